Context: an optimization exercise on an open-source flow, tuned for a short achievable clock period and few clock cycles. The choices shown serve that exercise and are no tape-out recipe.
Where RTL was checked, it was by simulation tests only, not by an equivalence proof against the original.
Runs are listed by start time; runs that overlapped did not see each other's results, and the first one shown may already differ from the original design.
The series may have gaps, and a smaller design here may also do less where the tests do not look.
Function not checked in runs 2 and 4 to 6: the RTL went through the layout flow alone.

===== flow/run.sh =====
#!/bin/bash
# synth_recipe.tcl (not shown) runs the flow's synth.tcl, then flattens the netlist and writes it again
# the make line also repeats each setting of config.mk as NAME=value (left out here)
make -C /OpenROAD-flow-scripts/flow DESIGN_CONFIG=/design/flow/config.mk WORK_HOME=/design/flow/orfs CLKGATE_MAP_FILE= SYNTH_SCRIPT=/design/flow/synth_recipe.tcl finish

===== flow/config.mk =====
export PLATFORM = sky130hd
export DESIGN_NAME = cpuCore
export DESIGN_NICKNAME = cpuCore
export VERILOG_FILES = /design/flow/design.v
export SDC_FILE = /design/flow/constraint.sdc
export NUM_CORES = 4
export LEC_CHECK = 0
export CAP_MARGIN = 20
export CORE_MARGIN = 2
export CORE_UTILIZATION = 40
export SLEW_MARGIN = 20

===== flow/constraint.sdc =====
create_clock -name core_clock -period 8.5 [get_ports {clock}]
set_input_delay 1.7000 -clock core_clock [delete_from_list [all_inputs] [get_ports {clock}]]
set_output_delay 1.7000 -clock core_clock [all_outputs]
set_load 0.01 [all_outputs]

===== flow/design.v =====
`timescale 1ns/100ps
package isaPkg;
	typedef logic [32-1:0]    word_t;
	typedef logic [5-1:0] regIndex_t;
	typedef enum logic [5:0] {
		OP_SPECIAL = 6'h00,  
		OP_J       = 6'h02,
		OP_BEQ     = 6'h04,
		OP_BNE     = 6'h05,
		OP_ADDIU   = 6'h09,
		OP_ORI     = 6'h0d,
		OP_LUI     = 6'h0f,
		OP_LW      = 6'h23,
		OP_SW      = 6'h2b
	} opcode_t;
	typedef enum logic [5:0] {
		FN_ADDU = 6'h21,
		FN_SUBU = 6'h23,
		FN_AND  = 6'h24,
		FN_OR   = 6'h25,
		FN_SLT  = 6'h2a
	} funct_t;
	typedef struct packed {
		regIndex_t  rd;
		logic [4:0] shamt;
		funct_t     funct;
	} rTypeLow_t;
	typedef union packed {
		rTypeLow_t   rType;
		logic [15:0] immediate;
	} lowHalf_t;
	typedef struct packed {
		opcode_t   opcode;
		regIndex_t rs;
		regIndex_t rt;
		lowHalf_t  low;
	} instrFields_t;
	typedef enum logic [2:0] {ALU_ADD, ALU_SUB, ALU_AND, ALU_OR, ALU_SLT, ALU_UPPER} aluOp_t;
endpackage
`timescale 1ns/100ps
package pipePkg;
	typedef struct packed {
		logic [32-1:0] instruction;  
		logic [32-1:0] pcPlus4;
	} fetchBundle_t;
	typedef struct packed {
		logic      regWrite;
		logic      memRead;        
		logic      memWrite;       
		logic      useImmediate;   
		logic      isBranch;
		logic      branchOnEqual;  
		logic      isJump;
		logic      isFlow;         
		logic [2:0] aluOp;
		logic [5-1:0] dest;
		logic [5-1:0] rs;
		logic [5-1:0] rt;
		logic [32-1:0] operandA;       
		logic [32-1:0] operandB;       
		logic [32-1:0] immediate;      
		logic [32-1:0] pcPlus4;
		logic [32-1:0] jumpTarget;
	} execBundle_t;
	typedef struct packed {
		logic      regWrite;
		logic [5-1:0] dest;
		logic [32-1:0] value;
	} writeBundle_t;
	typedef struct packed {
		logic  resolve;  
		logic  taken;
		logic [32-1:0] target;
	} redirect_t;
	typedef struct packed {
		logic  read;
		logic  write;    
		logic [32-1:0] address;
		logic [32-1:0] writeData;
	} dataRequest_t;
endpackage
`timescale 1ns/100ps
module fetchUnit (
	input  logic                  clock,
	input  logic                  reset,
	input  logic                  flowInDecode,
	input  pipePkg::redirect_t    redirect,
	input  isaPkg::word_t         instruction,
	output isaPkg::word_t         fetchAddress,
	output pipePkg::fetchBundle_t fetchBundle
);
	isaPkg::word_t pc;
	isaPkg::word_t pcPlus4;
	isaPkg::word_t nextPc;
	logic  injectNop;  
	assign fetchAddress = pc;  
	assign pcPlus4      = pc + 32'd4;
	assign injectNop    = flowInDecode | redirect.resolve;
	always_comb begin
		if (redirect.resolve) begin
			nextPc = redirect.taken ? redirect.target : pc;  
		end else if (flowInDecode) begin
			nextPc = pc;       
		end else begin
			nextPc = pcPlus4;  
		end
	end
	always_ff @(posedge clock) begin
		if (reset) begin
			pc <= 32'h0000_0000;
		end else begin
			pc <= nextPc;
		end
	end
	always_ff @(posedge clock) begin
		if (reset) begin
			fetchBundle.instruction <= 32'h0000_0000;
			fetchBundle.pcPlus4     <= '0;
		end else begin
			fetchBundle.instruction <= injectNop ? 32'h0000_0000 : instruction;
			fetchBundle.pcPlus4     <= pcPlus4;  
		end
	end
endmodule
`timescale 1ns/100ps
module registerFile (
	input  logic                  clock,
	input  logic                  reset,
	input  isaPkg::regIndex_t     readIndexA,
	input  isaPkg::regIndex_t     readIndexB,
	output isaPkg::word_t         readDataA,
	output isaPkg::word_t         readDataB,
	input  pipePkg::writeBundle_t writeBundle
);
	isaPkg::word_t regs [32];
	logic  writeEnable;
	assign writeEnable = writeBundle.regWrite && (writeBundle.dest != '0);  
	always_ff @(posedge clock) begin
		if (reset) begin
			for (int i = 0; i < 32; i++) begin
				regs[i] <= '0;
			end
		end else if (writeEnable) begin
			regs[writeBundle.dest] <= writeBundle.value;
		end
	end
	assign readDataA = (readIndexA == '0) ? '0 :
		(writeEnable && writeBundle.dest == readIndexA) ? writeBundle.value : regs[readIndexA];
	assign readDataB = (readIndexB == '0) ? '0 :
		(writeEnable && writeBundle.dest == readIndexB) ? writeBundle.value : regs[readIndexB];
endmodule
`timescale 1ns/100ps
module decodeUnit (
	input  logic                  clock,
	input  logic                  reset,
	input  pipePkg::fetchBundle_t fetchBundle,
	input  pipePkg::writeBundle_t writeBundle,
	output logic                  flowInDecode,
	output pipePkg::execBundle_t  execBundle
);
	isaPkg::instrFields_t fields;
	pipePkg::execBundle_t  decoded;    
	isaPkg::word_t        signExt;
	isaPkg::word_t        zeroExt;    
	isaPkg::word_t        readDataA;
	isaPkg::word_t        readDataB;
	assign fields  = isaPkg::instrFields_t'(fetchBundle.instruction);
	assign signExt = {{(32-16){fields.low.immediate[15]}}, fields.low.immediate};
	assign zeroExt = {{(32-16){1'b0}}, fields.low.immediate};
	registerFile regFile (
		.clock      (clock),
		.reset      (reset),
		.readIndexA (fields.rs),
		.readIndexB (fields.rt),
		.readDataA  (readDataA),
		.readDataB  (readDataB),
		.writeBundle(writeBundle)
	);
	always_comb begin
		decoded            = '0;  
		decoded.aluOp      = isaPkg::ALU_ADD;
		decoded.dest       = (fields.opcode == isaPkg::OP_SPECIAL) ? fields.low.rType.rd : fields.rt;
		decoded.rs         = fields.rs;
		decoded.rt         = fields.rt;
		decoded.operandA   = readDataA;
		decoded.operandB   = readDataB;
		decoded.immediate  = signExt;
		decoded.pcPlus4    = fetchBundle.pcPlus4;
		decoded.jumpTarget = {fetchBundle.pcPlus4[32-1 -: 4],
			fetchBundle.instruction[25:0], 2'b00};
		case (fields.opcode)
			isaPkg::OP_SPECIAL: begin
				decoded.regWrite = 1'b1;
				case (fields.low.rType.funct)
					isaPkg::FN_ADDU: decoded.aluOp = isaPkg::ALU_ADD;
					isaPkg::FN_SUBU: decoded.aluOp = isaPkg::ALU_SUB;
					isaPkg::FN_AND:  decoded.aluOp = isaPkg::ALU_AND;
					isaPkg::FN_OR:   decoded.aluOp = isaPkg::ALU_OR;
					isaPkg::FN_SLT:  decoded.aluOp = isaPkg::ALU_SLT;
					default: decoded.regWrite = 1'b0;  
				endcase
			end
			isaPkg::OP_ADDIU: begin
				decoded.regWrite     = 1'b1;
				decoded.useImmediate = 1'b1;
			end
			isaPkg::OP_ORI: begin
				decoded.regWrite     = 1'b1;
				decoded.useImmediate = 1'b1;
				decoded.aluOp        = isaPkg::ALU_OR;
				decoded.immediate    = zeroExt;  
			end
			isaPkg::OP_LUI: begin
				decoded.regWrite     = 1'b1;
				decoded.useImmediate = 1'b1;
				decoded.aluOp        = isaPkg::ALU_UPPER;
			end
			isaPkg::OP_LW: begin
				decoded.regWrite     = 1'b1;
				decoded.memRead      = 1'b1;
				decoded.useImmediate = 1'b1;  
			end
			isaPkg::OP_SW: begin
				decoded.memWrite     = 1'b1;
				decoded.useImmediate = 1'b1;
			end
			isaPkg::OP_BEQ: begin
				decoded.isBranch      = 1'b1;
				decoded.branchOnEqual = 1'b1;
			end
			isaPkg::OP_BNE:  decoded.isBranch = 1'b1;
			isaPkg::OP_J:    decoded.isJump   = 1'b1;
			default: decoded.regWrite = 1'b0;
		endcase
		decoded.isFlow = decoded.isBranch | decoded.isJump;
	end
	assign flowInDecode = decoded.isFlow;  
	always_ff @(posedge clock) begin
		if (reset) begin
			execBundle <= '0;
		end else begin
			execBundle <= decoded;
		end
	end
endmodule
`timescale 1ns/100ps
module executeUnit (
	input  logic                  clock,
	input  logic                  reset,
	input  pipePkg::execBundle_t  execBundle,
	input  isaPkg::word_t         readData,
	output pipePkg::writeBundle_t writeBundle,
	output pipePkg::redirect_t    redirect,
	output pipePkg::dataRequest_t dataRequest
);
	logic  forwardA;
	logic  forwardB;
	logic  operandsEqual;
	isaPkg::word_t operandA;      
	isaPkg::word_t operandB;      
	isaPkg::word_t aluB;
	isaPkg::word_t aluResult;
	isaPkg::word_t branchTarget;
	assign forwardA = writeBundle.regWrite && (writeBundle.dest != '0)
		&& (writeBundle.dest == execBundle.rs);
	assign forwardB = writeBundle.regWrite && (writeBundle.dest != '0)
		&& (writeBundle.dest == execBundle.rt);
	assign operandA = forwardA ? writeBundle.value : execBundle.operandA;
	assign operandB = forwardB ? writeBundle.value : execBundle.operandB;
	assign aluB     = execBundle.useImmediate ? execBundle.immediate : operandB;
	always_comb begin
		case (execBundle.aluOp)
			isaPkg::ALU_ADD:   aluResult = operandA + aluB;  
			isaPkg::ALU_SUB:   aluResult = operandA - aluB;
			isaPkg::ALU_AND:   aluResult = operandA & aluB;
			isaPkg::ALU_OR:    aluResult = operandA | aluB;
			isaPkg::ALU_SLT:   aluResult = {{(32-1){1'b0}}, $signed(operandA) < $signed(aluB)};
			isaPkg::ALU_UPPER: aluResult = aluB << 16;  
			default:   aluResult = '0;
		endcase
	end
	assign operandsEqual = (operandA == operandB);
	assign branchTarget  = execBundle.pcPlus4 + (execBundle.immediate << 2);
	assign redirect.resolve = execBundle.isFlow;
	assign redirect.taken   = execBundle.isJump
		| (execBundle.isBranch & (operandsEqual == execBundle.branchOnEqual));
	assign redirect.target  = execBundle.isJump ? execBundle.jumpTarget : branchTarget;
	assign dataRequest.read      = execBundle.memRead;
	assign dataRequest.write     = execBundle.memWrite;
	assign dataRequest.address   = aluResult;
	assign dataRequest.writeData = operandB;           
	always_ff @(posedge clock) begin
		if (reset) begin
			writeBundle <= '0;
		end else begin
			writeBundle.regWrite <= execBundle.regWrite;
			writeBundle.dest     <= execBundle.dest;
			writeBundle.value    <= execBundle.memRead ? readData : aluResult;  
		end
	end
endmodule
`timescale 1ns/100ps
module cpuCore (
	input  logic                  clock,
	input  logic                  reset,
	output isaPkg::word_t         fetchAddress,
	input  isaPkg::word_t         instruction,
	output logic                  dataRead,
	output logic                  dataWrite,     
	output isaPkg::word_t         dataAddress,
	output isaPkg::word_t         dataWriteData,
	input  isaPkg::word_t         readData
);
	pipePkg::dataRequest_t dataRequest;     
	assign dataRead      = dataRequest.read;
	assign dataWrite     = dataRequest.write;
	assign dataAddress   = dataRequest.address;
	assign dataWriteData = dataRequest.writeData;
	logic         flowInDecode;  
	pipePkg::redirect_t    redirect;      
	pipePkg::fetchBundle_t fetchBundle;
	pipePkg::execBundle_t  execBundle;
	pipePkg::writeBundle_t writeBundle;   
	fetchUnit fetchStage (
		.clock       (clock),
		.reset       (reset),
		.flowInDecode(flowInDecode),
		.redirect    (redirect),
		.instruction (instruction),
		.fetchAddress(fetchAddress),
		.fetchBundle (fetchBundle)
	);
	decodeUnit decodeStage (
		.clock       (clock),
		.reset       (reset),
		.fetchBundle (fetchBundle),
		.writeBundle (writeBundle),
		.flowInDecode(flowInDecode),
		.execBundle  (execBundle)
	);
	executeUnit executeStage (
		.clock      (clock),
		.reset      (reset),
		.execBundle (execBundle),
		.readData   (readData),
		.writeBundle(writeBundle),
		.redirect   (redirect),
		.dataRequest(dataRequest)
	);
endmodule

==> results of run 1 <==
==> synthesized netlist by cell type, types with 85 or more instances <==
master    count
edfxtp_1   1024
nor3_1      780
clkbuf_1    525
mux4_2      449
nor2_1      352
and2_1      322
dfxtp_1     273
mux2i_1     259
a21oi_1     251
o21ai_0     241
nand2_1     190
ha_1        142
inv_1       136
o211ai_1     88
nor2b_1      85
==> cells in the final DEF (no fill, tap or decap), types with 25 or more instances in the layout <==
cell and instances:
clkbuf_16 153, clkdlybuf4s50_1 162, a21o_1 54, nand3_1 49
nor2_1 349, mux2_2 77, o21ai_0 208, or2_2 25
clkbuf_1 42, inv_1 133, xnor2_1 70, and2_1 322
nand4_1 26, nand2_1 183, clkinv_1 26, mux2i_1 259
conb_1 32, a21oi_1 248, o21ai_4 32, a211oi_1 75
mux4_2 449, a221oi_1 69, nor2b_1 84, edfxtp_1 1024
buf_4 144, xor2_1 36, nor3_1 779, a22oi_1 67
o211ai_1 88, ha_1 140, o21a_1 40, dfxtp_1 251
==> final timing paths <==
| kind | from | to | slack (ns) |
|---|---|---|---|
| worst min-delay path | fetchStage.fetchBundle[23] | decodeStage.execBundle[55] | 0.44 |
| worst max-delay path | executeStage.writeBundle[35] | dataAddress[20] | 0.24 |
| worst max register to register | executeStage.writeBundle[35] | executeStage.writeBundle[29] | 2.38 |
| worst min register to register | fetchStage.fetchBundle[23] | decodeStage.execBundle[55] | 0.44 |
==> state kept, by name (all words and copies together) (netlist names) <==
signal                    count
fetchStage.fetchBundle       64
fetchStage.pc                32
executeStage.writeBundle     38
decodeStage.execBundle      139
decodeStage.regFile.regs   1024
==> cells by family (layout without fill, tap and decap cells) <==
kind of cell	after synthesis	in the layout
XOR/XNOR	106	106
adder cells (fa/ha/maj)	145	145
AO/OA/AOI/OAI	1105	1105
buffers and inverters	765	729
multiplexers	788	788
AND/OR/NAND/NOR	1950	1950
other	1	34
flip-flops	1297	1297
==> layer usage <==
| metal | GRT usage, % | part of all wire (%) |
|---|---|---|
| met2 | 44.48 | 46 |
| met4 | 11.94 | 4.7 |
| met3 | 5.775 | 10 |
| met5 | 0 | 0.030 |
| met1 | 37.74 | 39 |
==> what timing repair did <==
item / CTS / global route
endpoints found under the setup margin: 9 / 14
resized for setup: 9 / 26
hold endpoints to repair: 0 / 0
gates cloned: 0 / 0
pin swaps: 1 / 4
==> through the flow <==
step | std cells | setup slack, ns | area, sq um | util [%]
4_1_cts | 8519 | 0.0007607 | 81620 | 45.16
3_5_place_dp | 8259 | 0.6426 | 76930 | 42.56
3_3_place_gp | 8259 | 0.7475 | 76930 | 42.56
2_1_floorplan | 6188 | 1.822 | 72840 | -
5_1_grt | 8522 | 0.02117 | 81820 | 45.27
6_report | 8524 | 0.2389 | 81820 | 45.27
==> area by class of cell <==
class                      instances  area share, %
timing repair buffer             324          3.731
antenna                            2       0.006117
tap                             2370          3.624
multi-input combinational       4126          41.97
clock buffer                     206          5.057
clock inverter                    54         0.6269
sequential                      1297          44.32
inverter                         145         0.6682
==> flow_summary.yaml, run 1 <==
outcome:
  outcome: "timing/DRC/antenna clean"
sta:
  fmax_mhz: 121.0
  slew_headroom_pct: 13.39
  finalSetupTns_ns: 0
  setup_viol: 0
  drv_slew: 0
  rsz0062_at_grt: "no"
  worst_slew_pin_slew_ns: 1.295
  fin_crit_ns: 8.261
  finalCritPeriodShare_pct: 97.19
  clock_skew_ns: 0.04421
  whs_ns: 0.4358
  hold_viol: 0
critical_path:
  crit_chain: "or4_4, o2111a_2, nand2_1, buf_6, a21o_1, mux2_2, inv_1, ha_1, or3_1, a211oi_1, or3_4, a221oi_4, or2_2, a21o_1, a2111oi_1, mux2i_1, nand2_1, clkdlybuf4s50_1"
  startpoint_type: "flip-flop"
  max_stage_delay_ns: 0.56
  cpLargestDelayFamily: "simple AND/OR/NAND/NOR gates"
  arrival_ns: 6.56
  critPathCaptureType: "primary output"
  critPathSlowestCell: "or4_4"
  path_buf_inv: 3
  worstPathRequired_ns: 6.80
  crit_fanout: 29
  criticalPathCategory: "flip-flop to primary output"
  ff2ff_path_depth: 16
  crit_cells: 18
synthesis:
  synthArstFlopShare_pct: 0
  synth_fa_ha_area_share_pct: 2.526
  synthTopCellsByArea: "edfxtp_1 (42%), mux4_2 (14%), dfxtp_1 (7.5%), nor3_1 (5.4%), mux2i_1 (3.6%)"
  synth-simple-area-share_pct: 13.65
  synth_edf_count: 1024
  synthesis.area_sq_um: 72730
  synthCells: 6157
  ys_warn_count: 4
  yosys_most_used_dff: "edfxtp_1"
  synth_area_leader_cell: "edfxtp_1"
  yosys.area.top_type_share_pct: 42.28
  yosysSeqAreaShare_pct: 49.80
  synthMuxAreaShare_pct: 18.71
  syn-mean-instance-area_sq_um: 11.81
  yosysUniqueCellTypes: 83
  synth_comb_area_leader: "multiplexers"
  ys_ff_latch: 1297
  synth-xor-area-share_pct: 1.277
  synth_compound_area_share_pct: 10.00
clock_tree:
  cts_tree: "done"
  clock_path_buffers: 3
  cts_inserted_buffers: 148
  root_buffer: "clkbuf_16"
  cts_htree_levels: 4
  clkTransAtPathRegs_ns: 0.06
  cts_hold_buffers: 0
  cts_setup_buffers: 0
  clkSinkCount: 1297
  clk_latency_ns: 0.82
floorplanning:
  core_region_area_sq_um: 180700
  dieArea_sq_um: 185200
  rows: 156
  start_util_pct: 40.24
  die_y_um: 430.4
  die_w_um: 430.4
  ios: 164
global_route:
  globalRouteOverflowTotal: 0
  grt_usage_pct: 28.17
  grt_pass1_wl_mm: 382.4
  grt_pass1_vias: 53120
  antenna_found_initial: 12
  grt_start_max_net_pins: 126
worst_hold_path:
  holdPathStages: 1
  hp-class: "flip-flop to flip-flop"
placed_design:
  gp_congestion: 0.9490
  portBuffers: 163
  hpwl_mm: 168.3
detailed_routing:
  drc: 0
  drt-initial-drc-count: 6807
  first_pass_iters: 8
  postRouteAntennaNets: 0
  drt_wl_total_mm: 265.7
  viasPerCell: 6.392
  wl_per_cell_um: 31.17
  vias: 54490
final_layout:
  drive_gt1_share_pct: 16.74
  multi_input_area_sq_um: 34340
  seq_area_sq_um: 36260
  fillers: 16430
  finalNetCount: 6253
  syn_to_final_growth_pct: 12.51
run:
  maxCapViolCount: 0
Testbench counts, summed over its fixed seeds: cycles 38,639.
Power of run 1 is not shown: the default activity estimate is doubtful for this run.
==> run 2: changes to the inputs <==
==> flow/design.v (replaced) <==
`timescale 1ns/100ps
package isaPkg;
	typedef logic [32-1:0]    word_t;
	typedef logic [5-1:0] regIndex_t;
	typedef enum logic [5:0] {
		OP_SPECIAL = 6'h00,  
		OP_J       = 6'h02,
		OP_BEQ     = 6'h04,
		OP_BNE     = 6'h05,
		OP_ADDIU   = 6'h09,
		OP_ORI     = 6'h0d,
		OP_LUI     = 6'h0f,
		OP_LW      = 6'h23,
		OP_SW      = 6'h2b
	} opcode_t;
	typedef enum logic [5:0] {
		FN_ADDU = 6'h21,
		FN_SUBU = 6'h23,
		FN_AND  = 6'h24,
		FN_OR   = 6'h25,
		FN_SLT  = 6'h2a
	} funct_t;
	typedef struct packed {
		regIndex_t  rd;
		logic [4:0] shamt;
		funct_t     funct;
	} rTypeLow_t;
	typedef union packed {
		rTypeLow_t   rType;
		logic [15:0] immediate;
	} lowHalf_t;
	typedef struct packed {
		opcode_t   opcode;
		regIndex_t rs;
		regIndex_t rt;
		lowHalf_t  low;
	} instrFields_t;
	typedef enum logic [2:0] {ALU_ADD, ALU_SUB, ALU_AND, ALU_OR, ALU_SLT, ALU_UPPER} aluOp_t;
endpackage
`timescale 1ns/100ps
package pipePkg;
	typedef struct packed {
		logic [32-1:0] instruction;  
		logic [32-1:0] pcPlus4;
	} fetchBundle_t;
	typedef struct packed {
		logic      regWrite;
		logic      memRead;        
		logic      memWrite;       
		logic      useImmediate;   
		logic      isBranch;
		logic      branchOnEqual;  
		logic      isJump;
		logic      isFlow;         
		logic [2:0] aluOp;
		logic [5-1:0] dest;
		logic [5-1:0] rs;
		logic [5-1:0] rt;
		logic [32-1:0] operandA;       
		logic [32-1:0] operandB;       
		logic [32-1:0] immediate;      
		logic [32-1:0] pcPlus4;
		logic [32-1:0] jumpTarget;
	} execBundle_t;
	typedef struct packed {
		logic      regWrite;
		logic [5-1:0] dest;
		logic [32-1:0] value;
	} writeBundle_t;
	typedef struct packed {
		logic  resolve;  
		logic  taken;
		logic [32-1:0] target;
	} redirect_t;
	typedef struct packed {
		logic  read;
		logic  write;    
		logic [32-1:0] address;
		logic [32-1:0] writeData;
	} dataRequest_t;
endpackage
`timescale 1ns/100ps
module registerFile (
	input  logic        clock,
	input  logic        reset,
	input  logic [4:0]  readIndexA,
	input  logic [4:0]  readIndexB,
	output logic [31:0] readDataA,
	output logic [31:0] readDataB,
	input  logic        writeEnable,   
	input  logic [4:0]  writeIndex,
	input  logic [31:0] writeValue
);
	logic [31:0] regs [1:31];
	always_ff @(posedge clock) begin
		if (reset) begin
			for (int i = 1; i < 32; i++) regs[i] <= '0;
		end else if (writeEnable) begin
			regs[writeIndex] <= writeValue;
		end
	end
	assign readDataA = (readIndexA == 5'd0) ? '0 : regs[readIndexA];
	assign readDataB = (readIndexB == 5'd0) ? '0 : regs[readIndexB];
endmodule
`timescale 1ns/100ps
module cpuCore (
	input  logic                  clock,
	input  logic                  reset,
	output isaPkg::word_t         fetchAddress,
	input  isaPkg::word_t         instruction,
	output logic                  dataRead,
	output logic                  dataWrite,     
	output isaPkg::word_t         dataAddress,
	output isaPkg::word_t         dataWriteData,
	input  isaPkg::word_t         readData
);
	localparam int BTB_N = 4;
	logic [29:0] pc;
	logic [BTB_N-1:0]       btbValid;
	logic [BTB_N-1:0][29:0] btbTag;
	logic [BTB_N-1:0][29:0] btbTarget;
	logic [1:0]             btbNext;     
	logic        dValid;
	logic [31:0] dInstr;
	logic [29:0] dPc;
	logic [29:0] dPcPlus4;
	logic        dPredTaken;   
	logic [29:0] dPredTarget;
	logic        exRegWrite;
	logic        exIsLoad;
	logic        exIsStore;
	logic        exIsJump;
	logic        exIsBranch;
	logic        exBranchEq;
	logic        exPredTaken;
	logic        exTargetOk;   
	logic        exOpArith;    
	logic        exOpAnd;
	logic        exOpOr;
	logic        exOpSlt;
	logic        exCarryIn;
	logic [4:0]  exDest;
	logic [31:0] exA;          
	logic [31:0] exB;          
	logic [31:0] exRt;         
	logic [29:0] exPc;
	logic [29:0] exPcPlus4;
	logic [29:0] exTarget;
	logic        memRead;
	logic        memWrite;
	logic        memRegWrite;
	logic [4:0]  memDest;
	logic [31:0] memAlu;
	logic [31:0] memStoreData;
	logic [BTB_N-1:0] btbHitVec;
	logic             btbHit;
	logic [29:0]      btbHitTarget;
	logic [29:0]      pcPlus4;
	assign fetchAddress = {pc, 2'b00};
	assign pcPlus4      = pc + 30'd1;
	always_comb begin
		btbHitTarget = '0;
		for (int i = 0; i < BTB_N; i++) begin
			btbHitVec[i] = btbValid[i] && (btbTag[i] == pc);
			btbHitTarget = btbHitTarget | ({30{btbHitVec[i]}} & btbTarget[i]);
		end
	end
	assign btbHit = |btbHitVec;
	logic [5:0]  op;
	logic [5:0]  fn;
	logic [4:0]  rs;
	logic [4:0]  rt;
	logic [4:0]  rd;
	logic [15:0] imm;
	logic        isSpecial;
	logic        rAdd, rSub, rAnd, rOr, rSlt, rAlu;
	logic        isJ, isBeq, isBne, isBr, isAddiu, isOri, isLui, isLw, isSw;
	logic        usesRs, usesRt, useImm, invertB, writesReg;
	logic [4:0]  dDest;
	logic        dRegWrite;
	logic [31:0] immValue;
	logic [29:0] branchTarget;
	logic [29:0] jumpTarget;
	logic [29:0] flowTarget;
	logic        dRedirect;    
	logic        loadUse;
	logic        stall;
	logic        exMispredict;
	logic [29:0] exRedirectPc;
	assign op  = dInstr[31:26];
	assign rs  = dInstr[25:21];
	assign rt  = dInstr[20:16];
	assign rd  = dInstr[15:11];
	assign fn  = dInstr[5:0];
	assign imm = dInstr[15:0];
	assign isSpecial = (op == 6'h00);
	assign rAdd      = isSpecial && (fn == 6'h21);
	assign rSub      = isSpecial && (fn == 6'h23);
	assign rAnd      = isSpecial && (fn == 6'h24);
	assign rOr       = isSpecial && (fn == 6'h25);
	assign rSlt      = isSpecial && (fn == 6'h2a);
	assign rAlu      = rAdd | rSub | rAnd | rOr | rSlt;
	assign isJ       = (op == 6'h02);
	assign isBeq     = (op == 6'h04);
	assign isBne     = (op == 6'h05);
	assign isBr      = isBeq | isBne;
	assign isAddiu   = (op == 6'h09);
	assign isOri     = (op == 6'h0d);
	assign isLui     = (op == 6'h0f);
	assign isLw      = (op == 6'h23);
	assign isSw      = (op == 6'h2b);
	assign writesReg = rAlu | isAddiu | isOri | isLui | isLw;
	assign usesRs    = rAlu | isBr | isAddiu | isOri | isLw | isSw;
	assign usesRt    = rAlu | isBr | isSw;
	assign useImm    = isAddiu | isOri | isLui | isLw | isSw;
	assign invertB   = rSub | rSlt;
	assign dDest     = isSpecial ? rd : rt;
	assign dRegWrite = writesReg && (dDest != 5'd0);
	always_comb begin
		if (isLui)      immValue = {imm, 16'h0000};
		else if (isOri) immValue = {16'h0000, imm};
		else            immValue = {{16{imm[15]}}, imm};
	end
	assign branchTarget = dPcPlus4 + {{14{imm[15]}}, imm};
	assign jumpTarget   = {dPcPlus4[29:26], dInstr[25:0]};
	assign flowTarget   = isJ ? jumpTarget : branchTarget;
	logic [31:0] rfA;
	logic [31:0] rfB;
	logic [31:0] memValue;
	logic        memValueWrite;
	assign memValue      = memRead ? readData : memAlu;
	registerFile regFile (
		.clock      (clock),
		.reset      (reset),
		.readIndexA (rs),
		.readIndexB (rt),
		.readDataA  (rfA),
		.readDataB  (rfB),
		.writeEnable(memRegWrite),
		.writeIndex (memDest),
		.writeValue (memValue)
	);
	logic [31:0] aluResult;
	logic        fwdMemA, fwdMemB, fwdExA, fwdExB;
	logic [31:0] baseA, baseB;
	logic [31:0] nextA, nextB, nextRt;
	assign fwdMemA = memRegWrite && (memDest == rs);
	assign fwdMemB = memRegWrite && (memDest == rt);
	assign fwdExA  = exRegWrite && (exDest == rs);
	assign fwdExB  = exRegWrite && (exDest == rt);
	assign baseA   = fwdMemA ? memValue : rfA;
	assign baseB   = fwdMemB ? memValue : rfB;
	assign nextA  = (fwdExA && !isLui) ? aluResult : (isLui ? 32'd0 : baseA);
	assign nextB  = (fwdExB && !useImm) ? (aluResult ^ {32{invertB}})
		: (useImm ? immValue : (baseB ^ {32{invertB}}));
	assign nextRt = fwdExB ? aluResult : baseB;
	assign loadUse = exIsLoad && (((exDest == rs) && usesRs) || ((exDest == rt) && usesRt));
	assign stall   = dValid && loadUse;
	assign dRedirect = dValid && !dPredTaken && (isJ || (isBr && imm[15]));
	logic [31:0] sum;
	logic        sltBit;
	logic        operandsEqual;
	logic        exTaken;
	assign sum    = exA + exB + {31'd0, exCarryIn};
	assign sltBit = (exA[31] == exB[31]) ? exA[31] : sum[31];  
	assign aluResult = ({32{exOpArith}} & sum)
		| ({32{exOpAnd}} & (exA & exB))
		| ({32{exOpOr}}  & (exA | exB))
		| {31'd0, exOpSlt & sltBit};
	assign operandsEqual = (exA == exRt);
	assign exTaken       = exIsJump || (exIsBranch && (operandsEqual == exBranchEq));
	assign exMispredict  = (exTaken != exPredTaken) || (exTaken && !exTargetOk);
	assign exRedirectPc  = exTaken ? exTarget : exPcPlus4;
	logic [BTB_N-1:0] exBtbMatch;
	always_comb begin
		for (int i = 0; i < BTB_N; i++) exBtbMatch[i] = btbValid[i] && (btbTag[i] == exPc);
	end
	always_ff @(posedge clock) begin
		if (reset) begin
			btbValid <= '0;
			btbNext  <= '0;
		end else if (exIsJump || exIsBranch) begin
			if (exTaken) begin
				if (exBtbMatch == '0) begin
					btbValid[btbNext]  <= 1'b1;
					btbTag[btbNext]    <= exPc;
					btbTarget[btbNext] <= exTarget;
					btbNext            <= btbNext + 2'd1;
				end
			end else begin
				btbValid <= btbValid & ~exBtbMatch;
			end
		end
	end
	always_ff @(posedge clock) begin
		if (reset) begin
			pc <= '0;
		end else if (exMispredict) begin
			pc <= exRedirectPc;
		end else if (stall) begin
			pc <= pc;
		end else if (dRedirect) begin
			pc <= flowTarget;
		end else if (btbHit) begin
			pc <= btbHitTarget;
		end else begin
			pc <= pcPlus4;
		end
	end
	always_ff @(posedge clock) begin
		if (reset || exMispredict) begin
			dValid <= 1'b0;
		end else if (!stall) begin
			dValid <= !dRedirect;
		end
		if (!stall) begin
			dInstr      <= instruction;
			dPc         <= pc;
			dPcPlus4    <= pcPlus4;
			dPredTaken  <= btbHit;
			dPredTarget <= btbHitTarget;
		end
	end
	always_ff @(posedge clock) begin
		if (reset || exMispredict || stall || !dValid) begin
			exRegWrite  <= 1'b0;
			exIsLoad    <= 1'b0;
			exIsStore   <= 1'b0;
			exIsJump    <= 1'b0;
			exIsBranch  <= 1'b0;
			exPredTaken <= 1'b0;
		end else begin
			exRegWrite  <= dRegWrite;
			exIsLoad    <= isLw;
			exIsStore   <= isSw;
			exIsJump    <= isJ;
			exIsBranch  <= isBr;
			exPredTaken <= dPredTaken || dRedirect;
		end
		exTargetOk <= !dPredTaken || (dPredTarget == flowTarget);
		exBranchEq <= isBeq;
		exOpArith  <= rAdd | rSub | isAddiu | isLw | isSw;
		exOpAnd    <= rAnd;
		exOpOr     <= rOr | isOri | isLui;
		exOpSlt    <= rSlt;
		exCarryIn  <= invertB;
		exDest     <= dDest;
		exA        <= nextA;
		exB        <= nextB;
		exRt       <= nextRt;
		exPc       <= dPc;
		exPcPlus4  <= dPcPlus4;
		exTarget   <= flowTarget;
	end
	always_ff @(posedge clock) begin
		if (reset) begin
			memRead     <= 1'b0;
			memWrite    <= 1'b0;
			memRegWrite <= 1'b0;
		end else begin
			memRead     <= exIsLoad;
			memWrite    <= exIsStore;
			memRegWrite <= exRegWrite;
		end
		memDest      <= exDest;
		memAlu       <= aluResult;
		memStoreData <= exRt;
	end
	assign dataRead      = memRead;
	assign dataWrite     = memWrite;
	assign dataAddress   = memAlu;
	assign dataWriteData = memStoreData;
endmodule
--- a/flow/config.mk
+++ b/flow/config.mk
@@ -7,2 +7,3 @@
 export LEC_CHECK = 0
+export ABC_CLOCK_PERIOD_IN_PS = 2500
 export CAP_MARGIN = 20
@@ -10,2 +11,3 @@
 export CORE_UTILIZATION = 40
+export SETUP_SLACK_MARGIN = 5
 export SLEW_MARGIN = 20
==> flow_summary.yaml, run 2 <==
sta:
  rsz0062_at_grt: "yes"
  clock_skew_ns: 0.05051
  finalCritPeriodShare_pct: 44.92
  slew_headroom_pct: 22.75
  hold_viol: 0
  setup_viol: 0
  drv_slew: 0
  worst_slew_pin_slew_ns: 1.159
  fmax_mhz: 261.9
  finalSetupTns_ns: 0
  fin_crit_ns: 3.818
critical_path:
  ff2ff_path_depth: 13
  criticalPathCategory: "flip-flop to flip-flop"
  critPathSlowestCell: "edfxtp_1"
  cpLargestDelayFamily: "compound AO/OA/AOI/OAI gates"
  max_stage_delay_ns: 0.45
  rr_startpoint: "dPcPlus4[0]"
  arrival_ns: 4.58
  startpoint_type: "flip-flop"
  path_buf_inv: 0
  r2r-end: "exTargetOk"
  critPathCaptureType: "flip-flop"
  crit_fanout: 3
  worstPathRequired_ns: 9.27
  crit_chain: "ha_2, fa_2, a211o_1, a21oi_2, o221ai_2, a32o_1, a211o_1, nor4_2, nand4b_1, nor4_2, nand4_1, a2111o_1, o41ai_2"
  r2r_slack_ns: 4.68
clock_tree:
  cts_hold_buffers: 0
  clkTransAtPathRegs_ns: 0.06
  cts_tree: "done"
  clkSinkCount: 1710
  cts_inserted_buffers: 186
  cts_htree_levels: 4
  clock_path_buffers: 3
  clk_latency_ns: 0.87
  root_buffer: "clkbuf_16"
detailed_routing:
  drt-initial-drc-count: 9938
  viasPerCell: 6.320
  vias: 64640
  first_pass_iters: 6
  wl_per_cell_um: 32.38
  drc: 0
  drt_wl_total_mm: 331.2
  postRouteAntennaNets: 0
synthesis:
  yosys_most_used_dff: "edfxtp_1"
  yosysUniqueCellTypes: 101
  synthTopCellsByArea: "edfxtp_1 (47%), mux4_2 (17%), dfxtp_1 (7.2%), nor2_1 (5.1%), xnor2_1 (2.4%)"
  yosys.cell_count.top_type: "edfxtp_1"
  yosys.area.top_type_share_pct: 46.55
  synth_edf_count: 1387
  synthesis.area_sq_um: 89470
  ys_warn_count: 2
  synthArstFlopShare_pct: 0
  netlist_top_cells_count: "edfxtp_1 (1387), nor2_1 (1204), mux4_2 (676), clkbuf_1 (485), inv_1 (391)"
  synthCells: 7096
  syn-mean-instance-area_sq_um: 12.61
  ys_ff_latch: 1710
  yosysSeqAreaShare_pct: 53.78
  synth_area_leader_cell: "edfxtp_1"
outcome:
  outcome: "timing/DRC/antenna clean"
run:
  maxCapViolCount: 0
floorplanning:
  dieArea_sq_um: 227500
  rows: 173
  ios: 164
  die_w_um: 477.0
  die_y_um: 477.0
  start_util_pct: 40.25
  core_region_area_sq_um: 222300
final_layout:
  layout_common_cells: "edfxtp_1 (1387), nor2_1 (1196), mux4_2 (676)"
  final_common_cell: "edfxtp_1"
  largest_reg_flops: 1024
  largest_register: "regFile.regs"
  syn_to_final_growth_pct: 15.72
  drive_gt1_share_pct: 22.50
  finalNetCount: 7261
  largestRegisters: "regFile.regs (1024), btbTag (120), btbTarget (120)"
  fillers: 19680
worst_hold_path:
  hold_end: "exPc[14]"
  holdPathStages: 0
  hp-class: "flip-flop to flip-flop"
  hold_start: "dPc[14]"
global_route:
  antenna_found_initial: 20
  globalRouteOverflowTotal: 0
  grt_pass1_vias: 61610
  grt_pass1_wl_mm: 463.5
  grt_usage_pct: 28.22
  grt_start_max_net_pins: 91
placed_design:
  hpwl_mm: 207.4
  portBuffers: 161
  gp_congestion: 0.9475
run 2: how the worst max path moves through the flow:
stage | start | end | slack (ns) | cells past startpoint
2_1_floorplan | reset | btbTag[0] | 0.42 | 3
3_3_place_gp | reset | regFile.regs[13][20] | 3.10 | 6
3_5_place_dp | reset | regFile.regs[5][24] | 3.11 | 6
4_1_cts | dPcPlus4[0] | exTargetOk | 4.63 | 13
5_1_grt | dPcPlus4[0] | exTargetOk | 4.59 | 15
6_report | dPcPlus4[0] | exTargetOk | 4.68 | 13
run 2: layer usage:
layer	track usage (%)	wire length, um
met5	0	93
met4	9.795	13230
met3	8.351	43670
met2	42.19	146800
met1	39.09	127400
run 2: layout make-up:
type	count	area (sq um)	area share (%)
multi-input cells	4370	39200	37.86
repair buffers	431	4643	4.485
diodes	3	7.507	0.007251
well taps	2975	3722	3.595
clock inverters	94	1010	0.9752
clock buffers	251	5175	4.998
flip-flops and latches	1710	48290	46.64
inverters	394	1491	1.440
run 2: cells by family after synthesis:
| group | share of synthesized area (%) |
|---|---|
| AO/OA/AOI/OAI | 7.483 |
| buffers and inverters | 4.555 |
| flip-flops | 53.78 |
| multiplexers | 19.18 |
| AND/OR/NAND/NOR | 9.286 |
| XOR/XNOR | 4.258 |
| adder cells (fa/ha/maj) | 1.452 |
| other | 0.004191 |
run 2: timing repair:
action | CTS | global route
setup endpoints to repair | 1365 | 843
gates cloned | 26 | 10
pin swaps | 27 | 34
setup buffers | 61 | 34
gates resized for setup | 376 | 127
run 2: through the flow:
step / util (%) / hold slack, ns / worst slack (ns) / cell area, sq um / cells
floorplan: - / 0.3233 / 0.4158 / 89570 / 7097
global placement: 42.40 / 0.3238 / 3.096 / 94260 / 9748
detailed placement: 42.42 / 0.3269 / 3.110 / 94290 / 9749
CTS: 46.12 / 0.3213 / 4.627 / 102500 / 10180
global route: 46.57 / 0.3348 / 4.589 / 103500 / 10230
finish: 46.57 / 0.3195 / 4.682 / 103500 / 10230
Power of run 2 is not shown: the default activity estimate is doubtful for this run.
==> run 3: changes to the inputs <==
--- a/flow/design.v
+++ b/flow/design.v
@@ -116,14 +116,5 @@
 );
-	localparam int BTB_N = 4;
+	localparam int HIST_BITS = 5;    
 	logic [29:0] pc;
-	logic [BTB_N-1:0]       btbValid;
-	logic [BTB_N-1:0][29:0] btbTag;
-	logic [BTB_N-1:0][29:0] btbTarget;
-	logic [1:0]             btbNext;     
-	logic        dValid;
-	logic [31:0] dInstr;
-	logic [29:0] dPc;
-	logic [29:0] dPcPlus4;
-	logic        dPredTaken;   
-	logic [29:0] dPredTarget;
+	logic [(1<<HIST_BITS)-1:0] history;
 	logic        exRegWrite;
@@ -131,3 +122,2 @@
 	logic        exIsStore;
-	logic        exIsJump;
 	logic        exIsBranch;
@@ -135,3 +125,2 @@
 	logic        exPredTaken;
-	logic        exTargetOk;   
 	logic        exOpArith;    
@@ -145,3 +134,3 @@
 	logic [31:0] exRt;         
-	logic [29:0] exPc;
+	logic [HIST_BITS-1:0] exHistIndex;
 	logic [29:0] exPcPlus4;
@@ -154,16 +143,3 @@
 	logic [31:0] memStoreData;
-	logic [BTB_N-1:0] btbHitVec;
-	logic             btbHit;
-	logic [29:0]      btbHitTarget;
-	logic [29:0]      pcPlus4;
-	assign fetchAddress = {pc, 2'b00};
-	assign pcPlus4      = pc + 30'd1;
-	always_comb begin
-		btbHitTarget = '0;
-		for (int i = 0; i < BTB_N; i++) begin
-			btbHitVec[i] = btbValid[i] && (btbTag[i] == pc);
-			btbHitTarget = btbHitTarget | ({30{btbHitVec[i]}} & btbTarget[i]);
-		end
-	end
-	assign btbHit = |btbHitVec;
+	logic [29:0] pcPlus4;
 	logic [5:0]  op;
@@ -184,3 +160,4 @@
 	logic [29:0] flowTarget;
-	logic        dRedirect;    
+	logic        histTaken;
+	logic        predTaken;
 	logic        loadUse;
@@ -189,8 +166,10 @@
 	logic [29:0] exRedirectPc;
-	assign op  = dInstr[31:26];
-	assign rs  = dInstr[25:21];
-	assign rt  = dInstr[20:16];
-	assign rd  = dInstr[15:11];
-	assign fn  = dInstr[5:0];
-	assign imm = dInstr[15:0];
+	assign fetchAddress = {pc, 2'b00};
+	assign pcPlus4      = pc + 30'd1;
+	assign op  = instruction[31:26];
+	assign rs  = instruction[25:21];
+	assign rt  = instruction[20:16];
+	assign rd  = instruction[15:11];
+	assign fn  = instruction[5:0];
+	assign imm = instruction[15:0];
 	assign isSpecial = (op == 6'h00);
@@ -223,5 +202,7 @@
 	end
-	assign branchTarget = dPcPlus4 + {{14{imm[15]}}, imm};
-	assign jumpTarget   = {dPcPlus4[29:26], dInstr[25:0]};
+	assign branchTarget = pcPlus4 + {{14{imm[15]}}, imm};
+	assign jumpTarget   = {pcPlus4[29:26], instruction[25:0]};
 	assign flowTarget   = isJ ? jumpTarget : branchTarget;
+	assign histTaken    = history[pc[HIST_BITS-1:0]];
+	assign predTaken    = isJ || (isBr && (imm[15] || histTaken));
 	logic [31:0] rfA;
@@ -229,4 +210,3 @@
 	logic [31:0] memValue;
-	logic        memValueWrite;
-	assign memValue      = memRead ? readData : memAlu;
+	assign memValue = memRead ? readData : memAlu;
 	registerFile regFile (
@@ -257,4 +237,3 @@
 	assign loadUse = exIsLoad && (((exDest == rs) && usesRs) || ((exDest == rt) && usesRt));
-	assign stall   = dValid && loadUse;
-	assign dRedirect = dValid && !dPredTaken && (isJ || (isBr && imm[15]));
+	assign stall   = loadUse;
 	logic [31:0] sum;
@@ -270,24 +249,10 @@
 	assign operandsEqual = (exA == exRt);
-	assign exTaken       = exIsJump || (exIsBranch && (operandsEqual == exBranchEq));
-	assign exMispredict  = (exTaken != exPredTaken) || (exTaken && !exTargetOk);
+	assign exTaken       = exIsBranch && (operandsEqual == exBranchEq);
+	assign exMispredict  = exTaken != exPredTaken;
 	assign exRedirectPc  = exTaken ? exTarget : exPcPlus4;
-	logic [BTB_N-1:0] exBtbMatch;
-	always_comb begin
-		for (int i = 0; i < BTB_N; i++) exBtbMatch[i] = btbValid[i] && (btbTag[i] == exPc);
-	end
 	always_ff @(posedge clock) begin
 		if (reset) begin
-			btbValid <= '0;
-			btbNext  <= '0;
-		end else if (exIsJump || exIsBranch) begin
-			if (exTaken) begin
-				if (exBtbMatch == '0) begin
-					btbValid[btbNext]  <= 1'b1;
-					btbTag[btbNext]    <= exPc;
-					btbTarget[btbNext] <= exTarget;
-					btbNext            <= btbNext + 2'd1;
-				end
-			end else begin
-				btbValid <= btbValid & ~exBtbMatch;
-			end
+			history <= '0;
+		end else if (exIsBranch) begin
+			history[exHistIndex] <= exTaken;
 		end
@@ -301,6 +266,4 @@
 			pc <= pc;
-		end else if (dRedirect) begin
+		end else if (predTaken) begin
 			pc <= flowTarget;
-		end else if (btbHit) begin
-			pc <= btbHitTarget;
 		end else begin
@@ -310,17 +273,3 @@
 	always_ff @(posedge clock) begin
-		if (reset || exMispredict) begin
-			dValid <= 1'b0;
-		end else if (!stall) begin
-			dValid <= !dRedirect;
-		end
-		if (!stall) begin
-			dInstr      <= instruction;
-			dPc         <= pc;
-			dPcPlus4    <= pcPlus4;
-			dPredTaken  <= btbHit;
-			dPredTarget <= btbHitTarget;
-		end
-	end
-	always_ff @(posedge clock) begin
-		if (reset || exMispredict || stall || !dValid) begin
+		if (reset || exMispredict || stall) begin
 			exRegWrite  <= 1'b0;
@@ -328,3 +277,2 @@
 			exIsStore   <= 1'b0;
-			exIsJump    <= 1'b0;
 			exIsBranch  <= 1'b0;
@@ -335,20 +283,18 @@
 			exIsStore   <= isSw;
-			exIsJump    <= isJ;
 			exIsBranch  <= isBr;
-			exPredTaken <= dPredTaken || dRedirect;
+			exPredTaken <= isBr && predTaken;
 		end
-		exTargetOk <= !dPredTaken || (dPredTarget == flowTarget);
-		exBranchEq <= isBeq;
-		exOpArith  <= rAdd | rSub | isAddiu | isLw | isSw;
-		exOpAnd    <= rAnd;
-		exOpOr     <= rOr | isOri | isLui;
-		exOpSlt    <= rSlt;
-		exCarryIn  <= invertB;
-		exDest     <= dDest;
-		exA        <= nextA;
-		exB        <= nextB;
-		exRt       <= nextRt;
-		exPc       <= dPc;
-		exPcPlus4  <= dPcPlus4;
-		exTarget   <= flowTarget;
+		exBranchEq  <= isBeq;
+		exOpArith   <= rAdd | rSub | isAddiu | isLw | isSw;
+		exOpAnd     <= rAnd;
+		exOpOr      <= rOr | isOri | isLui;
+		exOpSlt     <= rSlt;
+		exCarryIn   <= invertB;
+		exDest      <= dDest;
+		exA         <= nextA;
+		exB         <= nextB;
+		exRt        <= nextRt;
+		exHistIndex <= pc[HIST_BITS-1:0];
+		exPcPlus4   <= pcPlus4;
+		exTarget    <= branchTarget;
 	end
==> flow_summary.yaml, run 3 <==
final_layout:
  layout_common_cells: "nor2_1 (1189), edfxtp_1 (1024), mux4_2 (643)"
  drive_gt1_share_pct: 28.25
  finalNetCount: 5632
  syn_to_final_growth_pct: 19.70
  largest_reg_flops: 1024
  final_common_cell: "nor2_1"
  largest_register: "regFile.regs"
critical_path:
  r2r_slack_ns: 4.96
  critPathCaptureType: "flip-flop"
  critPathSlowestCell: "mux4_2"
  startpoint_type: "primary input"
  crit_start: "instruction[16]"
  r2r-end: "pc[28]"
  crit_chain: "buf_16, buf_16, buf_12, buf_16, mux4_2, mux4_2, mux2i_4, nor2_4, o22ai_2, buf_6, nand2_2, o211ai_1"
  cp-endpoint: "exB[8]"
  crit_fanout: 6
  rr_startpoint: "pc[0]"
  criticalPathCategory: "primary input to flip-flop"
  worstPathRequired_ns: 9.14
  arrival_ns: 4.32
  ff2ff_path_depth: 16
  cp_common_cell: "buf_16"
  max_stage_delay_ns: 0.65
synthesis:
  yosysUniqueCellTypes: 92
  synth_edf_count: 1024
  synthArstFlopShare_pct: 0
  synthTopCellsByArea: "edfxtp_1 (44%), mux4_2 (21%), dfxtp_1 (9.0%), nor2_1 (6.6%), ha_1 (1.9%)"
  synthMuxAreaShare_pct: 22.69
  synth_area_leader_cell: "edfxtp_1"
  netlist_top_cells_count: "nor2_1 (1210), edfxtp_1 (1024), mux4_2 (643), clkbuf_1 (322), dfxtp_1 (311)"
  syn-mean-instance-area_sq_um: 13.01
  yosys.area.top_type_share_pct: 44.35
  ys_warn_count: 2
  synth_compound_area_share_pct: 6.159
  ys_ff_latch: 1335
  synth_comb_area_leader: "multiplexers"
  synth-xor-area-share_pct: 1.752
  synth_fa_ha_area_share_pct: 1.945
  yosys_most_used_dff: "edfxtp_1"
  yosysSeqAreaShare_pct: 53.33
  synthCells: 5331
  synthesis.area_sq_um: 69340
  synth-simple-area-share_pct: 10.40
  yosys.cell_count.top_type: "nor2_1"
global_route:
  grt.busiest_layer: "met2"
  grt_start_max_net_pins: 65
  gr-usage-met1_pct: 37.32
  grt.met2_usage_pct: 44.29
  grt_usage_pct: 28.30
  grt_util_met3_pct: 6.858
  antenna_found_initial: 7
  globalRouteOverflowTotal: 0
  grt_pass1_vias: 48310
  grt_pass1_wl_mm: 357.1
detailed_routing:
  drt_wl_total_mm: 253.8
  vias: 50280
  drt-initial-drc-count: 7032
  drc: 0
  postRouteAntennaNets: 0
  viasPerCell: 6.373
  wl_per_cell_um: 32.17
  first_pass_iters: 9
sta:
  finalSetupTns_ns: 0
  setup_viol: 0
  hold_viol: 0
  rsz0062_at_grt: "yes"
  finalCritPeriodShare_pct: 43.30
  fmax_mhz: 271.7
  drv_slew: 0
  worst_slew_pin_slew_ns: 1.126
  clock_skew_ns: 0.04088
  slew_headroom_pct: 24.79
  whs_ns: 0.3733
  fin_crit_ns: 3.681
clock_tree:
  cts_inserted_buffers: 147
  cts_tree: "done"
  clock_path_buffers: 3
  clkTransAtPathRegs_ns: 0.06
  root_buffer: "clkbuf_16"
  cts_htree_levels: 4
  clk_latency_ns: 0.81
  cts_hold_buffers: 0
  clkSinkCount: 1335
floorplanning:
  rows: 152
  dieArea_sq_um: 176700
  start_util_pct: 40.33
  core_region_area_sq_um: 171900
  ios: 164
  die_w_um: 420.3
  die_y_um: 420.3
placed_design:
  portBuffers: 161
  hpwl_mm: 149.2
  gp_congestion: 0.9056
worst_hold_path:
  holdPathStages: 0
  hp-class: "flip-flop to flip-flop"
outcome:
  outcome: "timing/DRC/antenna clean"
run:
  maxCapViolCount: 0
[run 3: cell type report]
type / count / area (sq um)
diodes: 1 / 2.502
clock buffers: 201 / 4028
clock inverters: 66 / 558.0
fillers: 14820 / 88930
inverters: 151 / 581.8
multi-input cells: 3373 / 32400
flip-flops and latches: 1335 / 37060
well taps: 2310 / 2890
repair buffers: 452 / 5478
[run 3: how the worst min path moves through the flow]
stage	startpoint	endpoint
after CTS	exRt[6]	memStoreData[6]
after detailed placement	exRt[6]	memStoreData[6]
final	exRt[6]	memStoreData[6]
after floorplan	exRt[0]	memStoreData[0]
after global placement	exRt[28]	memStoreData[28]
after global routing	exRt[6]	memStoreData[6]
[run 3: metrics by stage]
stage | cell area (sq um) | cells | worst slack [ns] | util (%)
2_1_floorplan | 70520 | 5332 | 4.431 | -
3_3_place_gp | 73540 | 7428 | 2.888 | 42.77
3_5_place_dp | 73670 | 7432 | 2.917 | 42.85
4_1_cts | 81640 | 7824 | 4.873 | 47.49
5_1_grt | 82990 | 7888 | 4.777 | 48.27
6_report | 83000 | 7889 | 4.819 | 48.28
[run 3: worst max-delay path: cells and delay by family]
kind                   cells  cell delay, ns
AOI/OAI and AO/OA          2            0.33
buffers and inverters      5            0.75
muxes                      3            1.41
and+or+nand+nor            2            0.12
[run 3: logic make-up (layout without fill, tap and decap cells)]
| logic type | Yosys count | after routing |
|---|---|---|
| AO/OA/AOI/OAI | 610 | 611 |
| XOR/XNOR | 137 | 137 |
| adder cells (fa/ha/maj) | 106 | 106 |
| buffers and inverters | 629 | 870 |
| flip-flops | 1335 | 1335 |
| multiplexers | 767 | 767 |
| other | 1 | 3 |
| AND/OR/NAND/NOR | 1746 | 1750 |
[run 3: timing repair]
item / CTS / global route
pin swaps: 62 / 91
resized for setup: 445 / 175
endpoints found under the setup margin: 1097 / 231
setup buffers: 81 / 58
cloned: 44 / 6
[run 3: metal layers]
layer  part of all wire [%]  vias up
li1                       -    20420
met5                  0.016        -
met3                     12      642
met4                    5.3        6
met2                     46     3450
met1                     37    25760
Testbench counts for the RTL of run 3, summed over its fixed seeds: cycles 29,046.
Power of run 3 is not shown: the default activity estimate is doubtful for this run.
==> run 4: changes to the inputs <==
--- a/flow/design.v
+++ b/flow/design.v
@@ -94,6 +94,14 @@
 	logic [31:0] regs [1:31];
+	logic [31:1] written;
+	logic [31:0] selA;          
+	logic [31:0] selB;
 	always_ff @(posedge clock) begin
 		if (reset) begin
-			for (int i = 1; i < 32; i++) regs[i] <= '0;
+			written <= '0;
 		end else if (writeEnable) begin
+			written[writeIndex] <= 1'b1;
+		end
+	end
+	always_ff @(posedge clock) begin
+		if (writeEnable) begin
 			regs[writeIndex] <= writeValue;
@@ -101,4 +109,16 @@
 	end
-	assign readDataA = (readIndexA == 5'd0) ? '0 : regs[readIndexA];
-	assign readDataB = (readIndexB == 5'd0) ? '0 : regs[readIndexB];
+	always_comb begin
+		selA = '0;
+		selB = '0;
+		for (int i = 1; i < 32; i++) begin
+			selA[i] = (readIndexA == 5'(i)) && written[i];
+			selB[i] = (readIndexB == 5'(i)) && written[i];
+		end
+		readDataA = '0;
+		readDataB = '0;
+		for (int i = 1; i < 32; i++) begin
+			readDataA = readDataA | ({32{selA[i]}} & regs[i]);
+			readDataB = readDataB | ({32{selB[i]}} & regs[i]);
+		end
+	end
 endmodule
@@ -202,3 +222,21 @@
 	end
-	assign branchTarget = pcPlus4 + {{14{imm[15]}}, imm};
+	logic [16:0] targetLow;
+	logic [13:0] targetHigh;
+	logic [13:0] pcHighUp;
+	logic [13:0] pcHighDown;
+	assign targetLow  = {1'b0, pcPlus4[15:0]} + {1'b0, imm};
+	always_comb begin
+		for (int i = 0; i < 14; i++) begin
+			pcHighUp[i]   = pcPlus4[16+i] ^ ((pcPlus4[16 +: 14] & ((14'd1 << i) - 14'd1)) == ((14'd1 << i) - 14'd1));
+			pcHighDown[i] = pcPlus4[16+i] ^ ((pcPlus4[16 +: 14] & ((14'd1 << i) - 14'd1)) == 14'd0);
+		end
+	end
+	always_comb begin
+		case ({imm[15], targetLow[16]})
+			2'b01:   targetHigh = pcHighUp;
+			2'b10:   targetHigh = pcHighDown;
+			default: targetHigh = pcPlus4[29:16];
+		endcase
+	end
+	assign branchTarget = {targetHigh, targetLow[15:0]};
 	assign jumpTarget   = {pcPlus4[29:26], instruction[25:0]};
@@ -242,3 +280,5 @@
 	logic        exTaken;
-	assign sum    = exA + exB + {31'd0, exCarryIn};
+	logic [32:0] sumWide;
+	assign sumWide = {exA, 1'b1} + {exB, exCarryIn};
+	assign sum     = sumWide[32:1];
 	assign sltBit = (exA[31] == exB[31]) ? exA[31] : sum[31];  
==> flow/flow/run.sh (new file) <==
#!/bin/bash
set -euo pipefail
cd "$(dirname "${BASH_SOURCE[0]}")/.."
MARGIN=5.6
sed "s|CLKGATE_MAP_FILE= |CLKGATE_MAP_FILE= SETUP_SLACK_MARGIN=${MARGIN} |" standard.sh > standard_margin.sh
grep -q "SETUP_SLACK_MARGIN=${MARGIN}" standard_margin.sh
bash standard_margin.sh > make.log 2>&1
==> flow/standard.sh (new file) <==
#!/bin/bash
# synth_recipe.tcl (not shown) runs the flow's synth.tcl, then flattens the netlist and writes it again
# the make line also repeats each setting of config.mk as NAME=value (left out here)
make -C /OpenROAD-flow-scripts/flow DESIGN_CONFIG=/design/flow/config.mk WORK_HOME=/design/flow/orfs CLKGATE_MAP_FILE= SYNTH_SCRIPT=/design/flow/synth_recipe.tcl "${@:-finish}"
--- a/flow/config.mk
+++ b/flow/config.mk
@@ -11,3 +11,2 @@
 export CORE_UTILIZATION = 40
-export SETUP_SLACK_MARGIN = 5
 export SLEW_MARGIN = 20
removed: flow/run.sh
==> flow_summary.yaml, run 4 <==
synthesis:
  synth_area_leader_cell: "edfxtp_1"
  yosys.cell_count.top_type: "edfxtp_1"
  synthTopCellsByArea: "edfxtp_1 (50%), dfxtp_1 (11%), a22oi_1 (5.0%), a221oi_1 (3.9%), a22o_1 (3.7%)"
  yosysUniqueCellTypes: 86
  synthCells: 4903
  yosys_most_used_dff: "edfxtp_1"
  synthArstFlopShare_pct: 0
  ys_ff_latch: 1334
  synth_edf_count: 992
  ys_warn_count: 2
  syn-mean-instance-area_sq_um: 12.21
  yosys.area.top_type_share_pct: 49.77
  yosysSeqAreaShare_pct: 61.21
  netlist_top_cells_count: "edfxtp_1 (992), a22oi_1 (401), dfxtp_1 (342), clkbuf_1 (335), nor2_1 (291)"
  synthesis.area_sq_um: 59860
floorplanning:
  dieArea_sq_um: 152800
  start_util_pct: 40.39
  rows: 141
  die_w_um: 390.8
  core_region_area_sq_um: 148200
  die_y_um: 390.8
  ios: 164
clock_tree:
  root_buffer: "clkbuf_16"
  cts_htree_levels: 4
  clock_path_buffers: 3
  clkSinkCount: 1334
  cts_tree: "done"
  clkTransAtPathRegs_ns: 0.06
  cts_hold_buffers: 0
  cts_inserted_buffers: 140
  clk_latency_ns: 0.85
sta:
  hold_viol: 0
  finalSetupTns_ns: 0
  setup_viol: 0
  whs_ns: 0.3569
  worst_slew_pin_slew_ns: 1.162
  fmax_mhz: 206.4
  clock_skew_ns: 0.03767
  drv_slew: 0
  slew_headroom_pct: 22.55
  fin_crit_ns: 4.845
  finalCritPeriodShare_pct: 57.00
  rsz0062_at_grt: "yes"
outcome:
  outcome: "timing/DRC/antenna clean"
detailed_routing:
  postRouteAntennaNets: 0
  drt_wl_total_mm: 332.2
  viasPerCell: 7.573
  drc: 0
  drt-initial-drc-count: 13590
  wl_per_cell_um: 43.02
  first_pass_iters: 15
  vias: 58480
final_layout:
  syn_to_final_growth_pct: 38.36
  drive_gt1_share_pct: 37.58
  seq_area_sq_um: 36900
  fin_util_pct: 55.89
  finalNetCount: 5819
  final_cells: 7722
  final_common_cell: "edfxtp_1"
  multi_input_area_sq_um: 27070
  largest_reg_flops: 992
  largest_register: "regFile.regs"
  layout_common_cells: "edfxtp_1 (992), buf_4 (424), a22oi_1 (343)"
  fillers: 11630
critical_path:
  crit_chain: "buf_12, ha_4, fa_2, a21o_1, a21oi_2, o21ai_2, a31o_4, a221oi_4, a21oi_2, o21a_1, nor2_4, ha_4, buf_6, nand2_4, nor3_2, or4bb_1, a32oi_1, o311ai_2, mux2i_1, nor2_1, o221a_2"
  max_stage_delay_ns: 0.44
  cpLargestDelayFamily: "compound AO/OA/AOI/OAI gates"
  startpoint_type: "primary input"
  crit_fanout: 3
  criticalPathCategory: "primary input to flip-flop"
  arrival_ns: 5.56
  critPathCaptureType: "flip-flop"
  path_buf_inv: 2
  worstPathRequired_ns: 9.22
  critPathSlowestCell: "or4bb_1"
global_route:
  globalRouteOverflowTotal: 0
  grt_start_max_net_pins: 88
  grt_usage_pct: 41.47
  grt_pass1_wl_mm: 435.3
  grt_pass1_vias: 53140
  antenna_found_initial: 21
placed_design:
  dp_cells: 6763
  portBuffers: 161
  hpwl_mm: 167.7
  gp_congestion: 1.004
worst_hold_path:
  hp-class: "flip-flop to flip-flop"
run:
  maxCapViolCount: 0
run 4: cell types whose count changed after synthesis, moves of 35 or more:
cell,previous run,this run
buf_2,88,3
nand4_1,24,133
a222oi_1,2,64
mux2_2,10,45
mux2i_1,114,12
nand3_1,44,141
a221oi_1,16,265
a21oi_1,131,215
nor3_1,53,98
mux4_2,643,10
nor2_1,1210,291
a22o_1,4,250
a22oi_1,29,401
run 4: metal layers:
layer / vias to the layer above / part of all wire [%] / GRT usage, %
met1: 27870 / 31 / 46.88
met4: 52 / 11 / 33.32
li1: 21240 / - / -
met3: 2540 / 18 / 22.39
met2: 6775 / 39 / 56.82
met5: - / 0.50 / 8.166
run 4: kinds of logic (layout without fill, tap and decap cells):
group,count (synthesis),after routing,share of synthesized area (%)
other,1,25,0.006265
and+or+nand+nor,1158,1171,9.687
AOI/OAI and AO/OA,1560,1560,19.73
DFF,1334,1334,61.21
muxes,67,67,1.424
xor gates and xnor gates,178,178,2.628
adders and majority gates,100,100,2.115
buffers and inverters,505,1357,3.204
run 4: final timing paths:
path	startpoint	to	slack, ns	cells past startpoint
setup reg to reg	pc[1]	pc[22]	3.79	23
hold reg to reg	exRt[25]	memStoreData[25]	0.36	0
hold / removal	exRt[25]	memStoreData[25]	0.36	0
setup / recovery	instruction[0]	pc[22]	3.66	21
run 4: worst reg2reg max path, delay by kind of cell (launching register included):
kind                       cells  cell delay (ns)
muxes                          1             0.18
buffers and inverters          1             0.13
adders and majority gates      3             0.68
xor gates and xnor gates       1             0.30
DFF                            1             0.38
and+or+nand+nor                8             1.31
AOI/OAI and AO/OA              9             1.64
run 4: layout make-up:
cell class                 count  share of cell area, %
sequential                  1334                  44.55
multi-input combinational   3078                  32.68
timing repair buffer         976                  13.54
clock buffer                 171                  4.495
tap                         1930                  2.916
clock inverter                87                  1.138
inverter                     122                 0.5907
antenna                       23                0.06949
timing repair inverter         1                0.01964
run 4: metrics by stage:
stage	setup slack, ns	cell area, sq um
global placement	1.765	65450
global route	3.538	82770
floorplan	3.004	62780
CTS	3.693	79210
detailed placement	1.722	65450
finish	3.655	82820
run 4: what timing repair did:
| item | in CTS | in global routing |
|---|---|---|
| resized for setup | 1607 | 433 |
| setup buffers | 475 | 171 |
| pin swaps | 303 | 336 |
| endpoints found under the setup margin | 342 | 999 |
| cloned | 26 | 6 |
Power of run 4 is not shown: the default activity estimate is doubtful for this run.
==> run 5: changes to the inputs <==
--- a/flow/design.v
+++ b/flow/design.v
@@ -93,6 +93,4 @@
 );
-	logic [31:0] regs [1:31];
-	logic [31:1] written;
-	logic [31:0] selA;          
-	logic [31:0] selB;
+	logic [31:0] regs [0:31];   
+	logic [31:0] written;       
 	always_ff @(posedge clock) begin
@@ -100,3 +98,3 @@
 			written <= '0;
-		end else if (writeEnable) begin
+		end else if (writeEnable && writeIndex != 5'd0) begin
 			written[writeIndex] <= 1'b1;
@@ -105,3 +103,3 @@
 	always_ff @(posedge clock) begin
-		if (writeEnable) begin
+		if (writeEnable && writeIndex != 5'd0) begin
 			regs[writeIndex] <= writeValue;
@@ -109,16 +107,4 @@
 	end
-	always_comb begin
-		selA = '0;
-		selB = '0;
-		for (int i = 1; i < 32; i++) begin
-			selA[i] = (readIndexA == 5'(i)) && written[i];
-			selB[i] = (readIndexB == 5'(i)) && written[i];
-		end
-		readDataA = '0;
-		readDataB = '0;
-		for (int i = 1; i < 32; i++) begin
-			readDataA = readDataA | ({32{selA[i]}} & regs[i]);
-			readDataB = readDataB | ({32{selB[i]}} & regs[i]);
-		end
-	end
+	assign readDataA = (written[readIndexA] && readIndexA != 5'd0) ? regs[readIndexA] : '0;
+	assign readDataB = (written[readIndexB] && readIndexB != 5'd0) ? regs[readIndexB] : '0;
 endmodule
@@ -138,2 +124,3 @@
 	logic [29:0] pc;
+	logic [29:0] pcPlus4;
 	logic [(1<<HIST_BITS)-1:0] history;
@@ -156,5 +143,9 @@
 	logic [29:0] exPcPlus4;
+	logic [29:0] exPcPlus8;    
 	logic [29:0] exTarget;
+	logic [29:0] exTargetPlus4;
 	logic        memRead;
 	logic        memWrite;
+	logic [31:0] memAddress;
+	logic        memLoadValue;  
 	logic        memRegWrite;
@@ -163,3 +154,2 @@
 	logic [31:0] memStoreData;
-	logic [29:0] pcPlus4;
 	logic [5:0]  op;
@@ -187,3 +177,2 @@
 	assign fetchAddress = {pc, 2'b00};
-	assign pcPlus4      = pc + 30'd1;
 	assign op  = instruction[31:26];
@@ -222,25 +211,31 @@
 	end
-	logic [16:0] targetLow;
-	logic [13:0] targetHigh;
-	logic [13:0] pcHighUp;
-	logic [13:0] pcHighDown;
-	assign targetLow  = {1'b0, pcPlus4[15:0]} + {1'b0, imm};
-	always_comb begin
-		for (int i = 0; i < 14; i++) begin
-			pcHighUp[i]   = pcPlus4[16+i] ^ ((pcPlus4[16 +: 14] & ((14'd1 << i) - 14'd1)) == ((14'd1 << i) - 14'd1));
-			pcHighDown[i] = pcPlus4[16+i] ^ ((pcPlus4[16 +: 14] & ((14'd1 << i) - 14'd1)) == 14'd0);
-		end
-	end
+	logic [30:0] branchTargetPlus4Wide;
+	logic [29:0] branchTargetPlus4;
+	logic [29:0] jumpTargetPlus4;
+	logic [29:0] flowTargetPlus4;
+	assign branchTarget          = pcPlus4 + {{14{imm[15]}}, imm};
+	assign branchTargetPlus4Wide = {pcPlus4, 1'b1} + {{14{imm[15]}}, imm, 1'b1};
+	assign branchTargetPlus4     = branchTargetPlus4Wide[30:1];
+	assign jumpTarget            = {pcPlus4[29:26], instruction[25:0]};
+	assign jumpTargetPlus4       = {pcPlus4[29:26], instruction[25:0] + 26'd1};
+	assign flowTarget            = isJ ? jumpTarget : branchTarget;
+	assign flowTargetPlus4       = isJ ? jumpTargetPlus4 : branchTargetPlus4;
+	assign histTaken             = history[pcPlus4[HIST_BITS-1:0]];
+	logic        exArithWrite;
+	logic [31:0] sumZeroBits;
+	logic        sumIsZero;
+	logic        outcomeKnown;
+	logic        knownEqual;
+	assign exArithWrite = exRegWrite && exOpArith && !exIsLoad;
 	always_comb begin
-		case ({imm[15], targetLow[16]})
-			2'b01:   targetHigh = pcHighUp;
-			2'b10:   targetHigh = pcHighDown;
-			default: targetHigh = pcPlus4[29:16];
-		endcase
+		sumZeroBits[0] = !(exA[0] ^ exB[0] ^ exCarryIn);
+		for (int i = 1; i < 32; i++)
+			sumZeroBits[i] = !(exA[i] ^ exB[i] ^ (exA[i-1] | exB[i-1]));
 	end
-	assign branchTarget = {targetHigh, targetLow[15:0]};
-	assign jumpTarget   = {pcPlus4[29:26], instruction[25:0]};
-	assign flowTarget   = isJ ? jumpTarget : branchTarget;
-	assign histTaken    = history[pc[HIST_BITS-1:0]];
-	assign predTaken    = isJ || (isBr && (imm[15] || histTaken));
+	assign sumIsZero    = &sumZeroBits;
+	assign outcomeKnown = (rs == rt)
+		|| ((rt == 5'd0) && (exDest == rs) && exArithWrite)
+		|| ((rs == 5'd0) && (exDest == rt) && exArithWrite);
+	assign knownEqual   = (rs == rt) || sumIsZero;
+	assign predTaken    = isJ || (isBr && (outcomeKnown ? (knownEqual == isBeq) : (imm[15] || histTaken)));
 	logic [31:0] rfA;
@@ -248,3 +243,3 @@
 	logic [31:0] memValue;
-	assign memValue = memRead ? readData : memAlu;
+	assign memValue = memLoadValue ? readData : memAlu;
 	registerFile regFile (
@@ -292,2 +287,4 @@
 	assign exRedirectPc  = exTaken ? exTarget : exPcPlus4;
+	logic [29:0] exRedirectPcPlus4;
+	assign exRedirectPcPlus4 = exTaken ? exTargetPlus4 : exPcPlus8;
 	always_ff @(posedge clock) begin
@@ -301,11 +298,16 @@
 		if (reset) begin
-			pc <= '0;
+			pc      <= '0;
+			pcPlus4 <= 30'd1;
 		end else if (exMispredict) begin
-			pc <= exRedirectPc;
+			pc      <= exRedirectPc;
+			pcPlus4 <= exRedirectPcPlus4;
 		end else if (stall) begin
-			pc <= pc;
+			pc      <= pc;
+			pcPlus4 <= pcPlus4;
 		end else if (predTaken) begin
-			pc <= flowTarget;
+			pc      <= flowTarget;
+			pcPlus4 <= flowTargetPlus4;
 		end else begin
-			pc <= pcPlus4;
+			pc      <= pcPlus4;
+			pcPlus4 <= pcPlus4 + 30'd1;
 		end
@@ -336,5 +338,7 @@
 		exRt        <= nextRt;
-		exHistIndex <= pc[HIST_BITS-1:0];
-		exPcPlus4   <= pcPlus4;
-		exTarget    <= branchTarget;
+		exHistIndex   <= pcPlus4[HIST_BITS-1:0];
+		exPcPlus4     <= pcPlus4;
+		exPcPlus8     <= pcPlus4 + 30'd1;
+		exTarget      <= branchTarget;
+		exTargetPlus4 <= branchTargetPlus4;
 	end
@@ -342,9 +346,11 @@
 		if (reset) begin
-			memRead     <= 1'b0;
-			memWrite    <= 1'b0;
-			memRegWrite <= 1'b0;
+			memRead      <= 1'b0;
+			memWrite     <= 1'b0;
+			memLoadValue <= 1'b0;
+			memRegWrite  <= 1'b0;
 		end else begin
-			memRead     <= exIsLoad;
-			memWrite    <= exIsStore;
-			memRegWrite <= exRegWrite;
+			memRead      <= exIsLoad;
+			memWrite     <= exIsStore;
+			memLoadValue <= exIsLoad && exRegWrite;
+			memRegWrite  <= exRegWrite;
 		end
@@ -352,2 +358,3 @@
 		memAlu       <= aluResult;
+		memAddress   <= sum;           
 		memStoreData <= exRt;
@@ -356,3 +363,3 @@
 	assign dataWrite     = memWrite;
-	assign dataAddress   = memAlu;
+	assign dataAddress   = memAddress;
 	assign dataWriteData = memStoreData;
==> flow/flow/run.sh (replaced) <==
#!/bin/bash
# The standard layout (standard.sh) with two make variables added on its command line:
set -euo pipefail
cd "$(dirname "${BASH_SOURCE[0]}")/.."
MARGIN=${MARGIN:-5.6}
EXTRA="SETUP_SLACK_MARGIN=${MARGIN} 'BUFFER_PORTS_ARGS=-buffer_cell sky130_fd_sc_hd__buf_4'"
sed "s|CLKGATE_MAP_FILE= |CLKGATE_MAP_FILE= ${EXTRA} |" standard.sh > standard_tuned.sh
grep -q "SETUP_SLACK_MARGIN=${MARGIN}" standard_tuned.sh
bash standard_tuned.sh > make.log 2>&1
--- a/flow/config.mk
+++ b/flow/config.mk
@@ -7,3 +7,2 @@
 export LEC_CHECK = 0
-export ABC_CLOCK_PERIOD_IN_PS = 2500
 export CAP_MARGIN = 20
==> flow_summary.yaml, run 5 <==
sta:
  fin_crit_ns: 3.640
  finalSetupTns_ns: 0
  fmax_mhz: 274.7
  clock_skew_ns: 0.04195
  finalCritPeriodShare_pct: 42.83
  setup_viol: 0
  drv_slew: 0
  rsz0062_at_grt: "yes"
  hold_viol: 0
  worst_slew_pin_slew_ns: 1.186
  slew_headroom_pct: 20.20
  whs_ns: 0.3923
critical_path:
  crit_cells: 12
  arrival_ns: 4.35
  cpLargestDelayFamily: "simple AND/OR/NAND/NOR gates"
  critPathSlowestCell: "or4_4"
  startpoint_type: "primary input"
  max_stage_delay_ns: 0.59
  ff2ff_path_depth: 13
  critPathCaptureType: "flip-flop"
  crit_fanout: 8
  criticalPathCategory: "primary input to flip-flop"
  crit_chain: "buf_16, or4_4, nor4_4, nand2_2, a21oi_4, or4b_4, and3_4, buf_12, buf_4, o21ai_4, a221oi_2, a21bo_2"
  path_buf_inv: 3
  worstPathRequired_ns: 9.20
synthesis:
  yosys.area.top_type_share_pct: 42.43
  yosysSeqAreaShare_pct: 55.16
  synthCells: 5621
  synthTopCellsByArea: "edfxtp_1 (42%), dfxtp_1 (13%), mux4_2 (13%), mux2i_1 (3.6%), a21oi_1 (2.3%)"
  netlist_top_cells_count: "edfxtp_1 (1024), dfxtp_1 (461), mux4_2 (408), a21oi_1 (339), nor2_1 (330)"
  yosys.cell_count.top_type: "edfxtp_1"
  synth_edf_count: 1024
  synthArstFlopShare_pct: 0
  syn-mean-instance-area_sq_um: 12.89
  synthesis.area_sq_um: 72470
  ys_ff_latch: 1485
  yosys_most_used_dff: "edfxtp_1"
  ys_warn_count: 2
  synth_area_leader_cell: "edfxtp_1"
  yosysUniqueCellTypes: 89
global_route:
  grt_start_max_net_pins: 59
  globalRouteOverflowTotal: 0
  grt_pass1_vias: 55330
  antenna_found_initial: 7
  grt_pass1_wl_mm: 419.3
  grt_usage_pct: 31.76
worst_hold_path:
  hp-class: "flip-flop to flip-flop"
  holdPathStages: 0
detailed_routing:
  wl_per_cell_um: 35.46
  postRouteAntennaNets: 0
  wl_met3_mm: 38.32
  route.met2.wl_mm: 134.7
  vias: 58420
  top_layer_used: "met5"
  routedLengthMet1_mm: 110.3
  first_pass_iters: 8
  drc: 0
  drt_wl_total_mm: 308.5
  viasPerCell: 6.716
  drt-initial-drc-count: 8949
clock_tree:
  clock_path_buffers: 3
  clkSinkCount: 1485
  clk_latency_ns: 0.84
  cts_inserted_buffers: 156
  cts_htree_levels: 4
  root_buffer: "clkbuf_16"
  clkTransAtPathRegs_ns: 0.06
  cts_tree: "done"
placed_design:
  placed_area_sq_um: 77130
  gp_congestion: 0.9709
  portBuffers: 161
  hpwl_mm: 164.9
final_layout:
  layout_common_cells: "edfxtp_1 (1024), mux4_2 (408), buf_4 (368)"
  finalNetCount: 6371
  largest_reg_flops: 1024
  drive_gt1_share_pct: 39.99
  multi_input_area_sq_um: 36490
  final_common_cell: "edfxtp_1"
  largest_register: "regFile.regs"
  syn_to_final_growth_pct: 32.51
  fin_area_sq_um: 96030
  fillers: 14540
  seq_area_sq_um: 40190
floorplanning:
  die_y_um: 429.7
  rows: 156
  ios: 164
  core_region_area_sq_um: 180400
  start_util_pct: 40.18
  dieArea_sq_um: 184600
  die_w_um: 429.7
run:
  maxCapViolCount: 0
outcome:
  outcome: "timing/DRC/antenna clean"
[run 5: cell count changes after synthesis, moves of 67 or more]
cell,delta
nand4_1,-90
o221ai_1,+81
a22oi_1,-373
buf_2,+69
mux2i_1,+250
a21oi_1,+124
dfxtp_1,+119
clkbuf_1,-67
a221oi_1,-245
o22ai_1,+140
mux4_2,+398
nand2_1,+90
a22o_1,-237
o21ai_0,+179
[run 5: worst paths after layout]
check | startpoint | end | slack (ns)
hold / removal | exRt[17] | memStoreData[17] | 0.39
setup reg to reg | exA[29] | pcPlus4[15] | 4.89
hold reg to reg | exRt[17] | memStoreData[17] | 0.39
setup / recovery | instruction[23] | pc[22] | 4.86
[run 5: area by class of cell]
| cell class | instances | share of cell area [%] |
|---|---|---|
| sequential | 1485 | 41.85 |
| multi-input combinational | 3596 | 38.00 |
| timing repair buffer | 822 | 11.06 |
| clock buffer | 198 | 4.387 |
| tap | 2370 | 3.088 |
| clock inverter | 89 | 1.015 |
| inverter | 133 | 0.5733 |
| timing repair inverter | 1 | 0.01173 |
| antenna | 4 | 0.01042 |
[run 5: metrics by stage]
step           cells  worst slack, ns  util (%)
4_1_cts         8563            4.987     51.20
6_report        8698            4.860     53.25
3_5_place_dp    7838            2.752     42.76
5_1_grt         8695            4.822     53.24
3_3_place_gp    7837            2.780     42.75
2_1_floorplan   5622            4.319         -
[run 5: repair_timing]
action / in CTS / in global routing
setup buffers: 360 / 114
setup endpoints to repair: 1320 / 1013
gates resized for setup: 1204 / 491
cloned: 78 / 16
hold buffers: 0 / 0
pin swaps: 269 / 311
[run 5: worst reg2reg max path: cells and delay by family, from the launching register on]
| kind | cells | cell delay [ns] |
|---|---|---|
| AND/OR/NAND/NOR | 5 | 1.29 |
| buffers and inverters | 3 | 0.41 |
| flip-flops | 1 | 0.42 |
| AO/OA/AOI/OAI | 3 | 0.69 |
| XOR/XNOR | 1 | 0.25 |
| adder cells (fa/ha/maj) | 1 | 0.47 |
[run 5: cell families after synthesis]
kind of cell / synth area share [%]
adders and majority gates: 1.930
buffers and inverters: 3.306
AOI/OAI and AO/OA: 12.92
xor gates and xnor gates: 2.997
DFF: 55.16
other: 0.005175
and+or+nand+nor: 7.003
muxes: 16.67
[run 5: layer usage]
layer	vias up	global-route usage (%)
met2	4479	47.95
met3	1149	7.715
li1	23330	-
met1	29450	40.96
met4	6	20.20
met5	-	0.8847
Power of run 5 is not shown: the default activity estimate is doubtful for this run.
==> run 6: changes to the inputs <==
--- a/flow/design.v
+++ b/flow/design.v
@@ -85,4 +85,4 @@
 	input  logic        reset,
-	input  logic [4:0]  readIndexA,
-	input  logic [4:0]  readIndexB,
+	input  logic [31:0] readSelectA,   
+	input  logic [31:0] readSelectB,   
 	output logic [31:0] readDataA,
@@ -93,18 +93,61 @@
 );
-	logic [31:0] regs [0:31];   
-	logic [31:0] written;       
+	logic [31:0] regs [0:31];
+	logic        clearQ;
 	always_ff @(posedge clock) begin
-		if (reset) begin
-			written <= '0;
-		end else if (writeEnable && writeIndex != 5'd0) begin
-			written[writeIndex] <= 1'b1;
-		end
+		clearQ <= reset;
 	end
 	always_ff @(posedge clock) begin
-		if (writeEnable && writeIndex != 5'd0) begin
-			regs[writeIndex] <= writeValue;
+		for (int i = 0; i < 32; i++) begin
+			if (clearQ) begin
+				regs[i] <= '0;
+			end else if (writeEnable && writeIndex == 5'(i) && i != 0) begin
+				regs[i] <= writeValue;
+			end
 		end
 	end
-	assign readDataA = (written[readIndexA] && readIndexA != 5'd0) ? regs[readIndexA] : '0;
-	assign readDataB = (written[readIndexB] && readIndexB != 5'd0) ? regs[readIndexB] : '0;
+	always_comb begin
+		readDataA = '0;
+		readDataB = '0;
+		for (int i = 0; i < 32; i++) begin
+			readDataA = readDataA | ({32{readSelectA[i]}} & regs[i]);
+			readDataB = readDataB | ({32{readSelectB[i]}} & regs[i]);
+		end
+	end
+endmodule
+`timescale 1ns/100ps
+module executeUnit (
+	input  logic [31:0] a,
+	input  logic [31:0] b,
+	input  logic [31:0] bNot,        
+	input  logic [31:0] rtValue,
+	input  logic        opAdd,
+	input  logic        opSub,
+	input  logic        opAnd,
+	input  logic        opOr,
+	input  logic        opSlt,
+	output logic [31:0] sum,         
+	output logic [31:0] result,
+	output logic        sumIsZero,   
+	output logic        operandsEqual
+);
+	logic [32:0] diffWide;
+	logic [31:0] diff;
+	logic        sltBit;
+	logic [31:0] sumZeroBits;
+	assign sum      = a + b;
+	assign diffWide = {a, 1'b1} + {bNot, 1'b1};
+	assign diff     = diffWide[32:1];
+	assign sltBit   = (a[31] != b[31]) ? a[31] : diff[31];
+	assign result   = ({32{opAdd}} & sum)
+		| ({32{opSub}} & diff)
+		| ({32{opAnd}} & (a & b))
+		| ({32{opOr}}  & (a | b))
+		| {31'd0, opSlt & sltBit};
+	always_comb begin
+		sumZeroBits[0] = !(a[0] ^ b[0]);
+		for (int i = 1; i < 32; i++)
+			sumZeroBits[i] = !(a[i] ^ b[i] ^ (a[i-1] | b[i-1]));
+	end
+	assign sumIsZero     = &sumZeroBits;
+	assign operandsEqual = (a == rtValue);
 endmodule
@@ -122,6 +165,22 @@
 );
-	localparam int HIST_BITS = 5;    
+	localparam int BTB_N = 4;
 	logic [29:0] pc;
 	logic [29:0] pcPlus4;
-	logic [(1<<HIST_BITS)-1:0] history;
+	logic [BTB_N-1:0]       btbValid;
+	logic [BTB_N-1:0][29:0] btbTag;
+	logic [BTB_N-1:0][29:0] btbTarget;
+	logic [BTB_N-1:0][29:0] btbTargetPlus4;
+	logic [1:0]             btbNext;     
+	logic        dValid;
+	logic [31:0] dInstr;
+	logic [31:0] dRsSelect;    
+	logic [31:0] dRtSelect;
+	logic [29:0] dPcPlus4;
+	logic        dPredTaken;   
+	logic [29:0] dPredTarget;
+	logic        dIsJ;
+	logic        dIsBr;
+	logic        dIsBeq;
+	logic        dBackward;
+	logic        dRsEqRt;
 	logic        exRegWrite;
@@ -129,2 +188,3 @@
 	logic        exIsStore;
+	logic        exIsJump;
 	logic        exIsBranch;
@@ -132,3 +192,6 @@
 	logic        exPredTaken;
-	logic        exOpArith;    
+	logic        exCheckTarget;  
+	logic [29:0] exPredTarget;
+	logic        exOpAdd;        
+	logic        exOpSub;
 	logic        exOpAnd;
@@ -136,10 +199,9 @@
 	logic        exOpSlt;
-	logic        exCarryIn;
 	logic [4:0]  exDest;
-	logic [31:0] exA;          
-	logic [31:0] exB;          
-	logic [31:0] exRt;         
-	logic [HIST_BITS-1:0] exHistIndex;
+	logic [31:0] exA;            
+	logic [31:0] exB;            
+	logic [31:0] exBNot;         
+	logic [31:0] exRt;           
 	logic [29:0] exPcPlus4;
-	logic [29:0] exPcPlus8;    
+	logic [29:0] exPcPlus8;
 	logic [29:0] exTarget;
@@ -149,3 +211,4 @@
 	logic [31:0] memAddress;
-	logic        memLoadValue;  
+	logic [31:0] memStoreData;
+	logic        memLoadValue;   
 	logic        memRegWrite;
@@ -153,3 +216,17 @@
 	logic [31:0] memAlu;
-	logic [31:0] memStoreData;
+	logic [BTB_N-1:0] btbHitVec;
+	logic             btbHit;
+	logic [29:0]      btbHitTarget;
+	logic [29:0]      btbHitTargetPlus4;
+	assign fetchAddress = {pc, 2'b00};
+	always_comb begin
+		btbHitTarget      = '0;
+		btbHitTargetPlus4 = '0;
+		for (int i = 0; i < BTB_N; i++) begin
+			btbHitVec[i]      = btbValid[i] && (btbTag[i] == pcPlus4);
+			btbHitTarget      = btbHitTarget | ({30{btbHitVec[i]}} & btbTarget[i]);
+			btbHitTargetPlus4 = btbHitTargetPlus4 | ({30{btbHitVec[i]}} & btbTargetPlus4[i]);
+		end
+	end
+	assign btbHit = |btbHitVec;
 	logic [5:0]  op;
@@ -162,4 +239,4 @@
 	logic        rAdd, rSub, rAnd, rOr, rSlt, rAlu;
-	logic        isJ, isBeq, isBne, isBr, isAddiu, isOri, isLui, isLw, isSw;
-	logic        usesRs, usesRt, useImm, invertB, writesReg;
+	logic        isJ, isBeq, isBne, isBr, isFlow, isAddiu, isOri, isLui, isLw, isSw;
+	logic        usesRs, usesRt, useImm, writesReg;
 	logic [4:0]  dDest;
@@ -167,7 +244,12 @@
 	logic [31:0] immValue;
+	logic [29:0] dPcPlus8;
 	logic [29:0] branchTarget;
+	logic [30:0] branchTargetPlus4Wide;
+	logic [29:0] branchTargetPlus4;
 	logic [29:0] jumpTarget;
+	logic [29:0] jumpTargetPlus4;
 	logic [29:0] flowTarget;
-	logic        histTaken;
-	logic        predTaken;
+	logic [29:0] flowTargetPlus4;
+	logic        predD;         
+	logic        dRedirect;     
 	logic        loadUse;
@@ -176,9 +258,9 @@
 	logic [29:0] exRedirectPc;
-	assign fetchAddress = {pc, 2'b00};
-	assign op  = instruction[31:26];
-	assign rs  = instruction[25:21];
-	assign rt  = instruction[20:16];
-	assign rd  = instruction[15:11];
-	assign fn  = instruction[5:0];
-	assign imm = instruction[15:0];
+	logic [29:0] exRedirectPcPlus4;
+	assign op  = dInstr[31:26];
+	assign rs  = dInstr[25:21];
+	assign rt  = dInstr[20:16];
+	assign rd  = dInstr[15:11];
+	assign fn  = dInstr[5:0];
+	assign imm = dInstr[15:0];
 	assign isSpecial = (op == 6'h00);
@@ -194,2 +276,3 @@
 	assign isBr      = isBeq | isBne;
+	assign isFlow    = isJ | isBr;
 	assign isAddiu   = (op == 6'h09);
@@ -203,3 +286,2 @@
 	assign useImm    = isAddiu | isOri | isLui | isLw | isSw;
-	assign invertB   = rSub | rSlt;
 	assign dDest     = isSpecial ? rd : rt;
@@ -211,31 +293,10 @@
 	end
-	logic [30:0] branchTargetPlus4Wide;
-	logic [29:0] branchTargetPlus4;
-	logic [29:0] jumpTargetPlus4;
-	logic [29:0] flowTargetPlus4;
-	assign branchTarget          = pcPlus4 + {{14{imm[15]}}, imm};
-	assign branchTargetPlus4Wide = {pcPlus4, 1'b1} + {{14{imm[15]}}, imm, 1'b1};
+	assign dPcPlus8              = dPcPlus4 + 30'd1;
+	assign branchTarget          = dPcPlus4 + {{14{imm[15]}}, imm};
+	assign branchTargetPlus4Wide = {dPcPlus4, 1'b1} + {{14{imm[15]}}, imm, 1'b1};
 	assign branchTargetPlus4     = branchTargetPlus4Wide[30:1];
-	assign jumpTarget            = {pcPlus4[29:26], instruction[25:0]};
-	assign jumpTargetPlus4       = {pcPlus4[29:26], instruction[25:0] + 26'd1};
+	assign jumpTarget            = {dPcPlus4[29:26], dInstr[25:0]};
+	assign jumpTargetPlus4       = jumpTarget + 30'd1;
 	assign flowTarget            = isJ ? jumpTarget : branchTarget;
 	assign flowTargetPlus4       = isJ ? jumpTargetPlus4 : branchTargetPlus4;
-	assign histTaken             = history[pcPlus4[HIST_BITS-1:0]];
-	logic        exArithWrite;
-	logic [31:0] sumZeroBits;
-	logic        sumIsZero;
-	logic        outcomeKnown;
-	logic        knownEqual;
-	assign exArithWrite = exRegWrite && exOpArith && !exIsLoad;
-	always_comb begin
-		sumZeroBits[0] = !(exA[0] ^ exB[0] ^ exCarryIn);
-		for (int i = 1; i < 32; i++)
-			sumZeroBits[i] = !(exA[i] ^ exB[i] ^ (exA[i-1] | exB[i-1]));
-	end
-	assign sumIsZero    = &sumZeroBits;
-	assign outcomeKnown = (rs == rt)
-		|| ((rt == 5'd0) && (exDest == rs) && exArithWrite)
-		|| ((rs == 5'd0) && (exDest == rt) && exArithWrite);
-	assign knownEqual   = (rs == rt) || sumIsZero;
-	assign predTaken    = isJ || (isBr && (outcomeKnown ? (knownEqual == isBeq) : (imm[15] || histTaken)));
 	logic [31:0] rfA;
@@ -247,4 +308,4 @@
 		.reset      (reset),
-		.readIndexA (rs),
-		.readIndexB (rt),
+		.readSelectA(dRsSelect),
+		.readSelectB(dRtSelect),
 		.readDataA  (rfA),
@@ -266,30 +327,77 @@
 	assign nextA  = (fwdExA && !isLui) ? aluResult : (isLui ? 32'd0 : baseA);
-	assign nextB  = (fwdExB && !useImm) ? (aluResult ^ {32{invertB}})
-		: (useImm ? immValue : (baseB ^ {32{invertB}}));
+	assign nextB  = (fwdExB && !useImm) ? aluResult : (useImm ? immValue : baseB);
 	assign nextRt = fwdExB ? aluResult : baseB;
 	assign loadUse = exIsLoad && (((exDest == rs) && usesRs) || ((exDest == rt) && usesRt));
-	assign stall   = loadUse;
+	assign stall   = dValid && loadUse;
+	logic        sumIsZero;
+	logic        outcomeKnown;
+	logic        knownEqual;
+	assign outcomeKnown = dRsEqRt;
+	assign knownEqual   = 1'b1;
+	always_comb begin
+		if (dIsJ)                     predD = 1'b1;
+		else if (!dIsBr)              predD = 1'b0;
+		else if (outcomeKnown)        predD = (knownEqual == dIsBeq);
+		else                          predD = dPredTaken || dBackward;
+	end
+	assign dRedirect = dValid && (predD != dPredTaken);
 	logic [31:0] sum;
-	logic        sltBit;
 	logic        operandsEqual;
 	logic        exTaken;
-	logic [32:0] sumWide;
-	assign sumWide = {exA, 1'b1} + {exB, exCarryIn};
-	assign sum     = sumWide[32:1];
-	assign sltBit = (exA[31] == exB[31]) ? exA[31] : sum[31];  
-	assign aluResult = ({32{exOpArith}} & sum)
-		| ({32{exOpAnd}} & (exA & exB))
-		| ({32{exOpOr}}  & (exA | exB))
-		| {31'd0, exOpSlt & sltBit};
-	assign operandsEqual = (exA == exRt);
-	assign exTaken       = exIsBranch && (operandsEqual == exBranchEq);
-	assign exMispredict  = exTaken != exPredTaken;
-	assign exRedirectPc  = exTaken ? exTarget : exPcPlus4;
-	logic [29:0] exRedirectPcPlus4;
+	executeUnit alu (
+		.a            (exA),
+		.b            (exB),
+		.bNot         (exBNot),
+		.rtValue      (exRt),
+		.opAdd        (exOpAdd),
+		.opSub        (exOpSub),
+		.opAnd        (exOpAnd),
+		.opOr         (exOpOr),
+		.opSlt        (exOpSlt),
+		.sum          (sum),
+		.result       (aluResult),
+		.sumIsZero    (sumIsZero),
+		.operandsEqual(operandsEqual)
+	);
+	assign exTaken       = exIsJump || (exIsBranch && (operandsEqual == exBranchEq));
+	assign exMispredict  = (exTaken != exPredTaken)
+		|| (exTaken && exCheckTarget && (exPredTarget != exTarget));
+	assign exRedirectPc      = exTaken ? exTarget : exPcPlus4;
 	assign exRedirectPcPlus4 = exTaken ? exTargetPlus4 : exPcPlus8;
+	logic             upValid;
+	logic             upTaken;
+	logic [29:0]      upTag;
+	logic [29:0]      upTarget;
+	logic [29:0]      upTargetPlus4;
+	logic [BTB_N-1:0] upMatch;
 	always_ff @(posedge clock) begin
 		if (reset) begin
-			history <= '0;
-		end else if (exIsBranch) begin
-			history[exHistIndex] <= exTaken;
+			upValid <= 1'b0;
+		end else begin
+			upValid <= exIsJump || exIsBranch;
+		end
+		upTaken       <= exTaken;
+		upTag         <= exPcPlus4;
+		upTarget      <= exTarget;
+		upTargetPlus4 <= exTargetPlus4;
+	end
+	always_comb begin
+		for (int i = 0; i < BTB_N; i++) upMatch[i] = btbValid[i] && (btbTag[i] == upTag);
+	end
+	always_ff @(posedge clock) begin
+		if (reset) begin
+			btbValid <= '0;
+			btbNext  <= '0;
+		end else if (upValid) begin
+			if (upTaken) begin
+				if (upMatch == '0) begin
+					btbValid[btbNext]       <= 1'b1;
+					btbTag[btbNext]         <= upTag;
+					btbTarget[btbNext]      <= upTarget;
+					btbTargetPlus4[btbNext] <= upTargetPlus4;
+					btbNext                 <= btbNext + 2'd1;
+				end
+			end else begin
+				btbValid <= btbValid & ~upMatch;
+			end
 		end
@@ -306,5 +414,8 @@
 			pcPlus4 <= pcPlus4;
-		end else if (predTaken) begin
-			pc      <= flowTarget;
-			pcPlus4 <= flowTargetPlus4;
+		end else if (dRedirect) begin
+			pc      <= predD ? flowTarget : dPcPlus4;
+			pcPlus4 <= predD ? flowTargetPlus4 : dPcPlus8;
+		end else if (btbHit) begin
+			pc      <= btbHitTarget;
+			pcPlus4 <= btbHitTargetPlus4;
 		end else begin
@@ -314,31 +425,62 @@
 	end
+	logic [5:0] fOp;
+	logic [4:0] fRs;
+	logic [4:0] fRt;
+	assign fOp         = instruction[31:26];
+	assign fRs         = instruction[25:21];
+	assign fRt         = instruction[20:16];
+	always_ff @(posedge clock) begin
+		if (reset || exMispredict) begin
+			dValid <= 1'b0;
+		end else if (!stall) begin
+			dValid <= !dRedirect;
+		end
+		if (!stall) begin
+			dIsJ        <= (fOp == 6'h02);
+			dIsBr       <= (fOp == 6'h04) || (fOp == 6'h05);
+			dIsBeq      <= (fOp == 6'h04);
+			dBackward   <= instruction[15];
+			dRsEqRt     <= (fRs == fRt);
+			dInstr      <= instruction;
+			dRsSelect   <= 32'd1 << instruction[25:21];
+			dRtSelect   <= 32'd1 << instruction[20:16];
+			dPcPlus4    <= pcPlus4;
+			dPredTaken  <= btbHit;
+			dPredTarget <= btbHitTarget;
+		end
+	end
 	always_ff @(posedge clock) begin
-		if (reset || exMispredict || stall) begin
-			exRegWrite  <= 1'b0;
-			exIsLoad    <= 1'b0;
-			exIsStore   <= 1'b0;
-			exIsBranch  <= 1'b0;
-			exPredTaken <= 1'b0;
+		if (reset || exMispredict || stall || !dValid) begin
+			exRegWrite    <= 1'b0;
+			exIsLoad      <= 1'b0;
+			exIsStore     <= 1'b0;
+			exIsJump      <= 1'b0;
+			exIsBranch    <= 1'b0;
+			exPredTaken   <= 1'b0;
+			exCheckTarget <= 1'b0;
 		end else begin
-			exRegWrite  <= dRegWrite;
-			exIsLoad    <= isLw;
-			exIsStore   <= isSw;
-			exIsBranch  <= isBr;
-			exPredTaken <= isBr && predTaken;
+			exRegWrite    <= dRegWrite;
+			exIsLoad      <= isLw;
+			exIsStore     <= isSw;
+			exIsJump      <= isJ;
+			exIsBranch    <= isBr;
+			exPredTaken   <= predD;
+			exCheckTarget <= dPredTaken && !dRedirect;
 		end
-		exBranchEq  <= isBeq;
-		exOpArith   <= rAdd | rSub | isAddiu | isLw | isSw;
-		exOpAnd     <= rAnd;
-		exOpOr      <= rOr | isOri | isLui;
-		exOpSlt     <= rSlt;
-		exCarryIn   <= invertB;
-		exDest      <= dDest;
-		exA         <= nextA;
-		exB         <= nextB;
-		exRt        <= nextRt;
-		exHistIndex   <= pcPlus4[HIST_BITS-1:0];
-		exPcPlus4     <= pcPlus4;
-		exPcPlus8     <= pcPlus4 + 30'd1;
-		exTarget      <= branchTarget;
-		exTargetPlus4 <= branchTargetPlus4;
+		exPredTarget  <= dPredTarget;
+		exBranchEq    <= isBeq;
+		exOpAdd       <= rAdd | isAddiu | isLw | isSw;
+		exOpSub       <= rSub;
+		exOpAnd       <= rAnd;
+		exOpOr        <= rOr | isOri | isLui;
+		exOpSlt       <= rSlt;
+		exDest        <= dDest;
+		exA           <= nextA;
+		exB           <= nextB;
+		exBNot        <= ~nextB;
+		exRt          <= nextRt;
+		exPcPlus4     <= dPcPlus4;
+		exPcPlus8     <= dPcPlus8;
+		exTarget      <= flowTarget;
+		exTargetPlus4 <= flowTargetPlus4;
 	end
==> flow_summary.yaml, run 6 <==
floorplanning:
  ios: 164
  start_util_pct: 40.20
  dieArea_sq_um: 253700
  die_w_um: 503.7
  core_region_area_sq_um: 248400
  die_y_um: 503.7
  rows: 183
final_layout:
  fillers: 22010
  multi_input_area_sq_um: 53270
  drive_gt1_share_pct: 23.06
  layout_common_cells: "dfxtp_1 (1366), nor2_1 (1286), a211oi_1 (1017)"
  seq_area_sq_um: 47070
  syn_to_final_growth_pct: 26.06
  final_common_cell: "dfxtp_1"
  largest_reg_flops: 992
  largest_register: "regFile.regs"
  finalNetCount: 11020
critical_path:
  criticalPathCategory: "flip-flop to flip-flop"
  worstPathRequired_ns: 9.29
  startpoint_type: "flip-flop"
  ff2ff_path_depth: 12
  crit_chain: "xor2_1, nor4_4, nand4_1, a21oi_2, buf_6, mux2i_4, buf_6, buf_6, buf_12, buf_12, buf_16, o311a_1"
  crit_cells: 12
  critPathSlowestCell: "dfxtp_1"
  max_stage_delay_ns: 0.75
  cp_common_cell: "buf_6"
  crit_fanout: 21
  path_buf_inv: 6
  cpLargestDelayFamily: "buffers and inverters"
  arrival_ns: 4.23
  critPathCaptureType: "flip-flop"
clock_tree:
  cts_hold_buffers: 0
  cts_inserted_buffers: 218
  clk_latency_ns: 0.94
  cts_htree_levels: 4
  clkSinkCount: 2072
  cts_tree: "done"
  clkTransAtPathRegs_ns: 0.07
  clock_path_buffers: 3
  root_buffer: "clkbuf_16"
sta:
  fin_crit_ns: 3.440
  clock_skew_ns: 0.09695
  fmax_mhz: 290.7
  setup_viol: 0
  drv_slew: 0
  finalSetupTns_ns: 0
  hold_viol: 0
  worst_slew_pin_slew_ns: 1.368
  slew_headroom_pct: 8.496
  finalCritPeriodShare_pct: 40.47
  rsz0062_at_grt: "yes"
run:
  maxCapViolCount: 0
detailed_routing:
  first_pass_iters: 14
  viasPerCell: 7.175
  wl_per_cell_um: 37.96
  postRouteAntennaNets: 0
  drt-initial-drc-count: 21610
  drc: 0
  vias: 103200
  drt_wl_total_mm: 545.9
global_route:
  grt_usage_pct: 39.82
  grt_pass1_vias: 91440
  grt_pass1_wl_mm: 728.0
  globalRouteOverflowTotal: 0
  antenna_found_initial: 59
  grt_start_max_net_pins: 247
synthesis:
  yosys_most_used_dff: "dfxtp_1"
  synth_area_leader_cell: "dfxtp_1"
  yosysUniqueCellTypes: 100
  synth_edf_count: 519
  ys_ff_latch: 2072
  syn-mean-instance-area_sq_um: 9.460
  synthesis.area_sq_um: 99880
  synthArstFlopShare_pct: 0
  netlist_top_cells_count: "dfxtp_1 (1553), nor2_1 (1343), a211oi_1 (1041), clkbuf_1 (862), edfxtp_1 (519)"
  synthCells: 10560
  synthTopCellsByArea: "dfxtp_1 (31%), edfxtp_1 (16%), a211oi_1 (7.8%), nor2_1 (5.0%), a22oi_1 (3.6%)"
  yosysSeqAreaShare_pct: 46.73
  ys_warn_count: 4
  yosys.area.top_type_share_pct: 31.13
  yosys.cell_count.top_type: "dfxtp_1"
outcome:
  outcome: "timing/DRC/antenna clean"
worst_hold_path:
  holdPathStages: 0
  hp-class: "flip-flop to flip-flop"
placed_design:
  gp_congestion: 1.048
  hpwl_mm: 319.1
  portBuffers: 161
[run 6: worst register-to-register path, stage by stage (launching register included)]
cell and delay (ns):
dfxtp_1 0.75, xor2_1 0.22, nor4_4 0.44, nand4_1 0.19, a21oi_2 0.19, buf_6 0.29, mux2i_4 0.14, buf_6 0.20
buf_6 0.11, buf_12 0.14, buf_12 0.14, buf_16 0.15, o311a_1 0.37
[run 6: routing by layer]
metal	up-vias	track usage, %	part of all wire [%]
met4	58	24.39	8.4
met5	-	1.239	0.17
met1	49440	50.71	36
met3	2936	20.74	18
li1	40510	-	-
met2	10250	52.28	37
[run 6: logic make-up after synthesis]
| group | synth area share [%] |
|---|---|
| mux | 3.242 |
| xor+xnor | 4.413 |
| buf+inv | 5.620 |
| fa+ha+maj | 1.784 |
| simple gates | 12.29 |
| other cells | 0.003755 |
| flops | 46.73 |
| compound gates | 25.91 |
[run 6: layout make-up]
| cell class | instances | area share, % |
|---|---|---|
| Multi-Input combinational cell | 7084 | 42.31 |
| Sequential cell | 2072 | 37.39 |
| Timing Repair Buffer | 1029 | 9.538 |
| Clock buffer | 318 | 5.135 |
| Tap cell | 3330 | 3.309 |
| Inverter | 402 | 1.250 |
| Clock inverter | 90 | 0.8805 |
| Antenna cell | 50 | 0.09937 |
| Timing Repair inverter | 6 | 0.08944 |
[run 6: path summary, 6_finish.rpt]
kind | startpoint | end | slack [ns]
setup / recovery | exTarget[26] | pcPlus4[7] | 5.06
hold / removal | dPredTarget[23] | exPredTarget[23] | 0.34
setup reg to reg | exTarget[26] | pcPlus4[7] | 5.06
hold reg to reg | dPredTarget[23] | exPredTarget[23] | 0.34
[run 6: what timing repair did]
| action | 4_1_cts | 5_1_grt |
|---|---|---|
| pin swaps | 189 | 235 |
| gates resized for setup | 1202 | 535 |
| setup buffers | 320 | 165 |
| setup endpoints to repair | 1571 | 1286 |
| cloned | 73 | 46 |
[run 6: metrics by stage]
stage / hold slack [ns] / std cells / util, % / setup WS (ns) / cell area, sq um
finish: 0.3418 / 14380 / 50.68 / 5.060 / 125900
global route: 0.3419 / 14350 / 50.65 / 5.156 / 125800
CTS: 0.3406 / 14110 / 48.72 / 5.245 / 121000
detailed placement: 0.3269 / 13310 / 41.92 / 3.898 / 104100
global placement: 0.3232 / 13310 / 41.87 / 3.913 / 104000
floorplan: 0.3232 / 10560 / - / 3.605 / 100000
Power of run 6 is not shown: the default activity estimate is doubtful for this run.
==> run 7: changes to the inputs <==
--- a/flow/design.v
+++ b/flow/design.v
@@ -166,2 +166,3 @@
 	localparam int BTB_N = 4;
+	localparam int TAG_BITS = 12;
 	logic [29:0] pc;
@@ -169,3 +170,3 @@
 	logic [BTB_N-1:0]       btbValid;
-	logic [BTB_N-1:0][29:0] btbTag;
+	logic [BTB_N-1:0][TAG_BITS-1:0] btbTag;
 	logic [BTB_N-1:0][29:0] btbTarget;
@@ -185,2 +186,3 @@
 	logic        dRsEqRt;
+	logic        dKnownAdd;    
 	logic        exRegWrite;
@@ -216,2 +218,5 @@
 	logic [31:0] memAlu;
+	logic        wbRegWrite;
+	logic [4:0]  wbDest;
+	logic [31:0] wbValue;
 	logic [BTB_N-1:0] btbHitVec;
@@ -225,3 +230,3 @@
 		for (int i = 0; i < BTB_N; i++) begin
-			btbHitVec[i]      = btbValid[i] && (btbTag[i] == pcPlus4);
+			btbHitVec[i]      = btbValid[i] && (btbTag[i] == pcPlus4[TAG_BITS-1:0]);
 			btbHitTarget      = btbHitTarget | ({30{btbHitVec[i]}} & btbTarget[i]);
@@ -312,9 +317,9 @@
 		.readDataB  (rfB),
-		.writeEnable(memRegWrite),
-		.writeIndex (memDest),
-		.writeValue (memValue)
+		.writeEnable(wbRegWrite),
+		.writeIndex (wbDest),
+		.writeValue (wbValue)
 	);
 	logic [31:0] aluResult;
-	logic        fwdMemA, fwdMemB, fwdExA, fwdExB;
-	logic [31:0] baseA, baseB;
+	logic        fwdWbA, fwdWbB, fwdMemA, fwdMemB, fwdExA, fwdExB;
+	logic [31:0] wbA, wbB, baseA, baseB;
 	logic [31:0] nextA, nextB, nextRt;
@@ -324,4 +329,8 @@
 	assign fwdExB  = exRegWrite && (exDest == rt);
-	assign baseA   = fwdMemA ? memValue : rfA;
-	assign baseB   = fwdMemB ? memValue : rfB;
+	assign fwdWbA  = wbRegWrite && (wbDest == rs);
+	assign fwdWbB  = wbRegWrite && (wbDest == rt);
+	assign wbA     = fwdWbA ? wbValue : rfA;
+	assign wbB     = fwdWbB ? wbValue : rfB;
+	assign baseA   = fwdMemA ? memValue : wbA;
+	assign baseB   = fwdMemB ? memValue : wbB;
 	assign nextA  = (fwdExA && !isLui) ? aluResult : (isLui ? 32'd0 : baseA);
@@ -332,6 +341,12 @@
 	logic        sumIsZero;
+	logic        exSumZeroValid;   
+	logic        exSumZero;
 	logic        outcomeKnown;
 	logic        knownEqual;
-	assign outcomeKnown = dRsEqRt;
-	assign knownEqual   = 1'b1;
+	assign outcomeKnown = dRsEqRt || (dKnownAdd && exSumZeroValid);
+	assign knownEqual   = dRsEqRt || exSumZero;
+	logic        zeroTestable;
+	logic [31:0] negImmediate;
+	assign zeroTestable = dRegWrite && isAddiu && !fwdExA;
+	assign negImmediate = 32'd0 - {{16{imm[15]}}, imm};
 	always_comb begin
@@ -384,3 +399,3 @@
 	always_comb begin
-		for (int i = 0; i < BTB_N; i++) upMatch[i] = btbValid[i] && (btbTag[i] == upTag);
+		for (int i = 0; i < BTB_N; i++) upMatch[i] = btbValid[i] && (btbTag[i] == upTag[TAG_BITS-1:0]);
 	end
@@ -394,3 +409,3 @@
 					btbValid[btbNext]       <= 1'b1;
-					btbTag[btbNext]         <= upTag;
+					btbTag[btbNext]         <= upTag[TAG_BITS-1:0];
 					btbTarget[btbNext]      <= upTarget;
@@ -428,2 +443,3 @@
 	logic [4:0] fRt;
+	logic       dIsAddWrite;
 	assign fOp         = instruction[31:26];
@@ -431,2 +447,3 @@
 	assign fRt         = instruction[20:16];
+	assign dIsAddWrite = dValid && dRegWrite && isAddiu;
 	always_ff @(posedge clock) begin
@@ -437,2 +454,8 @@
 		end
+		if (stall) begin
+			dKnownAdd   <= 1'b0;
+		end else begin
+			dKnownAdd   <= dIsAddWrite && (((fRt == 5'd0) && (fRs == dDest))
+				|| ((fRs == 5'd0) && (fRt == dDest)));
+		end
 		if (!stall) begin
@@ -460,3 +483,5 @@
 			exCheckTarget <= 1'b0;
+			exSumZeroValid <= 1'b0;
 		end else begin
+			exSumZeroValid <= zeroTestable;
 			exRegWrite    <= dRegWrite;
@@ -470,2 +495,3 @@
 		exPredTarget  <= dPredTarget;
+		exSumZero     <= (baseA == negImmediate);
 		exBranchEq    <= isBeq;
@@ -500,2 +526,9 @@
 		memAlu       <= aluResult;
+		if (reset) begin
+			wbRegWrite <= 1'b0;
+		end else begin
+			wbRegWrite <= memRegWrite;
+		end
+		wbDest       <= memDest;
+		wbValue      <= memValue;
 		memAddress   <= sum;           
==> flow_summary.yaml, run 7 <==
outcome:
  outcome: "timing/DRC/antenna clean"
worst_hold_path:
  hp-class: "flip-flop to flip-flop"
  hold_start: "dPredTarget[25]"
  holdPathStages: 0
  hold_end: "exPredTarget[25]"
final_layout:
  largest_register: "regFile.regs"
  finalNetCount: 11780
  drive_gt1_share_pct: 22.51
  largest_reg_flops: 992
  layout_common_cells: "nand2_1 (2392), dfxtp_1 (1407), a21oi_1 (1158)"
  final_cells: 15010
  largestRegisters: "regFile.regs (992), btbTargetPlus4 (120), btbTarget (120)"
  syn_to_final_growth_pct: 27.82
  final_common_cell: "nand2_1"
synthesis:
  synth_comb_area_leader: "compound AO/OA/AOI/OAI gates"
  yosys_most_used_dff: "dfxtp_1"
  yosysUniqueCellTypes: 104
  synthesis.area_sq_um: 97180
  syn-mean-instance-area_sq_um: 8.620
  yosysSeqAreaShare_pct: 46.28
  ys_warn_count: 4
  synth_edf_count: 447
  synthTopCellsByArea: "dfxtp_1 (32%), edfxtp_1 (14%), nand2_1 (9.6%), a21oi_1 (6.6%), a221oi_1 (3.8%)"
  synth-xor-area-share_pct: 3.655
  yosys.cell_count.top_type: "nand2_1"
  synth_compound_area_share_pct: 24.03
  netlist_top_cells_count: "nand2_1 (2476), dfxtp_1 (1576), a21oi_1 (1290), clkbuf_1 (865), edfxtp_1 (447)"
  synth_area_leader_cell: "dfxtp_1"
  synthMuxAreaShare_pct: 2.569
  yosys.area.top_type_share_pct: 32.47
  synth_fa_ha_area_share_pct: 1.833
  synthArstFlopShare_pct: 0
  synthCells: 11270
  ys_ff_latch: 2023
  synth-simple-area-share_pct: 16.22
floorplanning:
  core_region_area_sq_um: 241000
  die_w_um: 496.9
  dieArea_sq_um: 246900
  rows: 180
  ios: 164
  start_util_pct: 40.33
  die_y_um: 496.9
clock_tree:
  clkTransAtPathRegs_ns: 0.06
  cts_inserted_buffers: 214
  cts_tree: "done"
  cts_htree_levels: 4
  clk_latency_ns: 0.97
  clkSinkCount: 2023
  root_buffer: "clkbuf_16"
  cts_hold_buffers: 0
  clock_path_buffers: 3
sta:
  finalSetupTns_ns: 0
  fin_crit_ns: 3.465
  whs_ns: 0.3183
  fmax_mhz: 288.6
  setup_viol: 0
  finalCritPeriodShare_pct: 40.76
  drv_slew: 0
  clock_skew_ns: 0.1258
  rsz0062_at_grt: "yes"
  worst_slew_pin_slew_ns: 1.331
  slew_headroom_pct: 11.28
  fin_ws_ns: 5.035
  hold_viol: 0
critical_path:
  r2r_slack_ns: 5.04
  critPathCaptureType: "flip-flop"
  max_stage_delay_ns: 0.48
  startpoint_type: "flip-flop"
  arrival_ns: 4.27
  rr_startpoint: "dRsSelect[18]"
  critPathSlowestCell: "nor3_4"
  cp_common_cell: "nand4_1"
  criticalPathCategory: "flip-flop to flip-flop"
  crit_fanout: 20
  crit_chain: "buf_4, buf_8, a22o_1, a221oi_1, nand4_1, nor3_4, nor3_1, a21oi_2, nand4_1, nor2_2, o211ai_1, nor4_1"
  ff2ff_path_depth: 12
  r2r-end: "exSumZero"
  worstPathRequired_ns: 9.31
detailed_routing:
  drt-initial-drc-count: 25010
  routedLengthMet1_mm: 195.0
  top_layer_used: "met5"
  wl_met3_mm: 101.5
  route.met2.wl_mm: 206.2
  drt_wl_total_mm: 557.0
  postRouteAntennaNets: 0
  drc: 0
  first_pass_iters: 28
  vias: 107400
  viasPerCell: 7.156
  wl_per_cell_um: 37.10
global_route:
  grt_start_max_net_pins: 216
  antenna_found_initial: 43
  grt_usage_pct: 41.83
  grt_pass1_vias: 94830
  globalRouteOverflowTotal: 0
  grt_pass1_wl_mm: 744.6
placed_design:
  portBuffers: 161
  dp_cells: 13870
  hpwl_mm: 300.9
  gp_congestion: 1.016
  dpl_worst_slack_ns: 3.919
run:
  maxCapViolCount: 0
[run 7: cell count changes in the layout (fill, tap and decap cells not counted), sizes merged, moves of 72 or more]
cell	before	now
a21oi	280	1292
edfxtp	519	447
nand2	486	2476
nor2	1348	410
a22oi	488	285
a22o	281	400
a211oi	1044	100
a221oi	315	424
[run 7: timing repair]
item                       in CTS  in global routing
hold endpoints to repair        0                  0
cloned                         56                 20
resized for setup            1358                584
setup endpoints to repair    1294                977
pin swaps                     309                343
setup buffers                 396                205
[run 7: area by class of cell]
class / count / area [sq um]
Fill cell: 21550 / 116800
Sequential cell: 2023 / 45330
Multi-Input combinational cell: 7890 / 53400
Timing Repair Buffer: 1082 / 12340
Antenna cell: 68 / 170.2
Clock inverter: 86 / 1145
Clock buffer: 317 / 6342
Timing Repair inverter: 5 / 77.57
Inverter: 358 / 1415
Tap cell: 3185 / 3985
[run 7: how the worst max path moves through the flow]
stage	from	to	slack, ns
finish	dRsSelect[18]	exSumZero	5.04
global route	dRsSelect[11]	exSumZero	5.10
CTS	dPcPlus4[1]	pc[24]	5.29
detailed placement	exA[2]	exIsLoad	3.92
global placement	exA[26]	exCheckTarget	3.91
floorplan	reset	btbTag[0]	1.83
[run 7: layer usage]
metal	up-vias	GRT usage, %
li1	41430	-
met1	51090	52.21
met2	11220	54.73
met3	3626	23.04
met4	72	26.02
met5	-	4.380
[run 7: logic make-up (layout without fill, tap and decap cells)]
| family | after synthesis | after routing |
|---|---|---|
| xor gates and xnor gates | 404 | 404 |
| other | 1 | 70 |
| adders and majority gates | 140 | 140 |
| DFF | 2023 | 2023 |
| muxes | 204 | 205 |
| and+or+nand+nor | 3686 | 3694 |
| AOI/OAI and AO/OA | 3445 | 3445 |
| buffers and inverters | 1370 | 1848 |
[run 7: worst max-delay path: cells and delay by family, from the launching register on]
| family | cells | cell delay, ns |
|---|---|---|
| and+or+nand+nor | 6 | 1.38 |
| DFF | 1 | 0.37 |
| AOI/OAI and AO/OA | 4 | 0.94 |
| buffers and inverters | 2 | 0.59 |
[run 7: per-stage QoR]
| stage | utilization [%] | area, sq um |
|---|---|---|
| 2_1_floorplan | - | 97480 |
| 3_3_place_gp | 41.99 | 101200 |
| 3_5_place_dp | 42.00 | 101200 |
| 4_1_cts | 49.57 | 119500 |
| 5_1_grt | 51.49 | 124100 |
| 6_report | 51.54 | 124200 |
Testbench counts for the RTL of run 7, summed over its fixed seeds: cycles 29,758.
Power of run 7 is not shown: the default activity estimate is doubtful for this run.
==> run 8: changes to the inputs <==
==> flow/design.v (replaced) <==
`timescale 1ns/100ps
package isaPkg;
	typedef logic [32-1:0]    word_t;
	typedef logic [5-1:0] regIndex_t;
	typedef enum logic [5:0] {
		OP_SPECIAL = 6'h00,  
		OP_J       = 6'h02,
		OP_BEQ     = 6'h04,
		OP_BNE     = 6'h05,
		OP_ADDIU   = 6'h09,
		OP_ORI     = 6'h0d,
		OP_LUI     = 6'h0f,
		OP_LW      = 6'h23,
		OP_SW      = 6'h2b
	} opcode_t;
	typedef enum logic [5:0] {
		FN_ADDU = 6'h21,
		FN_SUBU = 6'h23,
		FN_AND  = 6'h24,
		FN_OR   = 6'h25,
		FN_SLT  = 6'h2a
	} funct_t;
	typedef struct packed {
		regIndex_t  rd;
		logic [4:0] shamt;
		funct_t     funct;
	} rTypeLow_t;
	typedef union packed {
		rTypeLow_t   rType;
		logic [15:0] immediate;
	} lowHalf_t;
	typedef struct packed {
		opcode_t   opcode;
		regIndex_t rs;
		regIndex_t rt;
		lowHalf_t  low;
	} instrFields_t;
	typedef enum logic [2:0] {ALU_ADD, ALU_SUB, ALU_AND, ALU_OR, ALU_SLT, ALU_UPPER} aluOp_t;
endpackage
`timescale 1ns/100ps
package pipePkg;
	typedef struct packed {
		logic [32-1:0] instruction;  
		logic [32-1:0] pcPlus4;
	} fetchBundle_t;
	typedef struct packed {
		logic      regWrite;
		logic      memRead;        
		logic      memWrite;       
		logic      useImmediate;   
		logic      isBranch;
		logic      branchOnEqual;  
		logic      isJump;
		logic      isFlow;         
		logic [2:0] aluOp;
		logic [5-1:0] dest;
		logic [5-1:0] rs;
		logic [5-1:0] rt;
		logic [32-1:0] operandA;       
		logic [32-1:0] operandB;       
		logic [32-1:0] immediate;      
		logic [32-1:0] pcPlus4;
		logic [32-1:0] jumpTarget;
	} execBundle_t;
	typedef struct packed {
		logic      regWrite;
		logic [5-1:0] dest;
		logic [32-1:0] value;
	} writeBundle_t;
	typedef struct packed {
		logic  resolve;  
		logic  taken;
		logic [32-1:0] target;
	} redirect_t;
	typedef struct packed {
		logic  read;
		logic  write;    
		logic [32-1:0] address;
		logic [32-1:0] writeData;
	} dataRequest_t;
endpackage
`timescale 1ns/100ps
module registerFile (
	input  logic        clock,
	input  logic        reset,
	input  logic [4:0]  readIndexA,
	input  logic [4:0]  readIndexB,
	output logic [31:0] readDataA,
	output logic [31:0] readDataB,
	input  logic        writeEnable,   
	input  logic [4:0]  writeIndex,
	input  logic [31:0] writeValue
);
	logic [31:0] regs [0:31];   
	logic [31:0] written;       
	always_ff @(posedge clock) begin
		if (reset) begin
			written <= '0;
		end else if (writeEnable && writeIndex != 5'd0) begin
			written[writeIndex] <= 1'b1;
		end
	end
	always_ff @(posedge clock) begin
		if (writeEnable && writeIndex != 5'd0) begin
			regs[writeIndex] <= writeValue;
		end
	end
	assign readDataA = (written[readIndexA] && readIndexA != 5'd0) ? regs[readIndexA] : '0;
	assign readDataB = (written[readIndexB] && readIndexB != 5'd0) ? regs[readIndexB] : '0;
endmodule
`timescale 1ns/100ps
module cpuCore (
	input  logic                  clock,
	input  logic                  reset,
	output isaPkg::word_t         fetchAddress,
	input  isaPkg::word_t         instruction,
	output logic                  dataRead,
	output logic                  dataWrite,     
	output isaPkg::word_t         dataAddress,
	output isaPkg::word_t         dataWriteData,
	input  isaPkg::word_t         readData
);
	localparam int HIST_BITS = 5;    
	logic [29:0] pc;
	logic [29:0] pcPlus4;
	logic [(1<<HIST_BITS)-1:0] history;
	logic        exRegWrite;
	logic        exIsLoad;
	logic        exIsStore;
	logic        exIsBranch;
	logic        exBranchEq;
	logic        exPredTaken;
	logic        exOpArith;    
	logic        exOpAnd;
	logic        exOpOr;
	logic        exOpSlt;
	logic        exCarryIn;
	logic [4:0]  exDest;
	logic [31:0] exA;          
	logic [31:0] exB;          
	logic [31:0] exRt;         
	logic [HIST_BITS-1:0] exHistIndex;
	logic [29:0] exPcPlus4;
	logic [29:0] exPcPlus8;    
	logic [29:0] exTarget;
	logic [29:0] exTargetPlus4;
	logic        memRead;
	logic        memWrite;
	logic [31:0] memAddress;
	logic        memLoadValue;  
	logic        memRegWrite;
	logic [4:0]  memDest;
	logic [31:0] memAlu;
	logic [31:0] memStoreData;
	logic [5:0]  op;
	logic [5:0]  fn;
	logic [4:0]  rs;
	logic [4:0]  rt;
	logic [4:0]  rd;
	logic [15:0] imm;
	logic        isSpecial;
	logic        rAdd, rSub, rAnd, rOr, rSlt, rAlu;
	logic        isJ, isBeq, isBne, isBr, isAddiu, isOri, isLui, isLw, isSw;
	logic        usesRs, usesRt, useImm, invertB, writesReg;
	logic [4:0]  dDest;
	logic        dRegWrite;
	logic [31:0] immValue;
	logic [29:0] branchTarget;
	logic [29:0] jumpTarget;
	logic [29:0] flowTarget;
	logic        histTaken;
	logic        predTaken;
	logic        loadUse;
	logic        stall;
	logic        exMispredict;
	logic [29:0] exRedirectPc;
	assign fetchAddress = {pc, 2'b00};
	assign op  = instruction[31:26];
	assign rs  = instruction[25:21];
	assign rt  = instruction[20:16];
	assign rd  = instruction[15:11];
	assign fn  = instruction[5:0];
	assign imm = instruction[15:0];
	assign isSpecial = (op == 6'h00);
	assign rAdd      = isSpecial && (fn == 6'h21);
	assign rSub      = isSpecial && (fn == 6'h23);
	assign rAnd      = isSpecial && (fn == 6'h24);
	assign rOr       = isSpecial && (fn == 6'h25);
	assign rSlt      = isSpecial && (fn == 6'h2a);
	assign rAlu      = rAdd | rSub | rAnd | rOr | rSlt;
	assign isJ       = (op == 6'h02);
	assign isBeq     = (op == 6'h04);
	assign isBne     = (op == 6'h05);
	assign isBr      = isBeq | isBne;
	assign isAddiu   = (op == 6'h09);
	assign isOri     = (op == 6'h0d);
	assign isLui     = (op == 6'h0f);
	assign isLw      = (op == 6'h23);
	assign isSw      = (op == 6'h2b);
	assign writesReg = rAlu | isAddiu | isOri | isLui | isLw;
	assign usesRs    = rAlu | isBr | isAddiu | isOri | isLw | isSw;
	assign usesRt    = rAlu | isBr | isSw;
	assign useImm    = isAddiu | isOri | isLui | isLw | isSw;
	assign invertB   = rSub | rSlt;
	assign dDest     = isSpecial ? rd : rt;
	assign dRegWrite = writesReg && (dDest != 5'd0);
	always_comb begin
		if (isLui)      immValue = {imm, 16'h0000};
		else if (isOri) immValue = {16'h0000, imm};
		else            immValue = {{16{imm[15]}}, imm};
	end
	logic [30:0] branchTargetPlus4Wide;
	logic [29:0] branchTargetPlus4;
	logic [29:0] jumpTargetPlus4;
	logic [29:0] flowTargetPlus4;
	assign branchTarget          = pcPlus4 + {{14{imm[15]}}, imm};
	assign branchTargetPlus4Wide = {pcPlus4, 1'b1} + {{14{imm[15]}}, imm, 1'b1};
	assign branchTargetPlus4     = branchTargetPlus4Wide[30:1];
	assign jumpTarget            = {pcPlus4[29:26], instruction[25:0]};
	assign jumpTargetPlus4       = jumpTarget + 30'd1;
	assign flowTarget            = isJ ? jumpTarget : branchTarget;
	assign flowTargetPlus4       = isJ ? jumpTargetPlus4 : branchTargetPlus4;
	assign histTaken             = history[pcPlus4[HIST_BITS-1:0]];
	logic        exArithWrite;
	logic [31:0] sumZeroBits;
	logic        sumIsZero;
	logic        outcomeKnown;
	logic        knownEqual;
	assign exArithWrite = exRegWrite && exOpArith && !exIsLoad;
	always_comb begin
		sumZeroBits[0] = !(exA[0] ^ exB[0] ^ exCarryIn);
		for (int i = 1; i < 32; i++)
			sumZeroBits[i] = !(exA[i] ^ exB[i] ^ (exA[i-1] | exB[i-1]));
	end
	assign sumIsZero    = &sumZeroBits;
	assign outcomeKnown = (rs == rt)
		|| ((rt == 5'd0) && (exDest == rs) && exArithWrite)
		|| ((rs == 5'd0) && (exDest == rt) && exArithWrite);
	assign knownEqual   = (rs == rt) || sumIsZero;
	assign predTaken    = isJ || (isBr && (outcomeKnown ? (knownEqual == isBeq) : (imm[15] || histTaken)));
	logic [31:0] rfA;
	logic [31:0] rfB;
	logic [31:0] memValue;
	assign memValue = memLoadValue ? readData : memAlu;
	registerFile regFile (
		.clock      (clock),
		.reset      (reset),
		.readIndexA (rs),
		.readIndexB (rt),
		.readDataA  (rfA),
		.readDataB  (rfB),
		.writeEnable(memRegWrite),
		.writeIndex (memDest),
		.writeValue (memValue)
	);
	logic [31:0] aluResult;
	logic        fwdMemA, fwdMemB, fwdExA, fwdExB;
	logic [31:0] baseA, baseB;
	logic [31:0] nextA, nextB, nextRt;
	assign fwdMemA = memRegWrite && (memDest == rs);
	assign fwdMemB = memRegWrite && (memDest == rt);
	assign fwdExA  = exRegWrite && (exDest == rs);
	assign fwdExB  = exRegWrite && (exDest == rt);
	assign baseA   = fwdMemA ? memValue : rfA;
	assign baseB   = fwdMemB ? memValue : rfB;
	assign nextA  = (fwdExA && !isLui) ? aluResult : (isLui ? 32'd0 : baseA);
	assign nextB  = (fwdExB && !useImm) ? (aluResult ^ {32{invertB}})
		: (useImm ? immValue : (baseB ^ {32{invertB}}));
	assign nextRt = fwdExB ? aluResult : baseB;
	assign loadUse = exIsLoad && (((exDest == rs) && usesRs) || ((exDest == rt) && usesRt));
	assign stall   = loadUse;
	logic [31:0] sum;
	logic        sltBit;
	logic        operandsEqual;
	logic        exTaken;
	logic [32:0] sumWide;
	assign sumWide = {exA, 1'b1} + {exB, exCarryIn};
	assign sum     = sumWide[32:1];
	assign sltBit = (exA[31] == exB[31]) ? exA[31] : sum[31];  
	assign aluResult = ({32{exOpArith}} & sum)
		| ({32{exOpAnd}} & (exA & exB))
		| ({32{exOpOr}}  & (exA | exB))
		| {31'd0, exOpSlt & sltBit};
	assign operandsEqual = (exA == exRt);
	assign exTaken       = exIsBranch && (operandsEqual == exBranchEq);
	assign exMispredict  = exTaken != exPredTaken;
	assign exRedirectPc  = exTaken ? exTarget : exPcPlus4;
	logic [29:0] exRedirectPcPlus4;
	assign exRedirectPcPlus4 = exTaken ? exTargetPlus4 : exPcPlus8;
	always_ff @(posedge clock) begin
		if (reset) begin
			history <= '0;
		end else if (exIsBranch) begin
			history[exHistIndex] <= exTaken;
		end
	end
	always_ff @(posedge clock) begin
		if (reset) begin
			pc      <= '0;
			pcPlus4 <= 30'd1;
		end else if (exMispredict) begin
			pc      <= exRedirectPc;
			pcPlus4 <= exRedirectPcPlus4;
		end else if (stall) begin
			pc      <= pc;
			pcPlus4 <= pcPlus4;
		end else if (predTaken) begin
			pc      <= flowTarget;
			pcPlus4 <= flowTargetPlus4;
		end else begin
			pc      <= pcPlus4;
			pcPlus4 <= pcPlus4 + 30'd1;
		end
	end
	always_ff @(posedge clock) begin
		if (reset || exMispredict || stall) begin
			exRegWrite  <= 1'b0;
			exIsLoad    <= 1'b0;
			exIsStore   <= 1'b0;
			exIsBranch  <= 1'b0;
			exPredTaken <= 1'b0;
		end else begin
			exRegWrite  <= dRegWrite;
			exIsLoad    <= isLw;
			exIsStore   <= isSw;
			exIsBranch  <= isBr;
			exPredTaken <= isBr && predTaken;
		end
		exBranchEq  <= isBeq;
		exOpArith   <= rAdd | rSub | isAddiu | isLw | isSw;
		exOpAnd     <= rAnd;
		exOpOr      <= rOr | isOri | isLui;
		exOpSlt     <= rSlt;
		exCarryIn   <= invertB;
		exDest      <= dDest;
		exA         <= nextA;
		exB         <= nextB;
		exRt        <= nextRt;
		exHistIndex   <= pcPlus4[HIST_BITS-1:0];
		exPcPlus4     <= pcPlus4;
		exPcPlus8     <= pcPlus4 + 30'd1;
		exTarget      <= branchTarget;
		exTargetPlus4 <= branchTargetPlus4;
	end
	always_ff @(posedge clock) begin
		if (reset) begin
			memRead      <= 1'b0;
			memWrite     <= 1'b0;
			memLoadValue <= 1'b0;
			memRegWrite  <= 1'b0;
		end else begin
			memRead      <= exIsLoad;
			memWrite     <= exIsStore;
			memLoadValue <= exIsLoad && exRegWrite;
			memRegWrite  <= exRegWrite;
		end
		memDest      <= exDest;
		memAlu       <= aluResult;
		memAddress   <= sum;           
		memStoreData <= exRt;
	end
	assign dataRead      = memRead;
	assign dataWrite     = memWrite;
	assign dataAddress   = memAddress;
	assign dataWriteData = memStoreData;
endmodule
==> flow_summary.yaml, run 8 <==
synthesis:
  yosys_most_used_dff: "edfxtp_1"
  ys_warn_count: 2
  synthesis.area_sq_um: 72490
  synthArstFlopShare_pct: 0
  yosysSeqAreaShare_pct: 55.15
  synthCells: 5369
  netlist_top_cells_count: "edfxtp_1 (1024), mux4_2 (536), dfxtp_1 (461), nor2_1 (338), nand2_1 (334)"
  yosys.cell_count.top_type: "edfxtp_1"
  yosysUniqueCellTypes: 87
  synthTopCellsByArea: "edfxtp_1 (42%), mux4_2 (17%), dfxtp_1 (13%), ha_1 (1.8%), a21oi_1 (1.8%)"
  ys_ff_latch: 1485
  synth_area_leader_cell: "edfxtp_1"
  syn-mean-instance-area_sq_um: 13.50
  yosys.area.top_type_share_pct: 42.42
  synth_edf_count: 1024
sta:
  finalSetupTns_ns: 0
  fmax_mhz: 267.5
  fin_ws_ns: 4.762
  slew_headroom_pct: 26.25
  hold_viol: 0
  fin_crit_ns: 3.738
  finalCritPeriodShare_pct: 43.98
  worst_slew_pin_slew_ns: 1.098
  drv_slew: 0
  rsz0062_at_grt: "yes"
  clock_skew_ns: 0.05123
  setup_viol: 0
critical_path:
  critPathCaptureType: "flip-flop"
  crit_fanout: 21
  critPathSlowestCell: "or4_4"
  worstPathRequired_ns: 9.18
  arrival_ns: 4.42
  max_stage_delay_ns: 0.54
  startpoint_type: "primary input"
  cp_common_cell: "buf_6"
  criticalPathCategory: "primary input to flip-flop"
  r2r_slack_ns: 4.80
  crit_chain: "buf_16, xnor2_1, nand3_2, or4_4, a21oi_4, buf_6, mux2i_4, nor2_4, buf_12, buf_4, buf_6, a22o_1, o21ai_2, a211oi_1"
clock_tree:
  cts_inserted_buffers: 156
  clkTransAtPathRegs_ns: 0.07
  root_buffer: "clkbuf_16"
  clk_latency_ns: 0.83
  cts_tree: "done"
  clock_path_buffers: 3
  cts_htree_levels: 4
  clkSinkCount: 1485
final_layout:
  drive_gt1_share_pct: 39.86
  final_cells: 8360
  largest_register: "regFile.regs"
  final_common_cell: "edfxtp_1"
  finalNetCount: 6021
  layout_common_cells: "edfxtp_1 (1024), mux4_2 (536), dfxtp_1 (342)"
  fin_area_sq_um: 94210
  syn_to_final_growth_pct: 29.96
  largest_reg_flops: 1024
floorplanning:
  ios: 164
  die_y_um: 429.7
  start_util_pct: 40.19
  dieArea_sq_um: 184700
  die_w_um: 429.7
  rows: 156
  core_region_area_sq_um: 180400
global_route:
  grt_pass1_wl_mm: 402.2
  antenna_found_initial: 13
  grt_usage_pct: 30.49
  globalRouteOverflowTotal: 0
  grt_start_max_net_pins: 75
  grt_pass1_vias: 52740
detailed_routing:
  drt-initial-drc-count: 7557
  viasPerCell: 6.601
  drc: 0
  postRouteAntennaNets: 0
  wl_per_cell_um: 34.57
  first_pass_iters: 6
  vias: 55190
  drt_wl_total_mm: 289.0
placed_design:
  gp_congestion: 0.9734
  hpwl_mm: 158.8
  dp_cells: 7612
  dpl_worst_slack_ns: 2.775
  portBuffers: 161
  placed_area_sq_um: 77360
worst_hold_path:
  hp-class: "flip-flop to flip-flop"
outcome:
  outcome: "timing/DRC/antenna clean"
run:
  maxCapViolCount: 0
## run 8: changes by cell type after synthesis, sizes merged, moves of 224 or more
cell / delta
clkbuf: -605
mux4: +505
a22oi: -264
inv: -224
a22o: -396
a21oi: -1033
dfxtp: -1115
a221oi: -406
nand2: -2141
edfxtp: +577
## run 8: cells by family after synthesis
logic type	Yosys count	synth area share, %
XOR/XNOR	237	2.863
other	1	0.005173
AND/OR/NAND/NOR	1100	7.028
adder cells (fa/ha/maj)	110	1.930
flip-flops	1485	55.15
multiplexers	712	19.18
AO/OA/AOI/OAI	1182	10.82
buffers and inverters	542	3.022
## run 8: final timing paths
kind / from / end / cells past startpoint
setup / recovery: instruction[18] / pcPlus4[16] / 14
hold / removal: exRt[3] / memStoreData[3] / 0
setup reg to reg: exA[19] / pc[11] / 16
hold reg to reg: exRt[3] / memStoreData[3] / 0
## run 8: final cells by class
cell class | instances | area (sq um)
fillers | 14670 | 86140
flip-flops and latches | 1485 | 40180
multi-input cells | 3351 | 35810
repair buffers | 713 | 9512
clock buffers | 220 | 4357
well taps | 2370 | 2965
clock inverters | 71 | 784.5
inverters | 136 | 558.0
diodes | 12 | 30.03
repair inverters | 2 | 15.01
## run 8: timing repair
action,CTS,global route
cloned,75,5
setup buffers,258,107
gates resized for setup,1063,357
pin swaps,203,192
hold buffers,0,0
setup endpoints to repair,1349,1141
## run 8: per-stage QoR
step	hold WS, ns	util (%)
global placement	0.3568	42.89
global route	0.3655	52.23
CTS	0.3555	50.73
detailed placement	0.3564	42.89
floorplan	0.3487	-
finish	0.3566	52.24
## run 8: routing by layer
metal	vias to the layer above	share of wire, %	global-route usage, %
li1	22220	-	-
met1	28230	37	40.22
met2	3929	44	46.23
met3	811	11	6.864
met4	2	6.9	17.92
met5	-	0.0045	0
## run 8: worst max-delay path, delay by kind of cell
kind / cells / cell delay (ns)
buffers and inverters: 5 / 0.68
AO/OA/AOI/OAI: 4 / 0.63
multiplexers: 1 / 0.27
XOR/XNOR: 1 / 0.23
AND/OR/NAND/NOR: 3 / 0.81
Testbench counts for the RTL of run 8, summed over its fixed seeds: cycles 28,592.
Power of run 8 is not shown: the default activity estimate is doubtful for this run.

[afterwards: timing with drivers on the ports]
No port has a modelled driver above. Below, the same layouts with a new extraction and two added sets of constraints. Step 1, drivers: a clkbuf_16 drives clock and a buf_2 each remaining input, both assumed. Step 2 also shifts input and output timing later by t, the mid clock arrival at the registers, as if the neighbouring blocks saw the same clock. Three values: ideal ports, drivers, drivers and shift; two values: the first two.
run | t (ns) | setup slack, ns | worst setup path at the end | worst data-port slew with drivers (ns) | pins driven straight from the clock port
run 1 | 0.882 | 0.239 / 0.156 / 1.038 | register to output | 0.05 | 1
run 2 | 0.941 | 4.682 / 4.682 / 3.980 | input to register | 0.10 | 1
run 3 | 0.869 | 4.819 / 4.618 / 3.750 | input to register | 0.32 | 1
run 4 | 0.903 | 3.655 / 3.691 / 2.788 | input to register | 0.21 | 1
run 5 | 0.916 | 4.860 / 4.667 / 3.751 | input to register | 0.58 | 1
run 6 | 0.985 | 5.060 / 5.060 / 4.769 | input to register | 0.27 | 1
run 7 | 1.010 | 5.035 / 5.035 / 4.240 | input to register | 0.28 | 1
run 8 | 0.905 | 4.762 / 4.581 / 3.676 | input to register | 0.39 | 1
After both steps every run listed still meets setup and hold. For run 5, which loses most, drivers alone change the setup slack by -0.193 ns; drivers and shift together by -1.109 ns.
